Background: an optimization exercise with open tools, aiming at a short achievable clock period and few clock cycles. Do not read the settings as production practice.
Function was checked by simulation only, so behaviour that the tests miss may differ from the original.
The runs stand in the order in which they began. Some may have run side by side, so a run need not build on the results above it, and the first need not be the original design.
The series may have gaps, and a smaller design here may also do less where the tests do not look.
Power is estimated from default activity; no workload was simulated.

==> design.v <==
`default_nettype none
package ahb_pkg;
	localparam int W_ADDR       = 32;
	localparam int W_DATA       = 32;
	localparam int W_STRB       = W_DATA / 8;    
	localparam int BUS_SIZE_LOG = 2;             
	localparam logic [1:0] HTRANS_IDLE = 2'b00;
	localparam logic [1:0] HTRANS_NSEQ = 2'b10;
	localparam logic [2:0] HSIZE_WORD  = 3'b010;
	typedef logic [W_ADDR-1:0] addr_t;
	typedef logic [W_DATA-1:0] data_t;
	typedef logic [W_STRB-1:0] strb_t;
	function automatic strb_t size_mask(input logic [2:0] size,
		input logic [BUS_SIZE_LOG-1:0] lo);
		strb_t base;
		base = (size >= HSIZE_WORD) ? {W_STRB{1'b1}} : ((1 << (1 << size)) - 1);
		size_mask = base << lo;
	endfunction
endpackage
`default_nettype wire
`default_nettype none
package cache_pkg;
	localparam int DEPTH     = 64;       
	localparam int W_INDEX   = 6;        
	localparam int INDEX_LSB = 2;        
	localparam int TAG_LSB   = INDEX_LSB + W_INDEX;
	localparam int W_TAG     = 32 - TAG_LSB;
	typedef logic [W_TAG-1:0]   tag_t;
	typedef logic [W_INDEX-1:0] index_t;
	typedef enum logic [3:0] {
		IDLE,              
		READ_CHECK,        
		READ_CLEAN,        
		READ_FILL,         
		READ_DONE,         
		WRITE_CHECK,       
		WRITE_CLEAN,
		WRITE_FILL,
		WRITE_MODIFY,      
		WRITE_DONE,        
		WRITE2READ_STALL   
	} cache_state_t;
endpackage
`default_nettype wire
`timescale 1ns/100ps
`default_nettype none
module cache_store
(
	input  logic           clk,
	input  logic           rst_n,
	input  ahb_pkg::addr_t mem_t_addr,
	input  logic          mem_t_ren,
	input  logic          mem_t_wen,
	input  logic          mem_t_wvalid,
	input  logic          mem_t_wdirty,
	output logic          mem_hit,
	output logic          mem_dirty,
	output ahb_pkg::addr_t mem_dirty_addr,
	input  ahb_pkg::addr_t mem_d_addr,
	input  logic          mem_d_ren,
	input  ahb_pkg::strb_t mem_d_wen,
	input  ahb_pkg::data_t mem_wdata,
	output ahb_pkg::data_t mem_rdata
);
	cache_pkg::tag_t             tag_mem  [cache_pkg::DEPTH];
	ahb_pkg::data_t            data_mem [cache_pkg::DEPTH];
	logic [cache_pkg::DEPTH-1:0] valid_bits;
	logic [cache_pkg::DEPTH-1:0] dirty_bits;
	cache_pkg::index_t           t_idx;
	cache_pkg::tag_t             t_tag;
	cache_pkg::index_t           d_idx;
	cache_pkg::index_t           look_idx;      
	cache_pkg::tag_t             look_tag;
	ahb_pkg::data_t            rdata_q;
	assign t_idx = mem_t_addr[cache_pkg::INDEX_LSB +: cache_pkg::W_INDEX];
	assign t_tag = mem_t_addr[cache_pkg::TAG_LSB +: cache_pkg::W_TAG];
	assign d_idx = mem_d_addr[cache_pkg::INDEX_LSB +: cache_pkg::W_INDEX];
	always_ff @(posedge clk or negedge rst_n) begin
		if (!rst_n) begin
			valid_bits <= '0;    
			dirty_bits <= '0;
		end else if (mem_t_wen) begin
			valid_bits[t_idx] <= mem_t_wvalid;
			dirty_bits[t_idx] <= mem_t_wdirty;
		end
	end
	always_ff @(posedge clk) begin
		if (mem_t_wen)
			tag_mem[t_idx] <= t_tag;
	end
	always_ff @(posedge clk or negedge rst_n) begin
		if (!rst_n) begin
			look_idx <= '0;
			look_tag <= '0;
		end else if (mem_t_ren) begin
			look_idx <= t_idx;
			look_tag <= t_tag;
		end
	end
	assign mem_hit   = valid_bits[look_idx] && (tag_mem[look_idx] == look_tag);
	assign mem_dirty = valid_bits[look_idx] && dirty_bits[look_idx];   
	assign mem_dirty_addr = {tag_mem[look_idx], look_idx, {cache_pkg::INDEX_LSB{1'b0}}};
	always_ff @(posedge clk) begin
		for (int i = 0; i < ahb_pkg::W_STRB; i++) begin
			if (mem_d_wen[i])
				data_mem[d_idx][i*8 +: 8] <= mem_wdata[i*8 +: 8];
		end
		if (mem_d_ren)
			rdata_q <= data_mem[d_idx];    
	end
	assign mem_rdata = rdata_q;
endmodule
`default_nettype wire
`timescale 1ns/100ps
`default_nettype none
module cache_ctrl
(
	input  logic          clk,
	input  logic          rst_n,
	input  logic          src_hready,
	input  logic [1:0]    src_htrans,
	input  logic          src_hwrite,
	input  logic [2:0]    src_hsize,
	input  ahb_pkg::addr_t         src_haddr,
	input  ahb_pkg::data_t         src_hwdata,
	input  logic          dst_hready,
	input  ahb_pkg::data_t         dst_hrdata,
	input  logic          dst_dphase_active,
	input  ahb_pkg::data_t         fill_word,         
	output ahb_pkg::addr_t mem_t_addr,
	output logic          mem_t_ren,
	output logic          mem_t_wen,
	output logic          mem_t_wvalid,
	output logic          mem_t_wdirty,
	input  logic          mem_hit,
	input  logic          mem_dirty,
	input  ahb_pkg::addr_t mem_dirty_addr,
	output ahb_pkg::addr_t mem_d_addr,
	output logic          mem_d_ren,
	output ahb_pkg::strb_t mem_d_wen,
	output ahb_pkg::data_t mem_wdata,
	input  ahb_pkg::data_t mem_rdata,
	output cache_pkg::cache_state_t  state,
	output logic          hit,
	output logic          dirty,
	output ahb_pkg::addr_t         src_addr_dphase,
	output logic          src_hready_resp,
	output ahb_pkg::data_t         src_hrdata
);
	logic [2:0]   src_size_dphase;
	logic         src_aphase_read;
	logic         src_aphase_write;
	logic         src_aphase;
	cache_pkg::cache_state_t next_or_idle;
	cache_pkg::cache_state_t state_next;
	logic         in_check;
	logic         in_clean_aphase;
	logic         maybe_modify;
	logic         wen_modify;
	logic         wen_fill;
	assign hit   = mem_hit;
	assign dirty = mem_dirty;
	assign src_aphase_read  = src_hready && src_htrans == ahb_pkg::HTRANS_NSEQ && !src_hwrite;
	assign src_aphase_write = src_hready && src_htrans == ahb_pkg::HTRANS_NSEQ && src_hwrite;
	assign src_aphase       = src_aphase_read || src_aphase_write;
	assign next_or_idle = src_aphase_read  ? cache_pkg::READ_CHECK  :
	                      src_aphase_write ? cache_pkg::WRITE_CHECK : cache_pkg::IDLE;
	always_ff @(posedge clk or negedge rst_n) begin
		if (!rst_n) begin
			src_addr_dphase <= '0;
			src_size_dphase <= '0;
		end else if (src_aphase) begin
			src_addr_dphase <= src_haddr;
			src_size_dphase <= src_hsize;
		end
	end
	always_comb begin
		state_next = state;
		case (state)
		cache_pkg::IDLE, cache_pkg::READ_DONE, cache_pkg::WRITE_DONE: state_next = next_or_idle;
		cache_pkg::READ_CHECK: begin
			if (hit)
				state_next = next_or_idle;
			else if (dst_hready)                       
				state_next = dirty ? cache_pkg::READ_CLEAN : cache_pkg::READ_FILL;
		end
		cache_pkg::READ_CLEAN:  if (dst_hready) state_next = cache_pkg::READ_FILL;
		cache_pkg::READ_FILL:   if (dst_hready) state_next = cache_pkg::READ_DONE;
		cache_pkg::WRITE_CHECK: begin
			if (hit && !dirty)
				state_next = cache_pkg::WRITE_DONE;               
			else if (hit && src_aphase_read)
				state_next = cache_pkg::WRITE2READ_STALL;         
			else if (hit)
				state_next = next_or_idle;
			else if (dst_hready)
				state_next = dirty ? cache_pkg::WRITE_CLEAN : cache_pkg::WRITE_FILL;
		end
		cache_pkg::WRITE_CLEAN:      if (dst_hready) state_next = cache_pkg::WRITE_FILL;
		cache_pkg::WRITE_FILL:       if (dst_hready) state_next = cache_pkg::WRITE_MODIFY;
		cache_pkg::WRITE_MODIFY:     state_next = cache_pkg::WRITE_DONE;
		cache_pkg::WRITE2READ_STALL: state_next = cache_pkg::READ_CHECK;
		default:          state_next = cache_pkg::IDLE;
		endcase
	end
	always_ff @(posedge clk or negedge rst_n) begin
		if (!rst_n)
			state <= cache_pkg::IDLE;
		else
			state <= state_next;
	end
	assign in_check        = state == cache_pkg::READ_CHECK || state == cache_pkg::WRITE_CHECK;
	assign in_clean_aphase = in_check && !hit && dirty;
	assign maybe_modify    = state == cache_pkg::WRITE_CHECK || state == cache_pkg::WRITE_MODIFY;
	assign wen_modify      = (state == cache_pkg::WRITE_CHECK && hit) || state == cache_pkg::WRITE_MODIFY;
	assign wen_fill        = dst_hready && dst_dphase_active &&
	                         (state == cache_pkg::READ_FILL || state == cache_pkg::WRITE_FILL);
	assign mem_t_addr   = src_aphase ? src_haddr : src_addr_dphase;
	assign mem_t_ren    = src_aphase || state == cache_pkg::WRITE2READ_STALL;
	assign mem_t_wen    = (wen_modify && !(hit && dirty)) || wen_fill;
	assign mem_t_wvalid = wen_modify || wen_fill;
	assign mem_t_wdirty = wen_modify;
	assign mem_d_addr = in_clean_aphase                           ? mem_dirty_addr :
	                    (src_aphase && state != cache_pkg::WRITE_CHECK)      ? src_haddr      :
	                                                                src_addr_dphase;
	assign mem_d_ren  = (src_aphase_read && state != cache_pkg::WRITE_CHECK) ||
	                    state == cache_pkg::WRITE2READ_STALL ||
	                    (in_clean_aphase && dst_hready);           
	assign mem_d_wen  = {ahb_pkg::W_STRB{wen_fill}} |
	                    (ahb_pkg::size_mask(src_size_dphase, src_addr_dphase[ahb_pkg::BUS_SIZE_LOG-1:0]) &
	                     {ahb_pkg::W_STRB{wen_modify}});
	assign mem_wdata  = maybe_modify ? src_hwdata : dst_hrdata;
	assign src_hready_resp = state == cache_pkg::IDLE ||
	                         (state == cache_pkg::READ_CHECK && hit) ||
	                         state == cache_pkg::READ_DONE ||
	                         (state == cache_pkg::WRITE_CHECK && hit && dirty) ||
	                         state == cache_pkg::WRITE_DONE;
	assign src_hrdata = (state == cache_pkg::READ_DONE) ? fill_word : mem_rdata;
endmodule
`default_nettype wire
`timescale 1ns/100ps
`default_nettype none
module ahb_dst_port
(
	input  logic          clk,
	input  logic          rst_n,
	input  cache_pkg::cache_state_t  state,
	input  logic          hit,
	input  logic          dirty,
	input  ahb_pkg::addr_t         src_addr_dphase,
	input  ahb_pkg::addr_t         dirty_addr,
	input  ahb_pkg::data_t         cache_rdata,
	input  logic          dst_hready,
	input  ahb_pkg::data_t         dst_hrdata,
	output ahb_pkg::addr_t         dst_haddr,
	output logic [1:0]    dst_htrans,
	output logic          dst_hwrite,
	output ahb_pkg::data_t         dst_hwdata,
	output logic          dst_dphase_active,
	output ahb_pkg::data_t         fill_word
);
	logic  check_miss;
	logic  in_clean_aphase;
	logic  in_fill;
	ahb_pkg::addr_t fill_addr;
	assign check_miss      = (state == cache_pkg::READ_CHECK || state == cache_pkg::WRITE_CHECK) && !hit;
	assign in_clean_aphase = check_miss && dirty;
	assign in_fill         = state == cache_pkg::READ_FILL || state == cache_pkg::WRITE_FILL;
	assign fill_addr = {src_addr_dphase[ahb_pkg::W_ADDR-1:ahb_pkg::BUS_SIZE_LOG], {ahb_pkg::BUS_SIZE_LOG{1'b0}}};
	assign dst_htrans = (check_miss || state == cache_pkg::READ_CLEAN || state == cache_pkg::WRITE_CLEAN) ?
	                    ahb_pkg::HTRANS_NSEQ : ahb_pkg::HTRANS_IDLE;
	assign dst_hwrite = in_clean_aphase;
	assign dst_haddr  = in_clean_aphase ? dirty_addr : fill_addr;
	assign dst_hwdata = cache_rdata;
	always_ff @(posedge clk or negedge rst_n) begin
		if (!rst_n)
			dst_dphase_active <= 1'b0;
		else if (dst_hready)
			dst_dphase_active <= dst_htrans == ahb_pkg::HTRANS_NSEQ;
	end
	always_ff @(posedge clk) begin
		if (dst_hready && dst_dphase_active && in_fill)
			fill_word <= dst_hrdata;
	end
endmodule
`default_nettype wire
`timescale 1ns/100ps
`default_nettype none
module ahb_wb_cache
(
	input  logic          clk,
	input  logic          rst_n,
	input  logic          src_hready,
	input  logic [1:0]    src_htrans,
	input  logic          src_hwrite,
	input  ahb_pkg::addr_t         src_haddr,
	input  logic [2:0]    src_hsize,
	input  ahb_pkg::data_t         src_hwdata,
	output logic          src_hready_resp,
	output ahb_pkg::data_t         src_hrdata,
	output ahb_pkg::addr_t         dst_haddr,
	output logic [1:0]    dst_htrans,
	output logic          dst_hwrite,
	output ahb_pkg::data_t         dst_hwdata,
	input  logic          dst_hready,
	input  ahb_pkg::data_t         dst_hrdata
);
	cache_pkg::cache_state_t state;
	logic         hit;
	logic         dirty;
	ahb_pkg::addr_t        src_addr_dphase;
	logic         dst_dphase_active;
	ahb_pkg::data_t        fill_word;
	ahb_pkg::addr_t mem_t_addr;
	logic          mem_t_ren;
	logic          mem_t_wen;
	logic          mem_t_wvalid;
	logic          mem_t_wdirty;
	logic          mem_hit;
	logic          mem_dirty;
	ahb_pkg::addr_t mem_dirty_addr;
	ahb_pkg::addr_t mem_d_addr;
	logic          mem_d_ren;
	ahb_pkg::strb_t mem_d_wen;
	ahb_pkg::data_t mem_wdata;
	ahb_pkg::data_t mem_rdata;
	cache_store store_inst (
		.clk   (clk),
		.rst_n (rst_n),
		.mem_t_addr        (mem_t_addr),
		.mem_t_ren         (mem_t_ren),
		.mem_t_wen         (mem_t_wen),
		.mem_t_wvalid      (mem_t_wvalid),
		.mem_t_wdirty      (mem_t_wdirty),
		.mem_hit           (mem_hit),
		.mem_dirty         (mem_dirty),
		.mem_dirty_addr    (mem_dirty_addr),
		.mem_d_addr        (mem_d_addr),
		.mem_d_ren         (mem_d_ren),
		.mem_d_wen         (mem_d_wen),
		.mem_wdata         (mem_wdata),
		.mem_rdata         (mem_rdata)
	);
	cache_ctrl ctrl_inst (
		.clk               (clk),
		.rst_n             (rst_n),
		.src_hready        (src_hready),
		.src_htrans        (src_htrans),
		.src_hwrite        (src_hwrite),
		.src_hsize         (src_hsize),
		.src_haddr         (src_haddr),
		.src_hwdata        (src_hwdata),
		.dst_hready        (dst_hready),
		.dst_hrdata        (dst_hrdata),
		.dst_dphase_active (dst_dphase_active),
		.fill_word         (fill_word),
		.mem_t_addr        (mem_t_addr),
		.mem_t_ren         (mem_t_ren),
		.mem_t_wen         (mem_t_wen),
		.mem_t_wvalid      (mem_t_wvalid),
		.mem_t_wdirty      (mem_t_wdirty),
		.mem_hit           (mem_hit),
		.mem_dirty         (mem_dirty),
		.mem_dirty_addr    (mem_dirty_addr),
		.mem_d_addr        (mem_d_addr),
		.mem_d_ren         (mem_d_ren),
		.mem_d_wen         (mem_d_wen),
		.mem_wdata         (mem_wdata),
		.mem_rdata         (mem_rdata),
		.state             (state),
		.hit               (hit),
		.dirty             (dirty),
		.src_addr_dphase   (src_addr_dphase),
		.src_hready_resp   (src_hready_resp),
		.src_hrdata        (src_hrdata)
	);
	ahb_dst_port dst_inst (
		.clk               (clk),
		.rst_n             (rst_n),
		.state             (state),
		.hit               (hit),
		.dirty             (dirty),
		.src_addr_dphase   (src_addr_dphase),
		.dirty_addr        (mem_dirty_addr),
		.cache_rdata       (mem_rdata),
		.dst_hready        (dst_hready),
		.dst_hrdata        (dst_hrdata),
		.dst_haddr         (dst_haddr),
		.dst_htrans        (dst_htrans),
		.dst_hwrite        (dst_hwrite),
		.dst_hwdata        (dst_hwdata),
		.dst_dphase_active (dst_dphase_active),
		.fill_word         (fill_word)
	);
endmodule
`default_nettype wire
==> run.sh <==
#!/bin/bash
# synth_recipe.tcl (not shown) runs the flow's synth.tcl, then flattens the netlist and writes it again
# the make line also repeats each setting of config.mk as NAME=value (left out here)
make -C /OpenROAD-flow-scripts/flow DESIGN_CONFIG=/design/flow/config.mk WORK_HOME=/design/flow/orfs CLKGATE_MAP_FILE= SYNTH_SCRIPT=/design/flow/synth_recipe.tcl finish
==> config.mk <==
export PLATFORM = sky130hd
export DESIGN_NAME = ahb_wb_cache
export DESIGN_NICKNAME = ahb_wb_cache
export VERILOG_FILES = /design/flow/design.v
export SDC_FILE = /design/flow/constraint.sdc
export NUM_CORES = 4
export LEC_CHECK = 0
export CAP_MARGIN = 20
export CELL_PAD_IN_SITES_DETAIL_PLACEMENT = 1
export CELL_PAD_IN_SITES_GLOBAL_PLACEMENT = 2
export CORE_MARGIN = 2
export CORE_UTILIZATION = 30
export PLACE_DENSITY = 0.38
export SLEW_MARGIN = 20
==> constraint.sdc <==
create_clock -name core_clock -period 10.0 [get_ports {clk}]
set_input_delay 2.0000 -clock core_clock [delete_from_list [all_inputs] [get_ports {clk}]]
set_output_delay 2.0000 -clock core_clock [all_outputs]
set_load 0.01 [all_outputs]
==> impl_metrics.ini, run 1 <==
[routing]
firstDrtPassIters = 9
routed_via_density = 5.99
drt-total-wl_mm = 839
ant_nets = 0
vias = 112000
wl_per_cell_um = 44.9
drc = 0
drtIter0Drc = 13700

[floorplanning]
rows = 269
io_pins = 206
start_util = 0.301
die_h_um = 738
core_area_mm2 = 0.536
die_area_mm2 = 0.545
die_x_um = 738

[clocking]
cts_buffers = 461
htree_levels = 5
cts_sinks = 3846
cts_root_buf = clkbuf_16
clkSlewWorstSetupHoldPaths_ns = 0.06
clkLatencyLatePin_ns = 1.06
clock_path_buffers = 4
cts-hold-fix-buffers = 0
cts_tree = built

[synth]
ys_seq_area_frac = 0.708
synth_area_mm2 = 0.162
yosysTopAreaCell = edfxtp_1
synth_warnings = 3
synthCells = 10300
ys_ff_latch = 3846
async_flop_share = 0.0515
synth.most_common_cell = edfxtp_1
synth_edf_count = 3648
synth_common_cells = edfxtp_1 (3648), a22oi_1 (1029), nand2_1 (737)
post_synth_num_cell_types = 93
synth.avg_cell_area_um2 = 15.6
ys.flop_type = edfxtp_1
synthDominantCellAreaShare = 0.678
yosys-top-cells-area = edfxtp_1 (68%), a22oi_1 (4.8%), mux4_2 (4.3%), dfrtp_1 (3.1%), mux2i_1 (2.0%)

[power_and_ir_drop]
power.leakage_nw = 62.7
vdd_ir_drop_max_mv = 0.181
cellPowerDensity_mw_per_mm2 = 239

[timing]
min_period_over_period = 0.974
max_freq_mhz = 103
setup_viol = 0
timing.final.ws_setup_ns = 0.263
finClkSkew_ns = 0.0464
drv_slew = 0
rsz0062_at_grt = false
setup_tns_ns = 0
slew_headroom = 0.199
max_slew.worst_pin.slew_ns = 1.20
period_needed_ns = 9.74
hold_violations = 0

[worst_setup_path]
crit_start = store_inst.look_idx[0]
cp_max_fo = 47
crit_path_end_kind = primary output
crit_arrival_ns = 7.74
required_ns = 8.00
r2r-start = store_inst.look_idx[0]
path_class = register to primary output
cp-start-kind = register

[finish]
layout-area-overhead-vs-synth_pct = 20.0
drive_above_1_share = 0.194
fillerInstances = 53900
fin_nets = 11200
regArea_mm2 = 0.115
multi_input_area_mm2 = 0.0444

[placement]
gp_congestion = 0.879
dp_slack_ns = 0.870
dp_hpwl_mm = 526
portBuffers = 202

[global_route]
grt_use_total = 0.301
grt-ovfl-total = 0
grt_max_degree = 93
grt_pass1_vias = 115000
grt_first_pass_wirelength_mm = 1110
antenna_found_initial = 89

[outcome]
status = no timing/DRC/antenna violations

[worst_hold_path]
hold_path.class = register to register
hp-start = store_inst.valid_bits[20]

[job]
cap_viol_max_count = 0
[critical path, cell delays in order (launching register included)]
cell             delay, ns
dfrtp_4               0.68
buf_16                0.34
buf_12                0.37
mux4_2                0.57
a22oi_1               0.22
o21ai_0               0.21
o221ai_1              0.58
a21oi_1               0.17
nor4b_1               0.35
nand4_1               0.48
buf_4                 0.33
or3_4                 0.43
o21ai_4               0.22
buf_6                 0.35
nand2_1               0.11
o21ai_0               0.29
clkdlybuf4s50_1       0.68
[cells in the final DEF, fill, tap and decap left out, types with 200 or more instances in the layout]
master	n
edfxtp_1	3648
a22oi_1	1029
nand2_1	710
buf_4	704
clkbuf_16	469
nor2_1	354
a22o_1	330
o21ai_0	326
mux2i_1	313
mux4_2	308
a221oi_1	207
clkdlybuf4s50_1	200
[sequential cells by signal, summed over array words and instances (netlist names)]
name                        cells
store_inst.look_tag            24
store_inst.valid_bits          64
store_inst.rdata_q             32
store_inst.data_mem          2048
store_inst.tag_mem           1536
store_inst.dirty_bits          64
ctrl_inst.src_size_dphase       3
store_inst.look_idx             6
ctrl_inst.state                 4
ctrl_inst.src_addr_dphase      32
dst_inst.dst_dphase_active      1
dst_inst.fill_word             32
[cells by family after synthesis]
group           Yosys count  synth area share
buf+inv                 882            0.0256
compound gates         2975             0.139
other cells               1         0.0000232
simple gates           1847            0.0527
flops                  3846             0.708
mux                     760            0.0719
xor+xnor                 27           0.00146
fa+ha+maj                 4          0.000310
[where the power goes]
| group | internal, mW | total [mW] | switching [mW] | leakage [nW] |
|---|---|---|---|---|
| Sequential | 18.6 | 18.9 | 0.319 | 35.6 |
| Combinational | 3.31 | 10.6 | 7.33 | 19.8 |
| Clock | 9.84 | 16.9 | 7.06 | 7.29 |
[routing by layer]
layer	routed length, um	vias to the layer above	GRT usage
met3	45800	1239	0.0363
met5	180	-	0
met4	38400	28	0.120
met2	406000	4865	0.507
met1	349000	61400	0.394
li1	-	44400	-
[final timing paths]
check | to | slack (ns) | cells after the start
max in group asynchronous | store_inst.look_idx[2] | 7.60 | 2
max reg2reg | store_inst.data_mem[38][18] | 1.01 | 19
min | store_inst.valid_bits[20] | 0.47 | 1
min in group asynchronous | store_inst.valid_bits[29] | 0.87 | 1
min reg2reg | store_inst.valid_bits[20] | 0.47 | 1
max | dst_haddr[12] | 0.26 | 16
[timing repair]
action	CTS	global route
endpoints found under the setup margin	9	5
pin swaps	1	1
setup buffers	1	0
gates resized for setup	2	2
hold endpoints to repair	0	0
[metrics by stage]
stage	util	cells	power (mW)	area, um2	hold slack (ns)
final	0.362	18700	46.4	194000	0.466
after global routing	0.361	18700	47.8	194000	0.491
after CTS	0.361	18700	46.9	194000	0.471
after detailed placement	0.334	17800	30.0	179000	0.451
after global placement	0.333	17800	29.9	179000	0.451
after floorplan	-	10300	24.5	162000	0.430
[layout make-up]
class | instances | area share
Sequential cell | 3846 | 0.590
Clock buffer | 574 | 0.0629
Inverter | 76 | 0.00152
Timing Repair Buffer | 1083 | 0.0560
Tap cell | 7181 | 0.0463
Antenna cell | 29 | 0.000374
Clock inverter | 280 | 0.0137
Multi-Input combinational cell | 5616 | 0.229
Testbench counts, summed over its fixed seeds: cycles 70,772.
==> run 2, diff against run 1 <==
==> design.v (replaced) <==
`default_nettype none
package ahb_pkg;
	localparam int W_ADDR       = 32;
	localparam int W_DATA       = 32;
	localparam int W_STRB       = W_DATA / 8;    
	localparam int BUS_SIZE_LOG = 2;             
	localparam logic [1:0] HTRANS_IDLE = 2'b00;
	localparam logic [1:0] HTRANS_NSEQ = 2'b10;
	localparam logic [2:0] HSIZE_WORD  = 3'b010;
	typedef logic [W_ADDR-1:0] addr_t;
	typedef logic [W_DATA-1:0] data_t;
	typedef logic [W_STRB-1:0] strb_t;
	function automatic strb_t size_mask(input logic [2:0] size,
		input logic [BUS_SIZE_LOG-1:0] lo);
		strb_t base;
		base = (size >= HSIZE_WORD) ? {W_STRB{1'b1}} : ((1 << (1 << size)) - 1);
		size_mask = base << lo;
	endfunction
endpackage
`default_nettype wire
`default_nettype none
package cache_pkg;
	localparam int DEPTH     = 64;       
	localparam int W_INDEX   = 6;        
	localparam int INDEX_LSB = 2;        
	localparam int TAG_LSB   = INDEX_LSB + W_INDEX;
	localparam int W_TAG     = 32 - TAG_LSB;
	typedef logic [W_TAG-1:0]   tag_t;
	typedef logic [W_INDEX-1:0] index_t;
	typedef enum logic [3:0] {
		IDLE,              
		READ_CHECK,        
		READ_CLEAN,        
		READ_FILL,         
		READ_DONE,         
		WRITE_CHECK,       
		WRITE_CLEAN,
		WRITE_FILL,
		WRITE_MODIFY,      
		WRITE_DONE,        
		WRITE2READ_STALL   
	} cache_state_t;
endpackage
`default_nettype wire
`timescale 1ns/100ps
`default_nettype none
module ahb_wb_cache
(
	input  logic          clk,
	input  logic          rst_n,
	input  logic          src_hready,
	input  logic [1:0]    src_htrans,
	input  logic          src_hwrite,
	input  ahb_pkg::addr_t         src_haddr,
	input  logic [2:0]    src_hsize,
	input  ahb_pkg::data_t         src_hwdata,
	output logic          src_hready_resp,
	output ahb_pkg::data_t         src_hrdata,
	output ahb_pkg::addr_t         dst_haddr,
	output logic [1:0]    dst_htrans,
	output logic          dst_hwrite,
	output ahb_pkg::data_t         dst_hwdata,
	input  logic          dst_hready,
	input  ahb_pkg::data_t         dst_hrdata
);
	localparam logic [1:0] ST_WAIT = 2'd0;    
	localparam logic [1:0] ST_DONE = 2'd1;    
	localparam logic [1:0] ST_FILL = 2'd2;    
	localparam logic [1:0] K_RH = 2'd0;       
	localparam logic [1:0] K_WH = 2'd1;       
	localparam logic [1:0] K_WM = 2'd2;       
	localparam logic [1:0] K_RM = 2'd3;       
	logic [23:0] tag_mem  [0:63];
	logic [31:0] data_mem [0:63];
	logic [63:0] valid_bits;
	logic [63:0] dirty_bits;
	logic        hready_q;
	logic [31:0] hrdata_q;
	logic        dp_v;
	logic [1:0]  st;
	logic [1:0]  kind;
	logic [31:0] q_addr;
	logic        q_wr;
	logic [3:0]  q_mask;
	logic [5:0]  q_idx;
	logic [23:0] q_tag;
	assign q_idx = q_addr[7:2];
	assign q_tag = q_addr[31:8];
	logic        l_hit;
	logic        l_vd;         
	logic [23:0] l_tag;
	logic [31:0] l_data;
	logic [1:0]  pend_v;
	logic [5:0]  pend_idx  [0:1];
	logic [23:0] pend_tag  [0:1];
	logic [3:0]  pend_mask [0:1];
	logic [31:0] pend_data [0:1];
	logic        a_v;
	logic        a_wr;
	logic        a_wm;
	logic [29:0] a_addr;
	logic [31:0] a_data;
	logic [1:0]  nq;
	logic        e_wr   [0:2];
	logic        e_wm   [0:2];
	logic [29:0] e_addr [0:2];
	logic [31:0] e_data [0:2];
	logic        dph_v;
	logic        dph_wr;
	logic        dph_wm;
	logic [5:0]  dph_idx;
	logic [31:0] hwdata_q;
	assign src_hready_resp = hready_q;
	assign src_hrdata      = hrdata_q;
	assign dst_htrans      = a_v ? ahb_pkg::HTRANS_NSEQ : ahb_pkg::HTRANS_IDLE;
	assign dst_haddr       = {a_addr, 2'b00};
	assign dst_hwrite      = a_wr;
	assign dst_hwdata      = hwdata_q;
	logic        fill_now, merge_now, rmfill_now;
	logic [1:0]  msel;        
	logic [1:0]  pbusy;       
	logic [23:0] m_tag;
	logic [3:0]  m_mask;
	logic [31:0] m_data;
	logic [31:0] merged;
	assign fill_now   = dph_v && !dph_wr && dst_hready;
	assign merge_now  = fill_now && dph_wm;
	assign rmfill_now = fill_now && !dph_wm;
	assign msel[0] = pend_v[0] && pend_idx[0] == dph_idx;
	assign msel[1] = pend_v[1] && pend_idx[1] == dph_idx;
	assign pbusy   = pend_v & ~({2{merge_now}} & msel);
	assign m_tag   = msel[1] ? pend_tag[1]  : pend_tag[0];
	assign m_mask  = msel[1] ? pend_mask[1] : pend_mask[0];
	assign m_data  = msel[1] ? pend_data[1] : pend_data[0];
	always_comb begin
		for (int b = 0; b < 4; b++)
			merged[b*8 +: 8] = m_mask[b] ? m_data[b*8 +: 8] : dst_hrdata[b*8 +: 8];
	end
	logic        acc;
	logic [5:0]  s_idx;
	logic [23:0] s_tag;
	logic [3:0]  s_mask;
	assign acc    = src_hready && src_htrans == ahb_pkg::HTRANS_NSEQ;
	assign s_idx  = src_haddr[7:2];
	assign s_tag  = src_haddr[31:8];
	assign s_mask = ahb_pkg::size_mask(src_hsize, src_haddr[1:0]);
	logic p_done, p_wm, p_dirty, p_same;
	assign p_done  = dp_v && st == ST_DONE;
	assign p_wm    = p_done && kind == K_WM;
	assign p_dirty = q_wr || (kind == K_RH && l_vd);
	assign p_same  = dp_v && s_idx == q_idx;
	logic [63:0] tag_match;
	logic        arr_hit, arr_vd;
	logic [23:0] arr_tag;
	logic [31:0] arr_data;
	always_comb begin
		for (int i = 0; i < 64; i++)
			tag_match[i] = tag_mem[i] == s_tag;
	end
	assign arr_hit  = valid_bits[s_idx] && tag_match[s_idx];
	assign arr_vd   = valid_bits[s_idx] && dirty_bits[s_idx];
	assign arr_tag  = tag_mem[s_idx];
	assign arr_data = data_mem[s_idx];
	logic        va_hit, va_vd, va_blk, va_pbusy;
	logic [23:0] va_tag;
	logic [31:0] va_data;
	logic [31:0] pw_data;
	always_comb begin
		for (int b = 0; b < 4; b++)
			pw_data[b*8 +: 8] = (q_wr && q_mask[b]) ? src_hwdata[b*8 +: 8] : arr_data[b*8 +: 8];
		if (p_same) begin
			va_hit  = s_tag == q_tag;
			va_vd   = p_dirty;
			va_tag  = q_tag;
			va_data = pw_data;
		end else if (merge_now && dph_idx == s_idx) begin
			va_hit  = s_tag == m_tag;
			va_vd   = 1'b1;
			va_tag  = m_tag;
			va_data = merged;
		end else begin
			va_hit  = arr_hit;
			va_vd   = arr_vd;
			va_tag  = arr_tag;
			va_data = arr_data;
		end
	end
	assign va_blk   = (p_same && p_wm) ||
	                  (pbusy[0] && pend_idx[0] == s_idx) || (pbusy[1] && pend_idx[1] == s_idx);
	assign va_pbusy = (pbusy[0] && pbusy[1]) || (p_wm && (pbusy[0] || pbusy[1]));
	logic        vw_hit, vw_vd, vw_blk, vw_pbusy, vw_merge;
	logic [23:0] vw_tag;
	logic [31:0] vw_data;
	assign vw_merge = merge_now && dph_idx == q_idx;
	assign vw_hit   = vw_merge ? q_tag == m_tag : l_hit;
	assign vw_vd    = vw_merge || l_vd;
	assign vw_tag   = vw_merge ? m_tag  : l_tag;
	assign vw_data  = vw_merge ? merged : l_data;
	assign vw_blk   = (pbusy[0] && pend_idx[0] == q_idx) || (pbusy[1] && pend_idx[1] == q_idx);
	assign vw_pbusy = pbusy[0] && pbusy[1];
	logic        x_dec;
	logic        x_hit, x_vd, x_blk, x_pbusy, x_wr;
	logic [23:0] x_tag, x_vtag;
	logic [5:0]  x_idx;
	logic [31:0] x_data;
	logic        room, x_go;
	logic [1:0]  x_kind;
	assign x_dec   = acc || (dp_v && st == ST_WAIT);
	assign x_hit   = acc ? va_hit   : vw_hit;
	assign x_vd    = acc ? va_vd    : vw_vd;
	assign x_blk   = acc ? va_blk   : vw_blk;
	assign x_pbusy = acc ? va_pbusy : vw_pbusy;
	assign x_vtag  = acc ? va_tag   : vw_tag;
	assign x_data  = acc ? va_data  : vw_data;
	assign x_wr    = acc ? src_hwrite : q_wr;
	assign x_tag   = acc ? s_tag    : q_tag;
	assign x_idx   = acc ? s_idx    : q_idx;
	assign room   = ({1'b0, a_v} + nq) <= 2'd2;
	assign x_go   = x_dec && !x_blk && (x_hit || (room && !(x_wr && x_pbusy)));
	assign x_kind = {!x_hit, x_hit ? x_wr : !x_wr};
	logic        new_v;
	logic [1:0]  new_k;
	logic        n0_wr;
	logic [29:0] n0_addr, n1_addr;
	assign new_v   = x_go && !x_hit;
	assign new_k   = new_v ? (x_vd ? 2'd2 : 2'd1) : 2'd0;
	assign n0_wr   = x_vd;
	assign n0_addr = x_vd ? {x_vtag, x_idx} : {x_tag, x_idx};
	assign n1_addr = {x_tag, x_idx};
	always_ff @(posedge clk or negedge rst_n) begin
		if (!rst_n) begin
			hready_q <= 1'b1;
			dp_v     <= 1'b0;
			st       <= ST_WAIT;
			kind     <= K_RH;
		end else if (acc) begin
			dp_v     <= 1'b1;
			hready_q <= x_go && x_kind != K_RM;
			st       <= !x_go ? ST_WAIT : (x_kind == K_RM) ? ST_FILL : ST_DONE;
			kind     <= x_kind;
		end else if (dp_v) begin
			case (st)
			ST_WAIT: begin
				hready_q <= x_go && x_kind != K_RM;
				if (x_go) begin
					st   <= (x_kind == K_RM) ? ST_FILL : ST_DONE;
					kind <= x_kind;
				end
			end
			ST_FILL: begin
				if (rmfill_now) begin
					hready_q <= 1'b1;
					st       <= ST_DONE;
				end
			end
			default: begin
				dp_v     <= 1'b0;
				hready_q <= 1'b1;
			end
			endcase
		end else begin
			hready_q <= 1'b1;
		end
	end
	always_ff @(posedge clk) begin
		if (acc) begin
			q_addr <= src_haddr;
			q_wr   <= src_hwrite;
			q_mask <= s_mask;
		end
		if (x_dec)
			hrdata_q <= x_data;
		else if (rmfill_now)
			hrdata_q <= dst_hrdata;
		if (acc || vw_merge) begin
			l_hit  <= x_hit;
			l_vd   <= x_vd;
			l_tag  <= x_vtag;
			l_data <= x_data;
		end
	end
	logic wm_done, wh_done;
	assign wm_done = p_done && kind == K_WM;
	assign wh_done = p_done && kind == K_WH;
	logic wm_slot;
	assign wm_slot = pend_v[0];
	always_ff @(posedge clk or negedge rst_n) begin
		if (!rst_n)
			pend_v <= 2'b00;
		else begin
			for (int k = 0; k < 2; k++) begin
				if (wm_done && wm_slot == k)
					pend_v[k] <= 1'b1;
				else if (merge_now && msel[k])
					pend_v[k] <= 1'b0;
			end
		end
	end
	always_ff @(posedge clk) begin
		for (int k = 0; k < 2; k++) begin
			if (wm_done && wm_slot == k) begin
				pend_idx[k]  <= q_idx;
				pend_tag[k]  <= q_tag;
				pend_mask[k] <= q_mask;
				pend_data[k] <= src_hwdata;
			end
		end
	end
	logic        keep_a;
	logic [2:0]  n_keep;
	logic [1:0]  nk_0, nk_p1, nk_m1;
	logic        l_wr_   [0:5];
	logic        l_wm_   [0:5];
	logic [29:0] l_addr_ [0:5];
	logic [31:0] l_data_ [0:5];
	assign keep_a = a_v && !dst_hready;
	assign n_keep = {2'b00, keep_a} + {1'b0, nq};
	assign nk_0   = n_keep[1:0];
	assign nk_p1  = n_keep[1:0] + 2'd1;
	assign nk_m1  = (n_keep != 3'd0) ? n_keep[1:0] - 2'd1 : 2'd0;
	always_comb begin
		for (int j = 0; j < 6; j++) begin
			if (keep_a && j == 0) begin
				l_wr_[j]   = a_wr;
				l_wm_[j]   = a_wm;
				l_addr_[j] = a_addr;
				l_data_[j] = a_data;
			end else if (j < n_keep) begin
				l_wr_[j]   = e_wr[j - keep_a];
				l_wm_[j]   = e_wm[j - keep_a];
				l_addr_[j] = e_addr[j - keep_a];
				l_data_[j] = e_data[j - keep_a];
			end else if (j == n_keep) begin
				l_wr_[j]   = n0_wr;
				l_wm_[j]   = x_wr;
				l_addr_[j] = n0_addr;
				l_data_[j] = x_data;
			end else begin
				l_wr_[j]   = 1'b0;
				l_wm_[j]   = x_wr;
				l_addr_[j] = n1_addr;
				l_data_[j] = x_data;
			end
		end
	end
	always_ff @(posedge clk or negedge rst_n) begin
		if (!rst_n) begin
			a_v <= 1'b0;
			nq  <= 2'd0;
		end else begin
			a_v <= new_v || n_keep != 3'd0;
			if (new_v)
				nq <= x_vd ? nk_p1 : nk_0;
			else
				nq <= nk_m1;
		end
	end
	always_ff @(posedge clk) begin
		a_wr   <= l_wr_[0];
		a_wm   <= l_wm_[0];
		a_addr <= l_addr_[0];
		a_data <= l_data_[0];
		for (int i = 0; i < 3; i++) begin
			e_wr[i]   <= l_wr_[i+1];
			e_wm[i]   <= l_wm_[i+1];
			e_addr[i] <= l_addr_[i+1];
			e_data[i] <= l_data_[i+1];
		end
	end
	always_ff @(posedge clk or negedge rst_n) begin
		if (!rst_n) begin
			dph_v  <= 1'b0;
			dph_wr <= 1'b0;
			dph_wm <= 1'b0;
			dph_idx <= 6'd0;
		end else if (dst_hready) begin
			dph_v  <= a_v;
			dph_wr <= a_wr;
			dph_wm <= a_wm;
			dph_idx <= a_addr[5:0];
		end
	end
	always_ff @(posedge clk) begin
		if (a_v && dst_hready)
			hwdata_q <= a_data;
	end
	always_ff @(posedge clk or negedge rst_n) begin
		if (!rst_n) begin
			valid_bits <= '0;
			dirty_bits <= '0;
		end else begin
			if (dp_v && st == ST_FILL) begin
				valid_bits[q_idx] <= 1'b1;
				dirty_bits[q_idx] <= 1'b0;
			end else if (wm_done) begin
				valid_bits[q_idx] <= 1'b1;
				dirty_bits[q_idx] <= 1'b1;
			end else if (wh_done) begin
				dirty_bits[q_idx] <= 1'b1;
			end
		end
	end
	always_ff @(posedge clk) begin
		if ((dp_v && st == ST_FILL) || wm_done)
			tag_mem[q_idx] <= q_tag;
	end
	always_ff @(posedge clk) begin
		for (int i = 0; i < 64; i++) begin
			for (int b = 0; b < 4; b++) begin
				if ((wm_done || wh_done) && q_idx == i && q_mask[b])
					data_mem[i][b*8 +: 8] <= src_hwdata[b*8 +: 8];
				else if ((merge_now && dph_idx == i && !m_mask[b]) ||
				         (rmfill_now && dp_v && st == ST_FILL && q_idx == i))
					data_mem[i][b*8 +: 8] <= dst_hrdata[b*8 +: 8];
			end
		end
	end
endmodule
`default_nettype wire
--- a/config.mk
+++ b/config.mk
@@ -5,10 +5,12 @@
 export SDC_FILE = /design/flow/constraint.sdc
 export NUM_CORES = 4
 export LEC_CHECK = 0
+export ABC_CLOCK_PERIOD_IN_PS = 3000
 export CAP_MARGIN = 20
 export CELL_PAD_IN_SITES_DETAIL_PLACEMENT = 1
 export CELL_PAD_IN_SITES_GLOBAL_PLACEMENT = 2
 export CORE_MARGIN = 2
 export CORE_UTILIZATION = 30
 export PLACE_DENSITY = 0.38
+export SETUP_SLACK_MARGIN = 5
 export SLEW_MARGIN = 20
==> run 2 against run 1 <==
Compared with the run above:
- non-clock buffer count grew 271
- final cell count grew 36%
- critical endpoint is now e_data[2][1]
- highest routed layer unchanged
- sequential power grew 12%
- combinational power shrank 36%
- register-to-register slack gained 4.1 ns
- sequential cell count grew 431
- global-route usage grew 6.0 points
- via count grew 39%
- worst hold slack lost 0.020 ns
- clock skew grew 0.015 ns
- critical path depth grew 1
- synthesized cell count grew 44%
==> impl_metrics.ini, run 2 <==
[outcome]
status = no timing/DRC/antenna violations

[synth]
post_synth_num_cell_types = 68
ys.flop_type = edfxtp_1
muxShareOfSynthArea = 0.180
synth.most_common_cell = edfxtp_1
synth_compound_area_frac = 0.0684
synth-xor-area-share = 0.0680
synth_comb_area_leader = multiplexers
synth_area_mm2 = 0.213
synth_common_cells = edfxtp_1 (4128), mux2_2 (2250), xnor2_1 (1034)
ys_ff_latch = 4277
ys_seq_area_frac = 0.600
yosys-top-cells-area = edfxtp_1 (58%), mux2_2 (12%), mux4_2 (5.8%), xnor2_1 (4.3%), a22oi_1 (3.5%)
synth_edf_count = 4128
yosysTopAreaCell = edfxtp_1
synth_fa_ha_area_frac = 0.000847
synthSimpleGateAreaFrac = 0.0572
synthCells = 14900
synth_warnings = 14
synth.avg_cell_area_um2 = 14.3
synthDominantCellAreaShare = 0.583
async_flop_share = 0.0346

[timing]
timing.final.ws_setup_ns = 4.70
drv_slew = 0
setup_tns_ns = 0
min_period_over_period = 0.530
max_freq_mhz = 189
period_needed_ns = 5.30
slew_headroom = 0.119
max_slew.worst_pin.slew_ns = 1.32
rsz0062_at_grt = true
setup_viol = 0
finClkSkew_ns = 0.0611
hold_violations = 0

[worst_setup_path]
cp_max_fo = 15
cp_common_cell = buf_16
required_ns = 10.88
r2r-start = q_addr[3]
crit_buf_inv = 6
path_cells = buf_16 > buf_16 > nand2b_4 > buf_12 > buf_6 > nor3_4 > clkbuf_16 > buf_16 > a22oi_2 > nand4_1 > nor3_2 > nand4_1 > o21ai_2 > nor2_2 > a211oi_2 > a31oi_4 > mux2_2
crit_start = src_haddr[4]
cp-start-kind = input pin
crit_arrival_ns = 6.19
path_class = input pin to register
crit_path_top_delay_cell = nand4_1
crit_path_end_kind = register
crit_path_max_incr_delay_ns = 0.58
crit_family = simple AND/OR/NAND/NOR gates

[floorplanning]
start_util = 0.301
die_area_mm2 = 0.716
io_pins = 206
core_area_mm2 = 0.707
die_x_um = 846
rows = 309
die_h_um = 846

[routing]
drt-total-wl_mm = 1340
vias = 155000
routed_via_density = 6.12
drtIter0Drc = 20700
ant_nets = 0
firstDrtPassIters = 6
wl_per_cell_um = 52.8
drc = 0

[global_route]
grt_pass1_vias = 154000
grt_max_degree = 84
grt-ovfl-total = 0
antenna_found_initial = 166
grt_first_pass_wirelength_mm = 1700
grt_use_total = 0.360

[worst_hold_path]
hp-start = a_data[18]
hold_path.class = register to register

[placement]
gp_congestion = 0.907
dp_hpwl_mm = 880
dp_slack_ns = 1.86
portBuffers = 202
placed_area_mm2 = 0.230

[finish]
final_cell_mix = edfxtp_1 (4128), mux2_2 (2240), xnor2_1 (1031)
fin_area_mm2 = 0.255
largest_register_ff_count = 2048
fin_nets = 15600
drive_above_1_share = 0.345
fillerInstances = 71400
fin_util = 0.361
final_common_cell = edfxtp_1
layout-area-overhead-vs-synth_pct = 20.0
reg_top3 = data_mem: 2048 flops, tag_mem: 1536 flops, e_data: 96 flops
top_register = data_mem

[power_and_ir_drop]
vdd_ir_drop_max_mv = 0.193
cellPowerDensity_mw_per_mm2 = 188
power.leakage_nw = 82.5
finalPower_mw = 48.0

[clocking]
cts_buffers = 561
cts_tree = built
clkSlewWorstSetupHoldPaths_ns = 0.06
htree_levels = 6
clock_path_buffers = 4
cts_sinks = 4277
cts_root_buf = clkbuf_16
clkLatencyLatePin_ns = 1.17

[job]
cap_viol_max_count = 0
[run 2: path summary, 6_finish.rpt]
kind                                               to  slack [ns]  cells after the start
min reg2reg                              hwdata_q[18]        0.45                      0
max                                      e_data[2][1]        4.70                     17
min in group asynchronous              valid_bits[41]        0.93                      1
min                                      hwdata_q[18]        0.45                      0
max reg2reg                          data_mem[13][28]        5.06                     10
max in group asynchronous  asynchronous set/reset pin        7.63                      2
[run 2: final cells by class]
cell class | count | area (um2) | share of cell area
clock buffer | 743 | 15300 | 0.0600
clock inverter | 257 | 2080 | 0.00814
sequential | 4277 | 128000 | 0.500
antenna | 131 | 328 | 0.00128
inverter | 38 | 154 | 0.000603
timing repair buffer | 1354 | 14400 | 0.0562
multi-input combinational | 9283 | 83600 | 0.328
tap | 9330 | 11700 | 0.0457
[run 2: cells by family (layout without fill, tap and decap cells)]
group	Yosys count	after routing
xor gates and xnor gates	1651	1651
buffers and inverters	1337	2392
and+or+nand+nor	2571	2574
adders and majority gates	14	14
DFF	4277	4277
muxes	2859	2860
other	1	134
AOI/OAI and AO/OA	2181	2181
[run 2: per-stage QoR]
step                      hold slack [ns]  instances
after floorplan                     0.400      14900
after global placement              0.417      23900
after detailed placement            0.414      24000
after CTS                           0.437      25100
after global routing                0.453      25400
final                               0.445      25400
[run 2: layer usage]
| layer | track usage | up-vias | routed length, um |
|---|---|---|---|
| li1 | - | 59200 | - |
| met2 | 0.586 | 8384 | 629000 |
| met1 | 0.454 | 85600 | 526000 |
| met5 | 0 | - | 159 |
| met4 | 0.216 | 24 | 95800 |
| met3 | 0.0546 | 2253 | 89000 |
[run 2: power breakdown]
group | internal (mW) | switching (mW)
registers | 20.5 | 0.684
logic | 2.20 | 4.54
clock network | 11.5 | 8.61
[run 2: repair_timing]
action | CTS | global route
setup buffers | 113 | 129
setup endpoints to repair | 1442 | 602
gates resized for setup | 540 | 179
hold buffers | 0 | 0
gates cloned | 46 | 16
pin swaps | 88 | 74
Testbench counts for the RTL of run 2, summed over its fixed seeds: cycles 53,455.
==> run 3, diff against run 2 <==
--- a/design.v
+++ b/design.v
@@ -82,6 +82,7 @@
 	logic [31:0] q_addr;
 	logic        q_wr;
 	logic [3:0]  q_mask;
+	logic [63:0] q_oh;         
 	logic [5:0]  q_idx;
 	logic [23:0] q_tag;
 	assign q_idx = q_addr[7:2];
@@ -98,20 +99,24 @@
 	logic        a_v;
 	logic        a_wr;
 	logic        a_wm;
+	logic        a_vdat;
 	logic [29:0] a_addr;
 	logic [31:0] a_data;
 	logic [1:0]  nq;
 	logic        e_wr   [0:2];
 	logic        e_wm   [0:2];
+	logic        e_vdat [0:2];
 	logic [29:0] e_addr [0:2];
 	logic [31:0] e_data [0:2];
 	logic        dph_v;
 	logic        dph_wr;
 	logic        dph_wm;
+	logic        dph_rm;       
 	logic [5:0]  dph_idx;
+	logic [63:0] dph_oh;
 	logic [31:0] hwdata_q;
-	assign src_hready_resp = hready_q;
-	assign src_hrdata      = hrdata_q;
+	assign src_hready_resp = hready_q || (dph_rm && dst_hready);
+	assign src_hrdata      = dph_rm ? dst_hrdata : hrdata_q;
 	assign dst_htrans      = a_v ? ahb_pkg::HTRANS_NSEQ : ahb_pkg::HTRANS_IDLE;
 	assign dst_haddr       = {a_addr, 2'b00};
 	assign dst_hwrite      = a_wr;
@@ -125,7 +130,7 @@
 	logic [31:0] merged;
 	assign fill_now   = dph_v && !dph_wr && dst_hready;
 	assign merge_now  = fill_now && dph_wm;
-	assign rmfill_now = fill_now && !dph_wm;
+	assign rmfill_now = dph_rm && dst_hready;
 	assign msel[0] = pend_v[0] && pend_idx[0] == dph_idx;
 	assign msel[1] = pend_v[1] && pend_idx[1] == dph_idx;
 	assign pbusy   = pend_v & ~({2{merge_now}} & msel);
@@ -140,13 +145,19 @@
 	logic [5:0]  s_idx;
 	logic [23:0] s_tag;
 	logic [3:0]  s_mask;
+	logic [63:0] s_oh;
 	assign acc    = src_hready && src_htrans == ahb_pkg::HTRANS_NSEQ;
 	assign s_idx  = src_haddr[7:2];
 	assign s_tag  = src_haddr[31:8];
 	assign s_mask = ahb_pkg::size_mask(src_hsize, src_haddr[1:0]);
-	logic p_done, p_wm, p_dirty, p_same;
+	always_comb begin
+		for (int i = 0; i < 64; i++)
+			s_oh[i] = s_idx == i;
+	end
+	logic p_done, p_wm, p_fill, p_dirty, p_same;
 	assign p_done  = dp_v && st == ST_DONE;
 	assign p_wm    = p_done && kind == K_WM;
+	assign p_fill  = dp_v && st == ST_FILL;
 	assign p_dirty = q_wr || (kind == K_RH && l_vd);
 	assign p_same  = dp_v && s_idx == q_idx;
 	logic [63:0] tag_match;
@@ -157,32 +168,38 @@
 		for (int i = 0; i < 64; i++)
 			tag_match[i] = tag_mem[i] == s_tag;
 	end
-	assign arr_hit  = valid_bits[s_idx] && tag_match[s_idx];
-	assign arr_vd   = valid_bits[s_idx] && dirty_bits[s_idx];
+	assign arr_hit  = |(s_oh & valid_bits & tag_match);
+	assign arr_vd   = |(s_oh & valid_bits & dirty_bits);
 	assign arr_tag  = tag_mem[s_idx];
 	assign arr_data = data_mem[s_idx];
+	logic        merge_s;
 	logic        va_hit, va_vd, va_blk, va_pbusy;
 	logic [23:0] va_tag;
 	logic [31:0] va_data;
-	logic [31:0] pw_data;
+	assign merge_s = merge_now && dph_idx == s_idx;
 	always_comb begin
-		for (int b = 0; b < 4; b++)
-			pw_data[b*8 +: 8] = (q_wr && q_mask[b]) ? src_hwdata[b*8 +: 8] : arr_data[b*8 +: 8];
 		if (p_same) begin
-			va_hit  = s_tag == q_tag;
-			va_vd   = p_dirty;
-			va_tag  = q_tag;
-			va_data = pw_data;
-		end else if (merge_now && dph_idx == s_idx) begin
-			va_hit  = s_tag == m_tag;
-			va_vd   = 1'b1;
-			va_tag  = m_tag;
-			va_data = merged;
+			va_hit = s_tag == q_tag;
+			va_vd  = p_dirty;
+			va_tag = q_tag;
+		end else if (merge_s) begin
+			va_hit = s_tag == m_tag;
+			va_vd  = 1'b1;
+			va_tag = m_tag;
 		end else begin
-			va_hit  = arr_hit;
-			va_vd   = arr_vd;
-			va_tag  = arr_tag;
-			va_data = arr_data;
+			va_hit = arr_hit;
+			va_vd  = arr_vd;
+			va_tag = arr_tag;
+		end
+		for (int b = 0; b < 4; b++) begin
+			if (p_same && p_fill)
+				va_data[b*8 +: 8] = dst_hrdata[b*8 +: 8];
+			else if (p_same && q_wr && q_mask[b])
+				va_data[b*8 +: 8] = src_hwdata[b*8 +: 8];
+			else if (!p_same && merge_s)
+				va_data[b*8 +: 8] = merged[b*8 +: 8];
+			else
+				va_data[b*8 +: 8] = arr_data[b*8 +: 8];
 		end
 	end
 	assign va_blk   = (p_same && p_wm) ||
@@ -198,33 +215,28 @@
 	assign vw_data  = vw_merge ? merged : l_data;
 	assign vw_blk   = (pbusy[0] && pend_idx[0] == q_idx) || (pbusy[1] && pend_idx[1] == q_idx);
 	assign vw_pbusy = pbusy[0] && pbusy[1];
-	logic        x_dec;
-	logic        x_hit, x_vd, x_blk, x_pbusy, x_wr;
+	logic        room;
+	logic        go_a, go_w, wait_dec;
+	logic [1:0]  kind_a, kind_w;
+	assign room     = ({1'b0, a_v} + nq) <= 2'd2;
+	assign wait_dec = dp_v && st == ST_WAIT;
+	assign go_a     = !va_blk && (va_hit || (room && !(src_hwrite && va_pbusy)));
+	assign go_w     = !vw_blk && (vw_hit || (room && !(q_wr && vw_pbusy)));
+	assign kind_a   = {!va_hit, va_hit ? src_hwrite : !src_hwrite};
+	assign kind_w   = {!vw_hit, vw_hit ? q_wr : !q_wr};
+	logic        x_go, x_hit, x_vd, x_wr;
 	logic [23:0] x_tag, x_vtag;
 	logic [5:0]  x_idx;
-	logic [31:0] x_data;
-	logic        room, x_go;
-	logic [1:0]  x_kind;
-	assign x_dec   = acc || (dp_v && st == ST_WAIT);
-	assign x_hit   = acc ? va_hit   : vw_hit;
-	assign x_vd    = acc ? va_vd    : vw_vd;
-	assign x_blk   = acc ? va_blk   : vw_blk;
-	assign x_pbusy = acc ? va_pbusy : vw_pbusy;
-	assign x_vtag  = acc ? va_tag   : vw_tag;
-	assign x_data  = acc ? va_data  : vw_data;
-	assign x_wr    = acc ? src_hwrite : q_wr;
-	assign x_tag   = acc ? s_tag    : q_tag;
-	assign x_idx   = acc ? s_idx    : q_idx;
-	assign room   = ({1'b0, a_v} + nq) <= 2'd2;
-	assign x_go   = x_dec && !x_blk && (x_hit || (room && !(x_wr && x_pbusy)));
-	assign x_kind = {!x_hit, x_hit ? x_wr : !x_wr};
+	assign x_go   = acc ? go_a : (wait_dec && go_w);
+	assign x_hit  = acc ? va_hit : vw_hit;
+	assign x_vd   = acc ? va_vd  : vw_vd;
+	assign x_wr   = acc ? src_hwrite : q_wr;
+	assign x_vtag = acc ? va_tag : vw_tag;
+	assign x_tag  = acc ? s_tag  : q_tag;
+	assign x_idx  = acc ? s_idx  : q_idx;
 	logic        new_v;
-	logic [1:0]  new_k;
-	logic        n0_wr;
 	logic [29:0] n0_addr, n1_addr;
 	assign new_v   = x_go && !x_hit;
-	assign new_k   = new_v ? (x_vd ? 2'd2 : 2'd1) : 2'd0;
-	assign n0_wr   = x_vd;
 	assign n0_addr = x_vd ? {x_vtag, x_idx} : {x_tag, x_idx};
 	assign n1_addr = {x_tag, x_idx};
 	always_ff @(posedge clk or negedge rst_n) begin
@@ -235,22 +247,22 @@
 			kind     <= K_RH;
 		end else if (acc) begin
 			dp_v     <= 1'b1;
-			hready_q <= x_go && x_kind != K_RM;
-			st       <= !x_go ? ST_WAIT : (x_kind == K_RM) ? ST_FILL : ST_DONE;
-			kind     <= x_kind;
+			hready_q <= go_a && kind_a != K_RM;
+			st       <= !go_a ? ST_WAIT : (kind_a == K_RM) ? ST_FILL : ST_DONE;
+			kind     <= kind_a;
 		end else if (dp_v) begin
 			case (st)
 			ST_WAIT: begin
-				hready_q <= x_go && x_kind != K_RM;
-				if (x_go) begin
-					st   <= (x_kind == K_RM) ? ST_FILL : ST_DONE;
-					kind <= x_kind;
+				hready_q <= go_w && kind_w != K_RM;
+				if (go_w) begin
+					st   <= (kind_w == K_RM) ? ST_FILL : ST_DONE;
+					kind <= kind_w;
 				end
 			end
 			ST_FILL: begin
 				if (rmfill_now) begin
+					dp_v     <= 1'b0;
 					hready_q <= 1'b1;
-					st       <= ST_DONE;
 				end
 			end
 			default: begin
@@ -267,22 +279,27 @@
 			q_addr <= src_haddr;
 			q_wr   <= src_hwrite;
 			q_mask <= s_mask;
+			q_oh   <= s_oh;
 		end
-		if (x_dec)
-			hrdata_q <= x_data;
-		else if (rmfill_now)
-			hrdata_q <= dst_hrdata;
-		if (acc || vw_merge) begin
-			l_hit  <= x_hit;
-			l_vd   <= x_vd;
-			l_tag  <= x_vtag;
-			l_data <= x_data;
+		if (acc)
+			hrdata_q <= va_data;
+		else if (wait_dec)
+			hrdata_q <= vw_data;
+		if (acc) begin
+			l_hit  <= va_hit;
+			l_vd   <= va_vd;
+			l_tag  <= va_tag;
+			l_data <= va_data;
+		end else if (vw_merge) begin
+			l_hit  <= vw_hit;
+			l_vd   <= vw_vd;
+			l_tag  <= vw_tag;
+			l_data <= vw_data;
 		end
 	end
-	logic wm_done, wh_done;
+	logic wm_done, wh_done, wm_slot;
 	assign wm_done = p_done && kind == K_WM;
 	assign wh_done = p_done && kind == K_WH;
-	logic wm_slot;
 	assign wm_slot = pend_v[0];
 	always_ff @(posedge clk or negedge rst_n) begin
 		if (!rst_n)
@@ -311,6 +328,7 @@
 	logic [1:0]  nk_0, nk_p1, nk_m1;
 	logic        l_wr_   [0:5];
 	logic        l_wm_   [0:5];
+	logic        l_vdat_ [0:5];
 	logic [29:0] l_addr_ [0:5];
 	logic [31:0] l_data_ [0:5];
 	assign keep_a = a_v && !dst_hready;
@@ -323,23 +341,27 @@
 			if (keep_a && j == 0) begin
 				l_wr_[j]   = a_wr;
 				l_wm_[j]   = a_wm;
+				l_vdat_[j] = 1'b0;
 				l_addr_[j] = a_addr;
-				l_data_[j] = a_data;
+				l_data_[j] = a_vdat ? l_data : a_data;
 			end else if (j < n_keep) begin
 				l_wr_[j]   = e_wr[j - keep_a];
 				l_wm_[j]   = e_wm[j - keep_a];
+				l_vdat_[j] = 1'b0;
 				l_addr_[j] = e_addr[j - keep_a];
-				l_data_[j] = e_data[j - keep_a];
+				l_data_[j] = e_vdat[j - keep_a] ? l_data : e_data[j - keep_a];
 			end else if (j == n_keep) begin
-				l_wr_[j]   = n0_wr;
+				l_wr_[j]   = x_vd;
 				l_wm_[j]   = x_wr;
+				l_vdat_[j] = 1'b1;
 				l_addr_[j] = n0_addr;
-				l_data_[j] = x_data;
+				l_data_[j] = l_data;
 			end else begin
 				l_wr_[j]   = 1'b0;
 				l_wm_[j]   = x_wr;
+				l_vdat_[j] = 1'b0;
 				l_addr_[j] = n1_addr;
-				l_data_[j] = x_data;
+				l_data_[j] = l_data;
 			end
 		end
 	end
@@ -358,59 +380,68 @@
 	always_ff @(posedge clk) begin
 		a_wr   <= l_wr_[0];
 		a_wm   <= l_wm_[0];
+		a_vdat <= l_vdat_[0];
 		a_addr <= l_addr_[0];
 		a_data <= l_data_[0];
 		for (int i = 0; i < 3; i++) begin
 			e_wr[i]   <= l_wr_[i+1];
 			e_wm[i]   <= l_wm_[i+1];
+			e_vdat[i] <= l_vdat_[i+1];
 			e_addr[i] <= l_addr_[i+1];
 			e_data[i] <= l_data_[i+1];
 		end
 	end
 	always_ff @(posedge clk or negedge rst_n) begin
 		if (!rst_n) begin
-			dph_v  <= 1'b0;
-			dph_wr <= 1'b0;
-			dph_wm <= 1'b0;
+			dph_v   <= 1'b0;
+			dph_wr  <= 1'b0;
+			dph_wm  <= 1'b0;
+			dph_rm  <= 1'b0;
 			dph_idx <= 6'd0;
 		end else if (dst_hready) begin
-			dph_v  <= a_v;
-			dph_wr <= a_wr;
-			dph_wm <= a_wm;
+			dph_v   <= a_v;
+			dph_wr  <= a_wr;
+			dph_wm  <= a_wm;
+			dph_rm  <= a_v && !a_wr && !a_wm;
 			dph_idx <= a_addr[5:0];
 		end
 	end
 	always_ff @(posedge clk) begin
+		if (dst_hready) begin
+			for (int i = 0; i < 64; i++)
+				dph_oh[i] <= a_addr[5:0] == i;
+		end
 		if (a_v && dst_hready)
-			hwdata_q <= a_data;
+			hwdata_q <= a_vdat ? l_data : a_data;
 	end
+	logic fill_st;
+	assign fill_st = dp_v && st == ST_FILL;
 	always_ff @(posedge clk or negedge rst_n) begin
 		if (!rst_n) begin
 			valid_bits <= '0;
 			dirty_bits <= '0;
 		end else begin
-			if (dp_v && st == ST_FILL) begin
-				valid_bits[q_idx] <= 1'b1;
-				dirty_bits[q_idx] <= 1'b0;
-			end else if (wm_done) begin
-				valid_bits[q_idx] <= 1'b1;
-				dirty_bits[q_idx] <= 1'b1;
-			end else if (wh_done) begin
-				dirty_bits[q_idx] <= 1'b1;
+			for (int i = 0; i < 64; i++) begin
+				if (q_oh[i] && (fill_st || wm_done))
+					valid_bits[i] <= 1'b1;
+				if (q_oh[i] && (fill_st || wm_done || wh_done))
+					dirty_bits[i] <= !fill_st;
 			end
 		end
 	end
 	always_ff @(posedge clk) begin
-		if ((dp_v && st == ST_FILL) || wm_done)
-			tag_mem[q_idx] <= q_tag;
+		for (int i = 0; i < 64; i++) begin
+			if (q_oh[i] && (fill_st || wm_done))
+				tag_mem[i] <= q_tag;
+		end
 	end
 	always_ff @(posedge clk) begin
 		for (int i = 0; i < 64; i++) begin
 			for (int b = 0; b < 4; b++) begin
-				if ((wm_done || wh_done) && q_idx == i && q_mask[b])
+				if (q_oh[i] && (wm_done || wh_done) && q_mask[b])
 					data_mem[i][b*8 +: 8] <= src_hwdata[b*8 +: 8];
-				else if ((merge_now && dph_idx == i && !m_mask[b]) ||
-				         (rmfill_now && dp_v && st == ST_FILL && q_idx == i))
+				else if ((merge_now && dph_oh[i] && !m_mask[b]) ||
+				         (rmfill_now && q_oh[i]))
 					data_mem[i][b*8 +: 8] <= dst_hrdata[b*8 +: 8];
 			end
 		end
==> run 3 against run 2 <==
Compared with the run above:
- final cell count increased by 5.3%
- synthesized cell count up 5.1%
- wire length is 35% higher
- clock skew rose by 0.019 ns
- fmax fell by 4.1%
- the layout now fails its checks (slew limit)
- critical path type unchanged
- sequential share of layout area increased by 0.33 points
- synthesized area is 0.49% higher
- setup slack got worse by 0.23 ns
- worst hold slack improved by 0.021 ns
- critical endpoint is now e_addr[0][17]
- combinational power grew to 2.7 times the previous value
- sequential cell count up 133
- critical path depth down 4
==> impl_metrics.ini, run 3 <==
[power_and_ir_drop]
cellPowerDensity_mw_per_mm2 = 264
power.leakage_nw = 89.7
vdd_ir_drop_max_mv = 0.186

[synth]
synth.most_common_cell = edfxtp_1
yosys-top-cells-area = edfxtp_1 (59%), mux2_2 (12%), xor2_1 (6.5%), a22oi_1 (5.5%), nand2_1 (1.9%)
muxShareOfSynthArea = 0.127
synth.avg_cell_area_um2 = 13.7
ys_seq_area_frac = 0.615
synthCells = 15700
yosysTopAreaCell = edfxtp_1
synth_common_cells = edfxtp_1 (4224), mux2_2 (2239), xor2_1 (1588)
synthDominantCellAreaShare = 0.594
synthSimpleGateAreaFrac = 0.0689
synth_fa_ha_area_frac = 0.000668
synth_area_mm2 = 0.214
synth_warnings = 17
synth_edf_count = 4224
async_flop_share = 0.0338
synth_compound_area_frac = 0.0921
ys.flop_type = edfxtp_1
synth-xor-area-share = 0.0683
synth_comb_area_leader = multiplexers
post_synth_num_cell_types = 94
ys_ff_latch = 4410

[finish]
fin_area_mm2 = 0.261
final_cell_mix = edfxtp_1 (4224), mux2_2 (2199), xor2_1 (1555)
largest_register_ff_count = 2048
fin_nets = 16700
top_register = data_mem
layoutNonFillerInstCount = 26800
reg_top3 = data_mem: 2048 flops, tag_mem: 1536 flops, e_data: 96 flops
drive_above_1_share = 0.323
layout-area-overhead-vs-synth_pct = 22.0
final_common_cell = edfxtp_1

[worst_setup_path]
cp_common_cell = buf_12
crit_buf_inv = 3
crit_path_end_kind = register
crit_path_top_delay_cell = nand4_1
path_cells = buf_12 > nor2b_4 > buf_12 > buf_12 > and2_4 > a22oi_1 > nand2_2 > nor4_4 > nand4_1 > a222oi_1 > a21oi_2 > mux2_4 > mux2_4
cp-start-kind = input pin
path_class = input pin to register
crit_family = simple AND/OR/NAND/NOR gates
crit_path_max_incr_delay_ns = 0.92
required_ns = 10.90
crit_arrival_ns = 6.43
cp_max_fo = 20

[routing]
firstDrtPassIters = 7
drc = 0
drtIter0Drc = 35400
routed_via_density = 6.90
vias = 185000
wl_per_cell_um = 67.7
ant_nets = 0
drt-total-wl_mm = 1810

[timing]
max_freq_mhz = 181
min_period_over_period = 0.553
setup_viol = 0
setup_tns_ns = 0
hold_violations = 0
finClkSkew_ns = 0.0796
timing.final.ws_setup_ns = 4.47
max_slew.worst_pin.slew_ns = 1.59
rsz0062_at_grt = true
slew_headroom = -0.0598
period_needed_ns = 5.53
drv_slew = 20

[clocking]
clkLatencyLatePin_ns = 1.22
cts_root_buf = clkbuf_16
clock_path_buffers = 4
cts-hold-fix-buffers = 0
cts_buffers = 567
cts_sinks = 4410
cts_tree = built
clkSlewWorstSetupHoldPaths_ns = 0.06
htree_levels = 6

[global_route]
grt_first_pass_wirelength_mm = 2190
grt_pass1_vias = 168000
grt_use_total = 0.485
antenna_found_initial = 311
grt_max_degree = 117
grt-ovfl-total = 0

[outcome]
status = failed layout checks
so_faults = slew limit

[floorplanning]
io_pins = 206
die_area_mm2 = 0.719
rows = 310
core_area_mm2 = 0.711
die_x_um = 848
die_h_um = 848
start_util = 0.300

[placement]
dp_slack_ns = 1.01
dp_hpwl_mm = 1220
portBuffers = 202
gp_congestion = 1.10
dp_cells = 25000
placed_area_mm2 = 0.232

[worst_hold_path]
hold_path.class = register to register

[job]
cap_viol_max_count = 0
run 3: area by class of cell:
cell class,count,area (um2)
antenna,224,561
clock buffer,743,15200
clock inverter,277,2130
fill,72700,451000
inverter,56,223
multi-input combinational,9791,81400
sequential,4410,131000
tap,9516,11900
timing repair buffer,1742,18000
run 3: path summary, 6_finish.rpt:
check | cells after the start | slack (ns) | endpoint | start
max in group asynchronous | 2 | 7.87 | dph_rm | rst_n
min in group asynchronous | 1 | 0.67 | valid_bits[44] | rst_n
hold reg to reg | 1 | 0.47 | valid_bits[48] | valid_bits[48]
setup / recovery | 13 | 4.47 | e_addr[0][17] | src_haddr[2]
setup reg to reg | 12 | 5.03 | kind[0] | tag_mem[41][14]
hold / removal | 1 | 0.47 | valid_bits[48] | valid_bits[48]
run 3: through the flow:
step                power (mW)  hold WS, ns   util
finish                    68.9        0.466  0.367
global route              68.8        0.499  0.366
CTS                       67.4        0.460  0.362
detailed placement        46.7        0.446  0.326
global placement          46.5        0.449  0.325
floorplan                 34.2        0.430      -
run 3: worst reg2reg max path, cell delays in order (launching register included):
cell and delay [ns]:
edfxtp_1 0.94, xor2_1 0.55, nor4_2 0.87, nand4_1 0.24, o22ai_2 0.62, nor4_2 0.11
buf_4 0.16, and4_1 0.19, and4b_4 0.29, or2_4 0.34, ha_4 0.28, nor2_2 0.04
a31o_1 0.21
run 3: cells by family after synthesis:
| group | count (synthesis) |
|---|---|
| AO/OA/AOI/OAI | 2765 |
| AND/OR/NAND/NOR | 2890 |
| multiplexers | 2434 |
| adder cells (fa/ha/maj) | 11 |
| buffers and inverters | 1477 |
| XOR/XNOR | 1666 |
| other | 1 |
| flip-flops | 4410 |
run 3: repair_timing:
item | CTS | global route
resized for setup | 882 | 269
pin swaps | 184 | 129
endpoints found under the setup margin | 255 | 149
setup buffers | 297 | 120
gates cloned | 58 | 16
run 3: routing by layer:
| metal | GRT usage | vias to the layer above | part of all wire |
|---|---|---|---|
| met4 | 0.463 | 66 | 0.12 |
| li1 | - | 62900 | - |
| met2 | 0.700 | 17700 | 0.42 |
| met3 | 0.162 | 5433 | 0.11 |
| met5 | 0.00549 | - | 0.00034 |
| met1 | 0.560 | 98500 | 0.35 |
run 3: power by group:
group	switching, mW	internal [mW]
registers	4.60	25.8
clock network	9.15	11.2
logic	13.5	4.57
Testbench counts for the RTL of run 3, summed over its fixed seeds: cycles 48,687.
==> run 4, diff against run 3 <==
--- a/design.v
+++ b/design.v
@@ -141,6 +141,8 @@
 		for (int b = 0; b < 4; b++)
 			merged[b*8 +: 8] = m_mask[b] ? m_data[b*8 +: 8] : dst_hrdata[b*8 +: 8];
 	end
+	logic [31:0] fill_data;
+	assign fill_data = dph_wm ? merged : dst_hrdata;
 	logic        acc;
 	logic [5:0]  s_idx;
 	logic [23:0] s_tag;
@@ -177,31 +179,32 @@
 	logic [23:0] va_tag;
 	logic [31:0] va_data;
 	assign merge_s = merge_now && dph_idx == s_idx;
+	logic        sa_p, sa_m, sa_a;
+	logic [3:0]  sd_a;                     
+	logic [23:0] va_tag_e;                 
+	logic [31:0] va_data_e;                
+	assign sa_p = p_same;
+	assign sa_m = !p_same && merge_s;
+	assign sa_a = !p_same && !merge_s;
 	always_comb begin
-		if (p_same) begin
-			va_hit = s_tag == q_tag;
-			va_vd  = p_dirty;
-			va_tag = q_tag;
-		end else if (merge_s) begin
-			va_hit = s_tag == m_tag;
-			va_vd  = 1'b1;
-			va_tag = m_tag;
-		end else begin
-			va_hit = arr_hit;
-			va_vd  = arr_vd;
-			va_tag = arr_tag;
-		end
+		va_tag_e = sa_p ? q_tag : m_tag;
 		for (int b = 0; b < 4; b++) begin
-			if (p_same && p_fill)
-				va_data[b*8 +: 8] = dst_hrdata[b*8 +: 8];
-			else if (p_same && q_wr && q_mask[b])
-				va_data[b*8 +: 8] = src_hwdata[b*8 +: 8];
-			else if (!p_same && merge_s)
-				va_data[b*8 +: 8] = merged[b*8 +: 8];
+			sd_a[b] = sa_a || (sa_p && !p_fill && !(q_wr && q_mask[b]));
+			if (sa_p && p_fill)
+				va_data_e[b*8 +: 8] = dst_hrdata[b*8 +: 8];
+			else if (sa_p)
+				va_data_e[b*8 +: 8] = src_hwdata[b*8 +: 8];
 			else
-				va_data[b*8 +: 8] = arr_data[b*8 +: 8];
+				va_data_e[b*8 +: 8] = merged[b*8 +: 8];
 		end
 	end
+	assign va_hit = (sa_a && arr_hit) || (sa_p && s_tag == q_tag) || (sa_m && s_tag == m_tag);
+	assign va_vd  = (sa_a && arr_vd) || (sa_p && p_dirty) || sa_m;
+	assign va_tag = sa_a ? arr_tag : va_tag_e;
+	always_comb begin
+		for (int b = 0; b < 4; b++)
+			va_data[b*8 +: 8] = sd_a[b] ? arr_data[b*8 +: 8] : va_data_e[b*8 +: 8];
+	end
 	assign va_blk   = (p_same && p_wm) ||
 	                  (pbusy[0] && pend_idx[0] == s_idx) || (pbusy[1] && pend_idx[1] == s_idx);
 	assign va_pbusy = (pbusy[0] && pbusy[1]) || (p_wm && (pbusy[0] || pbusy[1]));
@@ -234,10 +237,21 @@
 	assign x_vtag = acc ? va_tag : vw_tag;
 	assign x_tag  = acc ? s_tag  : q_tag;
 	assign x_idx  = acc ? s_idx  : q_idx;
+	logic [31:0] hr_e, ld_e;
+	logic [23:0] lt_e;
+	assign hr_e = acc ? va_data_e : wait_dec ? vw_data : hrdata_q;
+	assign ld_e = acc ? va_data_e : vw_merge ? vw_data : l_data;
+	assign lt_e = acc ? va_tag_e  : vw_merge ? vw_tag  : l_tag;
 	logic        new_v;
 	logic [29:0] n0_addr, n1_addr;
 	assign new_v   = x_go && !x_hit;
 	assign n0_addr = x_vd ? {x_vtag, x_idx} : {x_tag, x_idx};
+	logic        a_arr;
+	logic [23:0] a_tag_e;
+	assign a_arr   = n_keep == 3'd0 && acc && sa_a && arr_vd;
+	assign a_tag_e = (n_keep != 3'd0) ? l_addr_[0][29:6] :
+	                 acc ? ((!sa_a && (sa_m || p_dirty)) ? va_tag_e : s_tag) :
+	                 (vw_vd ? vw_tag : q_tag);
 	assign n1_addr = {x_tag, x_idx};
 	always_ff @(posedge clk or negedge rst_n) begin
 		if (!rst_n) begin
@@ -281,20 +295,17 @@
 			q_mask <= s_mask;
 			q_oh   <= s_oh;
 		end
-		if (acc)
-			hrdata_q <= va_data;
-		else if (wait_dec)
-			hrdata_q <= vw_data;
+		for (int b = 0; b < 4; b++) begin
+			hrdata_q[b*8 +: 8] <= (acc && sd_a[b]) ? arr_data[b*8 +: 8] : hr_e[b*8 +: 8];
+			l_data[b*8 +: 8]   <= (acc && sd_a[b]) ? arr_data[b*8 +: 8] : ld_e[b*8 +: 8];
+		end
+		l_tag <= (acc && sa_a) ? arr_tag : lt_e;
 		if (acc) begin
-			l_hit  <= va_hit;
-			l_vd   <= va_vd;
-			l_tag  <= va_tag;
-			l_data <= va_data;
+			l_hit <= va_hit;
+			l_vd  <= va_vd;
 		end else if (vw_merge) begin
-			l_hit  <= vw_hit;
-			l_vd   <= vw_vd;
-			l_tag  <= vw_tag;
-			l_data <= vw_data;
+			l_hit <= vw_hit;
+			l_vd  <= vw_vd;
 		end
 	end
 	logic wm_done, wh_done, wm_slot;
@@ -342,19 +353,19 @@
 				l_wr_[j]   = a_wr;
 				l_wm_[j]   = a_wm;
 				l_vdat_[j] = 1'b0;
-				l_addr_[j] = a_addr;
+				l_addr_[j] = a_vdat ? {l_tag, a_addr[5:0]} : a_addr;
 				l_data_[j] = a_vdat ? l_data : a_data;
 			end else if (j < n_keep) begin
 				l_wr_[j]   = e_wr[j - keep_a];
 				l_wm_[j]   = e_wm[j - keep_a];
 				l_vdat_[j] = 1'b0;
-				l_addr_[j] = e_addr[j - keep_a];
+				l_addr_[j] = e_vdat[j - keep_a] ? {l_tag, e_addr[j - keep_a][5:0]} : e_addr[j - keep_a];
 				l_data_[j] = e_vdat[j - keep_a] ? l_data : e_data[j - keep_a];
 			end else if (j == n_keep) begin
 				l_wr_[j]   = x_vd;
 				l_wm_[j]   = x_wr;
-				l_vdat_[j] = 1'b1;
-				l_addr_[j] = n0_addr;
+				l_vdat_[j] = x_vd;
+				l_addr_[j] = n1_addr;
 				l_data_[j] = l_data;
 			end else begin
 				l_wr_[j]   = 1'b0;
@@ -381,7 +392,8 @@
 		a_wr   <= l_wr_[0];
 		a_wm   <= l_wm_[0];
 		a_vdat <= l_vdat_[0];
-		a_addr <= l_addr_[0];
+		a_addr[5:0]  <= (n_keep == 3'd0) ? x_idx : l_addr_[0][5:0];
+		a_addr[29:6] <= a_arr ? arr_tag : a_tag_e;
 		a_data <= l_data_[0];
 		for (int i = 0; i < 3; i++) begin
 			e_wr[i]   <= l_wr_[i+1];
@@ -440,9 +452,8 @@
 			for (int b = 0; b < 4; b++) begin
 				if (q_oh[i] && (wm_done || wh_done) && q_mask[b])
 					data_mem[i][b*8 +: 8] <= src_hwdata[b*8 +: 8];
-				else if ((merge_now && dph_oh[i] && !m_mask[b]) ||
-				         (rmfill_now && q_oh[i]))
-					data_mem[i][b*8 +: 8] <= dst_hrdata[b*8 +: 8];
+				else if ((merge_now && dph_oh[i]) || (rmfill_now && q_oh[i]))
+					data_mem[i][b*8 +: 8] <= fill_data[b*8 +: 8];
 			end
 		end
 	end
==> run 4 against run 3 <==
Compared with the run above:
- the run now finishes clean
- synthesized cell count rose by 18%
- final area down 4.6%
- sequential share of layout area is 2.4 points higher
- largest cell class unchanged
- critical path type unchanged
- setup slack gained 0.17 ns
- critical path depth grew 1
- largest power group unchanged
- register-to-register slack better by 0.05 ns
==> impl_metrics.ini, run 4 <==
[outcome]
status = no timing/DRC/antenna violations

[floorplanning]
die_h_um = 841
core_area_mm2 = 0.699
rows = 307
die_area_mm2 = 0.708
die_x_um = 841
start_util = 0.301
io_pins = 206

[worst_setup_path]
rr_worst_depth = 12
required_ns = 10.95
path_class = input pin to register
reg2reg_to = data_mem[36][30]
cp-start-kind = input pin
crit_path_end_kind = register
reg2reg_slack_ns = 5.08
r2r-start = dph_idx[2]
crit_arrival_ns = 6.31
cp_max_fo = 32

[timing]
hold_violations = 0
setup_viol = 0
whs_ns = 0.462
min_period_over_period = 0.535
period_needed_ns = 5.35
setup_tns_ns = 0
finClkSkew_ns = 0.0643
slew_headroom = 0.0593
rsz0062_at_grt = true
max_freq_mhz = 187
drv_slew = 0
max_slew.worst_pin.slew_ns = 1.40

[synth]
ys_seq_area_frac = 0.624
synth_edf_count = 4224
synth_area_mm2 = 0.210
yosysTopAreaCell = edfxtp_1
async_flop_share = 0.0338
post_synth_num_cell_types = 89
ys.flop_type = edfxtp_1
synth_common_cells = edfxtp_1 (4224), a21oi_1 (2414), nor2_1 (2413)
synthCells = 18500
synth_warnings = 17
synth.avg_cell_area_um2 = 11.3
synth.most_common_cell = edfxtp_1
yosys-top-cells-area = edfxtp_1 (60%), xor2_1 (6.6%), a22oi_1 (6.1%), a21oi_1 (5.7%), nor2_1 (4.3%)
ys_ff_latch = 4410
synthDominantCellAreaShare = 0.603

[routing]
drt-total-wl_mm = 1710
wl_per_cell_um = 59.9
ant_nets = 0
drc = 0
routed_via_density = 6.61
vias = 189000
firstDrtPassIters = 8
drtIter0Drc = 37000

[finish]
regArea_mm2 = 0.131
top_register = data_mem
multi_input_area_mm2 = 0.0753
fin_nets = 18800
final_common_cell = edfxtp_1
reg_top3 = data_mem: 2048 flops, tag_mem: 1536 flops, e_data: 96 flops
final_cell_mix = edfxtp_1 (4224), a21oi_1 (2408), nor2_1 (2340)
fin_util = 0.356
layout-area-overhead-vs-synth_pct = 18.3
fillerInstances = 74300
drive_above_1_share = 0.136
fin_area_mm2 = 0.249
largest_register_ff_count = 2048

[job]
cap_viol_max_count = 0

[worst_hold_path]
hp-start = valid_bits[36]
hold_path.class = register to register
holdPathEnd = valid_bits[36]
hold_path_depth = 1

[placement]
portBuffers = 202
gp_congestion = 1.08
placed_area_mm2 = 0.225
dp_hpwl_mm = 1220

[clocking]
clkSlewWorstSetupHoldPaths_ns = 0.06
htree_levels = 6
cts_buffers = 567
clkLatencyLatePin_ns = 1.20
cts-hold-fix-buffers = 0
clock_path_buffers = 4
cts_tree = built
cts_root_buf = clkbuf_16
cts_sinks = 4410

[global_route]
grt_use_total = 0.465
grt_first_pass_wirelength_mm = 2090
grt-ovfl-total = 0
antenna_found_initial = 342
grt_max_degree = 70
grt_pass1_vias = 167000

[power_and_ir_drop]
clkPwrFrac = 0.302
finalPower_mw = 67.6
vdd_ir_drop_max_mv = 0.189
p_seq_frac = 0.454
power.internal_mw = 41.4
comb_power_share = 0.243
swShare = 0.388
cellPowerDensity_mw_per_mm2 = 272
switching_power_mw = 26.2
power.leakage_nw = 86.7
## run 4: changes by cell type after synthesis, sizes merged, moves of 143 or more
| cell | change |
|---|---|
| clkbuf | +163 |
| nor2 | +2167 |
| a21oi | +2089 |
| nand2 | +691 |
| o211ai | -214 |
| mux2 | -2105 |
| a22oi | +143 |
## run 4: power by group through the flow
stage / registers (mW) / clock network [mW] / logic (mW)
final: 30.7 / 20.4 / 16.5
after global routing: 30.6 / 21.0 / 16.8
after CTS: 30.3 / 20.4 / 15.9
after detailed placement: 30.6 / 0 / 15.7
after global placement: 30.7 / 0 / 15.4
after floorplan: 27.6 / 0 / 7.76
## run 4: how the worst max path moves through the flow
stage	start	to	slack, ns	cells past startpoint
3_5_place_dp	src_haddr[5]	kind[0]	1.32	15
3_3_place_gp	src_haddr[4]	l_tag[17]	1.07	12
6_report	src_haddr[3]	hrdata_q[8]	4.65	14
5_1_grt	src_haddr[3]	a_addr[11]	4.91	15
2_1_floorplan	dst_hready	a_addr[10]	5.01	15
4_1_cts	src_haddr[28]	kind[0]	4.97	17
## run 4: logic make-up after synthesis
family,count (synthesis),synth area share
compound gates,4754,0.138
xor+xnor,1651,0.0688
fa+ha+maj,11,0.000678
buf+inv,1738,0.0338
flops,4410,0.624
mux,310,0.0165
other cells,1,0.0000178
simple gates,5666,0.118
## run 4: metrics by stage
step / cells / setup WS, ns
global placement: 27100 / 1.07
floorplan: 18500 / 5.01
finish: 28600 / 4.65
CTS: 28300 / 4.97
global route: 28500 / 4.91
detailed placement: 27200 / 1.32
## run 4: what timing repair did
item,in CTS,in global routing
setup endpoints to repair,997,169
setup buffers,130,65
cloned,8,13
resized for setup,537,172
pin swaps,109,63
## run 4: worst max-delay path: stages
cell and delay (ns):
buf_12 0.17, buf_16 0.18, or4b_4 0.61, buf_12 0.19
buf_4 0.14, nor2_4 0.38, buf_4 0.30, buf_12 0.30
a22oi_1 0.19, nand2_1 0.26, nor3_1 0.13, nand4_1 0.31
o211ai_1 0.57, o21ai_0 0.35
## run 4: final cells by class
| class | count | area share |
|---|---|---|
| diodes | 199 | 0.00200 |
| clock buffers | 774 | 0.0627 |
| clock inverters | 230 | 0.00714 |
| inverters | 83 | 0.00131 |
| multi-input cells | 12400 | 0.303 |
| flip-flops and latches | 4410 | 0.528 |
| well taps | 9270 | 0.0466 |
| repair buffers | 1228 | 0.0495 |
## run 4: routing by layer
layer / wire length, um / global-route usage / vias to the layer above
met4: 168000 / 0.363 / 86
met3: 195000 / 0.136 / 3972
li1: - / - / 69000
met5: 615 / 0 / -
met2: 701000 / 0.662 / 15800
met1: 649000 / 0.591 / 100000
Testbench counts for the RTL of run 4, summed over its fixed seeds: cycles 48,687.
==> run 5, diff against run 4 <==
==> flow/run.sh (new file) <==
#!/bin/bash
# The standard layout, unchanged except that the port buffers that
# buffer_ports inserts are plain buffers (buf_4) rather than the delay
# cell it picks by default. Every port still gets its buffer.
set -euo pipefail
export BUFFER_PORTS_ARGS="-buffer_cell sky130_fd_sc_hd__buf_4"
if [[ -w config.mk ]]; then
  echo 'export BUFFER_PORTS_ARGS = -buffer_cell sky130_fd_sc_hd__buf_4' >> config.mk
fi
bash standard.sh > standard_flow.log 2>&1
==> standard.sh (new file) <==
#!/bin/bash
# synth_recipe.tcl (not shown) runs the flow's synth.tcl, then flattens the netlist and writes it again
# the make line also repeats each setting of config.mk as NAME=value (left out here)
make -C /OpenROAD-flow-scripts/flow DESIGN_CONFIG=/design/flow/config.mk WORK_HOME=/design/flow/orfs CLKGATE_MAP_FILE= SYNTH_SCRIPT=/design/flow/synth_recipe.tcl "${@:-finish}"
--- a/config.mk
+++ b/config.mk
@@ -10,7 +10,8 @@
 export CELL_PAD_IN_SITES_DETAIL_PLACEMENT = 1
 export CELL_PAD_IN_SITES_GLOBAL_PLACEMENT = 2
 export CORE_MARGIN = 2
-export CORE_UTILIZATION = 30
-export PLACE_DENSITY = 0.38
+export CORE_UTILIZATION = 36
+export PLACE_DENSITY = 0.45
 export SETUP_SLACK_MARGIN = 5
 export SLEW_MARGIN = 20
+export BUFFER_PORTS_ARGS = -buffer_cell sky130_fd_sc_hd__buf_4
removed: run.sh
==> run 5 against run 4 <==
Compared with the run above:
- clock skew is 0.011 ns higher
- clock power is essentially flat
- power decreased by 0.72%
- setup slack lost 0.34 ns
- fmax down 5.9%
- global-route usage rose by 5.0 points
- via count up 2.9%
==> impl_metrics.ini, run 5 <==
[placement]
placed_area_mm2 = 0.222
dp_hpwl_mm = 1110
gp_congestion = 1.14
portBuffers = 202

[routing]
top_layer_used = met5
wl_met2_mm = 629
ant_nets = 0
routed_via_density = 7.21
firstDrtPassIters = 9
wl_per_cell_um = 59.3
drc = 0
drtIter0Drc = 40100
wl_met1_mm = 562
wl_met3_mm = 235
vias = 194000
drt-total-wl_mm = 1600

[finish]
fin_util = 0.423
multi_input_area_mm2 = 0.0752
top_register = data_mem
final_cell_mix = edfxtp_1 (4224), a21oi_1 (2407), nor2_1 (2342)
fin_area_mm2 = 0.246
layout-area-overhead-vs-synth_pct = 17.0
drive_above_1_share = 0.138
final_common_cell = edfxtp_1
regArea_mm2 = 0.131
fin_nets = 18700
largest_register_ff_count = 2048
fillerInstances = 60900
reg_top3 = data_mem: 2048 flops, tag_mem: 1536 flops, e_data: 96 flops

[power_and_ir_drop]
cellPowerDensity_mw_per_mm2 = 273
vdd_ir_drop_max_mv = 0.191
finalPower_mw = 67.1
power.leakage_nw = 86.5

[floorplanning]
io_pins = 206
die_h_um = 768
core_area_mm2 = 0.582
die_x_um = 768
die_area_mm2 = 0.590
start_util = 0.362
rows = 280

[timing]
min_period_over_period = 0.569
hold_violations = 0
setup_tns_ns = 0
max_freq_mhz = 176
rsz0062_at_grt = true
drv_slew = 0
period_needed_ns = 5.69
max_slew.worst_pin.slew_ns = 1.44
whs_ns = 0.462
slew_headroom = 0.0381
setup_viol = 0
finClkSkew_ns = 0.0750

[synth]
yosysTopAreaCell = edfxtp_1
ys.flop_type = edfxtp_1
synthDominantCellAreaShare = 0.603
ys_seq_area_frac = 0.624
synth_warnings = 17
synth.avg_cell_area_um2 = 11.3
async_flop_share = 0.0338
synthCells = 18500
synth_common_cells = edfxtp_1 (4224), a21oi_1 (2414), nor2_1 (2413)
synth.most_common_cell = edfxtp_1
synth_area_mm2 = 0.210
ys_ff_latch = 4410
post_synth_num_cell_types = 89
synth_edf_count = 4224
yosys-top-cells-area = edfxtp_1 (60%), xor2_1 (6.6%), a22oi_1 (6.1%), a21oi_1 (5.7%), nor2_1 (4.3%)

[worst_setup_path]
crit_family = simple AND/OR/NAND/NOR gates
path_class = input pin to register
crit_path_max_incr_delay_ns = 1.28
cp-start-kind = input pin
cp_max_fo = 27
crit_path_top_delay_cell = nand4_1
crit_arrival_ns = 6.72
crit_buf_inv = 2
path_cells = buf_16 > xor2_1 > nor4_1 > nand4_1 > o22ai_2 > nor4_4 > and4_1 > a21oi_4 > buf_6 > nor3_4 > ha_1 > a211o_1 > a2bb2oi_1
crit_path_end_kind = register
required_ns = 11.03

[clocking]
clkLatencyLatePin_ns = 1.17
cts_root_buf = clkbuf_16
clock_path_buffers = 4
clkSlewWorstSetupHoldPaths_ns = 0.06
cts-hold-fix-buffers = 0
htree_levels = 6
cts_sinks = 4410
cts_tree = built
cts_buffers = 547

[global_route]
grt_pass1_vias = 169000
grt_first_pass_wirelength_mm = 1960
grt-ovfl-total = 0
grt_max_degree = 82
grt_use_total = 0.516
antenna_found_initial = 280

[worst_hold_path]
hold_path.class = register to register

[outcome]
status = no timing/DRC/antenna violations

[job]
cap_viol_max_count = 0
[run 5: cell types whose count changed in the layout (fill, tap and decap cells not counted), sizes merged, moves of 2 or more]
cell           change
buf               +22
bufbuf             -2
bufinv            +23
clkbuf            -57
clkdlybuf4s15     -20
clkdlybuf4s50     -76
clkinv             +9
clkinvlp           +7
diode             +30
dlygate4sd2       -29
inv                +6
[run 5: through the flow]
step / setup slack [ns] / instances
floorplan: 5.01 / 18500
finish: 4.31 / 27000
detailed placement: 2.21 / 25600
global route: 4.71 / 26800
global placement: 0.867 / 25500
CTS: 4.84 / 26600
[run 5: path summary, 6_finish.rpt]
kind,start,to,slack (ns),cells after the start
setup reg to reg,tag_mem[13][22],hready_q,4.76,12
max in group asynchronous,rst_n,dph_wm,6.74,3
hold reg to reg,valid_bits[56],valid_bits[56],0.46,1
hold / removal,valid_bits[56],valid_bits[56],0.46,1
setup / recovery,src_haddr[10],hready_q,4.31,13
min in group asynchronous,rst_n,valid_bits[28],0.75,1
[run 5: routing by layer]
metal	vias to the layer above	track usage
li1	68800	-
met4	99	0.430
met3	5267	0.216
met5	-	0.0110
met2	19600	0.705
met1	101000	0.627
[run 5: kinds of logic (layout without fill, tap and decap cells)]
logic type | Yosys count | after routing | synth area share
other cells | 1 | 232 | 0.0000178
compound gates | 4754 | 4754 | 0.138
buf+inv | 1738 | 2197 | 0.0338
xor+xnor | 1651 | 1651 | 0.0688
simple gates | 5666 | 5671 | 0.118
fa+ha+maj | 11 | 11 | 0.000678
mux | 310 | 310 | 0.0165
flops | 4410 | 4410 | 0.624
[run 5: final cells by class]
type	instances	area share
repair buffers	1134	0.0467
well taps	7755	0.0394
flip-flops and latches	4410	0.534
inverters	83	0.00131
clock inverters	275	0.0107
multi-input cells	12400	0.306
clock buffers	705	0.0601
diodes	229	0.00233
[run 5: timing repair]
action / 4_1_cts / 5_1_grt
setup buffers: 84 / 98
endpoints found under the hold margin: 0 / 0
pin swaps: 94 / 103
endpoints found under the setup margin: 737 / 516
cloned: 10 / 25
resized for setup: 339 / 253
[run 5: where the power goes]
| group | switching [mW] | internal, mW | leakage, nW |
|---|---|---|---|
| Clock | 8.87 | 11.5 | 8.50 |
| Sequential | 4.38 | 26.2 | 40.9 |
| Combinational | 12.4 | 3.76 | 37.0 |
==> run 6, diff against run 5 <==
--- a/design.v
+++ b/design.v
@@ -68,8 +68,8 @@
 	localparam logic [1:0] ST_FILL = 2'd2;    
 	localparam logic [1:0] K_RH = 2'd0;       
 	localparam logic [1:0] K_WH = 2'd1;       
-	localparam logic [1:0] K_WM = 2'd2;       
-	localparam logic [1:0] K_RM = 2'd3;       
+	localparam logic [1:0] K_WM = 2'd3;       
+	localparam logic [1:0] K_RM = 2'd2;       
 	logic [23:0] tag_mem  [0:63];
 	logic [31:0] data_mem [0:63];
 	logic [63:0] valid_bits;
@@ -225,8 +225,8 @@
 	assign wait_dec = dp_v && st == ST_WAIT;
 	assign go_a     = !va_blk && (va_hit || (room && !(src_hwrite && va_pbusy)));
 	assign go_w     = !vw_blk && (vw_hit || (room && !(q_wr && vw_pbusy)));
-	assign kind_a   = {!va_hit, va_hit ? src_hwrite : !src_hwrite};
-	assign kind_w   = {!vw_hit, vw_hit ? q_wr : !q_wr};
+	assign kind_a   = {!va_hit, src_hwrite};
+	assign kind_w   = {!vw_hit, q_wr};
 	logic        x_go, x_hit, x_vd, x_wr;
 	logic [23:0] x_tag, x_vtag;
 	logic [5:0]  x_idx;
==> run.sh (new file) <==
#!/bin/bash
# synth_recipe.tcl (not shown) runs the flow's synth.tcl, then flattens the netlist and writes it again
# the make line also repeats each setting of config.mk as NAME=value (left out here)
make -C /OpenROAD-flow-scripts/flow DESIGN_CONFIG=/design/flow/config.mk WORK_HOME=/design/flow/orfs CLKGATE_MAP_FILE= SYNTH_SCRIPT=/design/flow/synth_recipe.tcl finish
==> config.mk (replaced) <==
export PLATFORM = sky130hd
export DESIGN_NAME = ahb_wb_cache
export DESIGN_NICKNAME = ahb_wb_cache
export VERILOG_FILES = /design/flow/design.v
export SDC_FILE = /design/flow/constraint.sdc
export NUM_CORES = 4
export LEC_CHECK = 0
export ABC_CLOCK_PERIOD_IN_PS = 3000
export CAP_MARGIN = 40
export CELL_PAD_IN_SITES_DETAIL_PLACEMENT = 1
export CELL_PAD_IN_SITES_GLOBAL_PLACEMENT = 2
export CORE_MARGIN = 2
export CORE_UTILIZATION = 30
export PLACE_DENSITY = 0.38
export SETUP_SLACK_MARGIN = 5
export SLEW_MARGIN = 45
removed: flow/run.sh
removed: standard.sh
==> run 6 against run 5 <==
Compared with the run above:
- synthesized cell count down 0.33%
- count of clock-buffer cells in the layout is 31 higher
- critical path depth increased by 1
- fmax rose by 4.0%
- clock skew is 0.024 ns higher
- wire length up 6.7%
- worst hold slack gained 0.0020 ns
- global-route usage decreased by 4.8 points
- register-to-register slack better by 0.41 ns
- combinational power barely moved
- synthesized area about the same
- critical endpoint is now l_tag[16]
- highest routed layer unchanged
==> impl_metrics.ini, run 6 <==
[routing]
routed_via_density = 6.61
drtIter0Drc = 36100
wl_per_cell_um = 59.9
drc = 0
drt-total-wl_mm = 1710
ant_nets = 0
firstDrtPassIters = 8
vias = 189000

[floorplanning]
rows = 307
start_util = 0.301
die_x_um = 841
die_h_um = 841
io_pins = 206
die_area_mm2 = 0.707
core_area_mm2 = 0.698

[synth]
synthSimpleGateAreaFrac = 0.118
synth_area_mm2 = 0.210
synth-xor-area-share = 0.0691
synth.avg_cell_area_um2 = 11.4
synth_common_cells = edfxtp_1 (4224), nor2_1 (2420), a21oi_1 (2393)
synthDominantCellAreaShare = 0.604
synth_compound_area_frac = 0.138
muxShareOfSynthArea = 0.0165
ys_seq_area_frac = 0.625
synth_comb_area_leader = compound AO/OA/AOI/OAI gates
ys_ff_latch = 4410
ys.flop_type = edfxtp_1
async_flop_share = 0.0338
synth_edf_count = 4224
synthCells = 18500
synth.most_common_cell = edfxtp_1
synth_fa_ha_area_frac = 0.000512
synth_warnings = 17
yosys-top-cells-area = edfxtp_1 (60%), a22oi_1 (6.1%), a21oi_1 (5.7%), xnor2_1 (4.5%), nor2_1 (4.3%)
post_synth_num_cell_types = 82
yosysTopAreaCell = edfxtp_1

[timing]
setup_viol = 0
rsz0062_at_grt = true
max_slew.worst_pin.slew_ns = 1.05
timing.final.ws_setup_ns = 4.53
period_needed_ns = 5.47
setup_tns_ns = 0
hold_violations = 0
slew_headroom = 0.298
drv_slew = 0
finClkSkew_ns = 0.0989
whs_ns = 0.464
max_freq_mhz = 183
min_period_over_period = 0.547

[power_and_ir_drop]
vdd_ir_drop_max_mv = 0.181
swShare = 0.383
switching_power_mw = 26.0
power.leakage_nw = 84.9
p_seq_frac = 0.449
power.internal_mw = 41.8
clkPwrFrac = 0.310
cellPowerDensity_mw_per_mm2 = 271
comb_power_share = 0.241

[worst_setup_path]
crit_arrival_ns = 6.33
crit_path_end_kind = register
cp_max_fo = 38
required_ns = 10.86
path_class = input pin to register
cp-start-kind = input pin

[placement]
dp_hpwl_mm = 1230
dp_slack_ns = 2.52
gp_congestion = 1.08
portBuffers = 202

[finish]
layout-area-overhead-vs-synth_pct = 18.9
regArea_mm2 = 0.131
fillerInstances = 74300
final_cell_mix = edfxtp_1 (4224), a21oi_1 (2388), nor2_1 (2345)
top_register = data_mem
largest_register_ff_count = 2048
final_common_cell = edfxtp_1
reg_top3 = data_mem: 2048 flops, tag_mem: 1536 flops, e_data: 96 flops
drive_above_1_share = 0.147
fin_nets = 18700
multi_input_area_mm2 = 0.0756

[clocking]
clkLatencyLatePin_ns = 1.22
cts_buffers = 570
cts_tree = built
cts_root_buf = clkbuf_16
clock_path_buffers = 4
clkSlewWorstSetupHoldPaths_ns = 0.06
htree_levels = 6
cts_sinks = 4410

[global_route]
grt_max_degree = 79
antenna_found_initial = 281
grt_use_total = 0.467
grt_pass1_vias = 168000
grt-ovfl-total = 0
grt_first_pass_wirelength_mm = 2100

[job]
cap_viol_max_count = 0

[worst_hold_path]
hold_path.class = register to register

[outcome]
status = no timing/DRC/antenna violations
run 6: layout make-up:
| type | instances | area share |
|---|---|---|
| diodes | 172 | 0.00172 |
| clock buffers | 736 | 0.0615 |
| clock inverters | 279 | 0.0109 |
| inverters | 80 | 0.00127 |
| multi-input cells | 12300 | 0.302 |
| flip-flops and latches | 4410 | 0.525 |
| well taps | 9270 | 0.0464 |
| repair buffers | 1229 | 0.0504 |
run 6: per-stage QoR:
| stage | area [um2] | cells | power, mW | util |
|---|---|---|---|---|
| 3_3_place_gp | 225000 | 27100 | 45.6 | 0.322 |
| 6_report | 250000 | 28500 | 67.8 | 0.358 |
| 4_1_cts | 248000 | 28300 | 66.9 | 0.356 |
| 5_1_grt | 250000 | 28400 | 68.5 | 0.357 |
| 2_1_floorplan | 210000 | 18500 | 34.8 | - |
| 3_5_place_dp | 228000 | 27200 | 46.0 | 0.327 |
run 6: metal layers:
metal,wire length [um],global-route usage
met5,1110,0.000203
met4,164000,0.361
met3,189000,0.144
met2,702000,0.664
met1,652000,0.591
run 6: logic make-up after synthesis:
family,after synthesis
AO/OA/AOI/OAI,4719
XOR/XNOR,1658
adder cells (fa/ha/maj),8
buffers and inverters,1733
flip-flops,4410
multiplexers,317
other,1
AND/OR/NAND/NOR,5634
run 6: repair_timing:
item | in CTS | in global routing
pin swaps | 60 | 38
setup buffers | 63 | 6
cloned | 1 | 0
endpoints found under the setup margin | 898 | 902
hold buffers | 0 | 0
resized for setup | 422 | 64
run 6: worst max-delay path: stages:
cell	delay, ns
buf_2	0.10
buf_8	0.27
or4b_4	0.33
nor2_4	0.10
buf_12	0.17
buf_6	0.30
a22oi_2	0.57
nand4_1	0.76
nor2_1	0.33
nand4_1	0.52
o21ai_2	0.31
nor2_1	0.06
a21oi_1	0.13
o21ai_0	0.08
run 6: path summary, 6_finish.rpt:
path                           startpoint                to  slack (ns)  cells after the start
hold reg to reg            valid_bits[36]    valid_bits[36]        0.46                      1
hold / removal             valid_bits[36]    valid_bits[36]        0.46                      1
max in group asynchronous           rst_n            dph_wm        7.96                      2
min in group asynchronous           rst_n    valid_bits[25]        0.67                      1
setup reg to reg               dph_idx[1]  data_mem[12][26]        5.17                     12
setup / recovery             src_haddr[3]         l_tag[16]        4.53                     14
run 6: power groups by stage:
stage,registers (mW),clock network [mW],logic (mW)
final,30.4,21.0,16.4
after global routing,30.2,21.7,16.6
after CTS,30.0,21.1,15.8
after detailed placement,30.3,0,15.7
after global placement,30.5,0,15.1
after floorplan,27.4,0,7.41
Testbench counts for the RTL of run 6, summed over its fixed seeds: cycles 48,687.

==> static timing again, ports no longer ideal <==
The results above use ideal ports. As a check the final layouts listed here were re-extracted and re-timed, cells and wires unchanged. Step 1 sets driving cells, clkbuf_16 on the clock port and buf_2 on the other inputs (assumed; they add their load-dependent delay and slew). Step 2, shift: input delay + t, output delay - t, t = (earliest + latest rising clock arrival at the registers) / 2. This alone moves slack from input paths to output paths. a / b / c = ideal / step 1 / step 2; a / b = the first two.
run	t (ns)	setup WS [ns]	worst slew at a driven data input, ns	cell pins on the clock port's net
run 1	1.159	0.263 / 0.144 / 1.009	0.25	1
run 2	1.296	4.696 / 4.357 / 3.061	0.67	1
run 3	1.321	4.470 / 4.284 / 2.963	0.46	1
run 4	1.339	4.645 / 4.371 / 3.032	0.60	1
run 5	1.265	4.310 / 4.142 / 2.876	0.51	1
run 6	1.317	4.530 / 4.614 / 3.297	0.14	1
The setup slack of run 2, which loses most, moves by -0.339 ns with the drivers and by -1.635 ns with both steps.
